Context: an optimization exercise on an open-source flow, tuned for small area. The choices shown serve that exercise and are no tape-out recipe. At most, simulation tests tie the RTL to the original design; equivalence was not proved. The runs stand in the order in which they began. Some may have run side by side, so a run need not build on the results above it, and the first need not be the original design. Some runs may be left out. An edit can pass the tests and still lose a function that they never use. Function not checked in run 1: the RTL went through the layout flow alone. No activity file was given, so power comes from the tool's default toggle rates.

`flow/run.sh`:
```
#!/bin/bash
# synth_recipe.tcl (not shown) runs the flow's synth.tcl, then flattens the netlist and writes it again
# the make line also repeats each setting of config.mk as NAME=value (left out here)
make -C /OpenROAD-flow-scripts/flow DESIGN_CONFIG=/design/flow/config.mk WORK_HOME=/design/flow/orfs CLKGATE_MAP_FILE= SYNTH_SCRIPT=/design/flow/synth_recipe.tcl finish
```
`flow/config.mk`:
```
export PLATFORM = sky130hd
export DESIGN_NAME = weight_stream_mem
export DESIGN_NICKNAME = weight_stream_mem
export VERILOG_FILES = /design/flow/design.v
export SDC_FILE = /design/flow/constraint.sdc
export NUM_CORES = 4
export LEC_CHECK = 0
export CAP_MARGIN = 30
export CORE_MARGIN = 2
export CORE_UTILIZATION = 40
export SLEW_MARGIN = 50
```
`flow/constraint.sdc`:
```
create_clock -name core_clock -period 10.0 [get_ports {clk}]
set_input_delay 2.0000 -clock core_clock [delete_from_list [all_inputs] [get_ports {clk}]]
set_output_delay 2.0000 -clock core_clock [all_outputs]
set_load 0.01 [all_outputs]
```
`flow/design.v`:
```
package wsm_pkg;
    typedef enum logic [1:0] {
        ST_IDLE  = 2'd0,
        ST_FETCH = 2'd1,
        ST_DRAIN = 2'd2
    } wsm_state_e;
    localparam int WSM_ADDR_W = 18;
    typedef struct packed {
        logic [WSM_ADDR_W-1:0] base;
        logic [WSM_ADDR_W:0]   len;
    } wsm_desc_t;
    localparam int WSM_MNIST_FIRST = 0;
    localparam int WSM_MNIST_LAST  = 7;
    localparam int WSM_CIFAR_FIRST = 16;
    localparam int WSM_CIFAR_LAST  = 59;
endpackage
module rom_generic #(
    parameter int    DATA_WIDTH = 8,
    parameter int    ADDR_WIDTH = 18
) (
    input  logic                  clk,
    input  logic                  en_i,
    input  logic [ADDR_WIDTH-1:0] addr_i,
    output logic [DATA_WIDTH-1:0] data_o
);
    logic [DATA_WIDTH-1:0] data_q;
    function automatic logic [DATA_WIDTH-1:0] image_word(input logic [ADDR_WIDTH-1:0] a);
        logic [DATA_WIDTH-1:0] fold;
        fold = '0;
        for (int i = DATA_WIDTH; i < ADDR_WIDTH; i++) begin
            fold[i % DATA_WIDTH] = fold[i % DATA_WIDTH] ^ a[i];
        end
        image_word = a[DATA_WIDTH-1:0] ^ fold;
    endfunction
    always_ff @(posedge clk) begin
        if (en_i) begin
            data_q <= image_word(addr_i);
        end
    end
    assign data_o = data_q;
endmodule
module wsm_fifo #(
    parameter int  WIDTH = 9,
    parameter int  DEPTH = 4,
    localparam int PTR_W = $clog2(DEPTH),
    localparam int CNT_W = PTR_W + 1
) (
    input  logic             clk,
    input  logic             rst_n,
    input  logic             flush_i,
    input  logic             wr_en_i,
    input  logic [WIDTH-1:0] wr_data_i,
    input  logic             rd_en_i,
    output logic [WIDTH-1:0] rd_data_o,
    output logic             empty_o,
    output logic [CNT_W-1:0] count_o
);
    logic [WIDTH-1:0] mem_q [DEPTH];
    logic [PTR_W-1:0] wr_ptr_q;
    logic [PTR_W-1:0] rd_ptr_q;
    logic [CNT_W-1:0] count_q;
    logic             do_wr;
    logic             do_rd;
    assign do_wr = wr_en_i && (count_q != CNT_W'(DEPTH)) && !flush_i;
    assign do_rd = rd_en_i && (count_q != '0) && !flush_i;
    always_ff @(posedge clk) begin
        if (do_wr) begin
            mem_q[wr_ptr_q] <= wr_data_i;
        end
    end
    always_ff @(posedge clk or negedge rst_n) begin
        if (!rst_n) begin
            wr_ptr_q <= '0;
            rd_ptr_q <= '0;
            count_q  <= '0;
        end else if (flush_i) begin
            wr_ptr_q <= '0;
            rd_ptr_q <= '0;
            count_q  <= '0;
        end else begin
            if (do_wr) wr_ptr_q <= wr_ptr_q + PTR_W'(1);
            if (do_rd) rd_ptr_q <= rd_ptr_q + PTR_W'(1);
            count_q <= count_q + CNT_W'(do_wr) - CNT_W'(do_rd);
        end
    end
    assign empty_o   = (count_q == '0);
    assign count_o   = count_q;
    assign rd_data_o = empty_o ? '0 : mem_q[rd_ptr_q];
endmodule
module weight_stream_mem #(
    parameter int    DATA_WIDTH = 8,
    parameter int    ADDR_WIDTH = 18,
    parameter int    NUM_LAYERS = 64,
    parameter int    FIFO_DEPTH = 4,
    localparam int   LAYER_W    = $clog2(NUM_LAYERS)
) (
    input  logic                  clk,
    input  logic                  rst_n,
    input  logic                  cfg_we,
    input  logic [LAYER_W-1:0]    cfg_layer,
    input  logic [ADDR_WIDTH-1:0] cfg_base,
    input  logic [ADDR_WIDTH:0]   cfg_len,
    output logic                  cfg_err,
    input  logic                  start,
    input  logic [LAYER_W-1:0]    layer_select,
    input  logic [ADDR_WIDTH-1:0] offset,
    input  logic [ADDR_WIDTH:0]   count,
    input  logic                  abort,
    output logic                  busy,
    output logic                  done,
    output logic                  err,
    output logic                  m_valid,
    input  logic                  m_ready,
    output logic [DATA_WIDTH-1:0] m_data,
    output logic                  m_last
);
    localparam int EXT_W = ADDR_WIDTH + 2;
    localparam int CNT_W = $clog2(FIFO_DEPTH) + 1;
    localparam logic [EXT_W-1:0] MEM_WORDS = EXT_W'(1) << ADDR_WIDTH;
    typedef struct packed {
        logic [ADDR_WIDTH-1:0] base;
        logic [ADDR_WIDTH:0]   len;
    } desc_t;
    logic [2*ADDR_WIDTH:0]  desc_q [NUM_LAYERS];
    desc_t                 sel_desc;
    logic                  cfg_err_q;
    logic [EXT_W-1:0]      cfg_end;
    logic [EXT_W-1:0]      req_end;
    logic                  cfg_ok;
    logic                  start_ok;
    wsm_pkg::wsm_state_e            state_q;
    logic                  busy_q;
    logic                  done_q;
    logic                  err_q;
    logic [ADDR_WIDTH-1:0] rd_addr_q;
    logic [ADDR_WIDTH:0]   remaining_q;
    logic                  req_v_q;
    logic                  req_last_q;
    logic [ADDR_WIDTH-1:0] req_addr_q;
    logic                  rd_v_q;
    logic                  rd_last_q;
    logic [DATA_WIDTH-1:0] rom_data;
    logic [DATA_WIDTH:0]   fifo_head;
    logic                  fifo_empty;
    logic [CNT_W-1:0]      fifo_count;
    logic [CNT_W:0]        pending;
    logic                  issue;
    logic                  pop;
    logic                  abort_act;
    assign sel_desc = desc_q[layer_select];
    assign cfg_end  = EXT_W'(cfg_base) + EXT_W'(cfg_len);
    assign cfg_ok   = (cfg_end <= MEM_WORDS);
    assign req_end  = EXT_W'(offset) + EXT_W'(count);
    assign start_ok = (count != '0) && (req_end <= EXT_W'(sel_desc.len));
    assign pending   = (CNT_W+1)'(fifo_count) + (CNT_W+1)'(req_v_q) + (CNT_W+1)'(rd_v_q);
    assign issue     = (state_q == wsm_pkg::ST_FETCH) && (pending < (CNT_W+1)'(FIFO_DEPTH));
    assign pop       = m_valid && m_ready;
    assign abort_act = abort && (state_q != wsm_pkg::ST_IDLE);
    always_ff @(posedge clk or negedge rst_n) begin
        if (!rst_n) begin
            cfg_err_q <= 1'b0;
        end else begin
            cfg_err_q <= cfg_we && !cfg_ok;
        end
    end
    for (genvar g = 0; g < NUM_LAYERS; g++) begin : g_desc
        always_ff @(posedge clk or negedge rst_n) begin
            if (!rst_n) begin
                desc_q[g] <= '0;
            end else if (cfg_we && cfg_ok && (cfg_layer == LAYER_W'(g))) begin
                desc_q[g] <= {cfg_base, cfg_len};
            end
        end
    end
    always_ff @(posedge clk or negedge rst_n) begin
        if (!rst_n) begin
            state_q     <= wsm_pkg::ST_IDLE;
            busy_q      <= 1'b0;
            done_q      <= 1'b0;
            err_q       <= 1'b0;
            rd_addr_q   <= '0;
            remaining_q <= '0;
            req_v_q     <= 1'b0;
            req_last_q  <= 1'b0;
            req_addr_q  <= '0;
            rd_v_q      <= 1'b0;
            rd_last_q   <= 1'b0;
        end else begin
            done_q    <= 1'b0;
            err_q     <= 1'b0;
            req_v_q   <= 1'b0;
            rd_v_q    <= req_v_q;
            rd_last_q <= req_last_q;
            case (state_q)
                wsm_pkg::ST_IDLE: begin
                    if (start) begin
                        if (start_ok) begin
                            rd_addr_q   <= sel_desc.base + offset;
                            remaining_q <= count;
                            state_q     <= wsm_pkg::ST_FETCH;
                            busy_q      <= 1'b1;
                        end else begin
                            err_q <= 1'b1;
                        end
                    end
                end
                wsm_pkg::ST_FETCH: begin
                    if (issue) begin
                        req_v_q     <= 1'b1;
                        req_addr_q  <= rd_addr_q;
                        req_last_q  <= (remaining_q == (ADDR_WIDTH+1)'(1));
                        rd_addr_q   <= rd_addr_q + ADDR_WIDTH'(1);
                        remaining_q <= remaining_q - (ADDR_WIDTH+1)'(1);
                        if (remaining_q == (ADDR_WIDTH+1)'(1)) begin
                            state_q <= wsm_pkg::ST_DRAIN;
                        end
                    end
                end
                wsm_pkg::ST_DRAIN: begin
                    if (pop && m_last) begin
                        done_q  <= 1'b1;
                        busy_q  <= 1'b0;
                        state_q <= wsm_pkg::ST_IDLE;
                    end
                end
                default: state_q <= wsm_pkg::ST_IDLE;
            endcase
            if (abort_act) begin
                state_q <= wsm_pkg::ST_IDLE;
                busy_q  <= 1'b0;
                done_q  <= 1'b0;
                req_v_q <= 1'b0;
                rd_v_q  <= 1'b0;
            end
        end
    end
    rom_generic #(
        .DATA_WIDTH (DATA_WIDTH),
        .ADDR_WIDTH (ADDR_WIDTH)
    ) u_rom (
        .clk    (clk),
        .en_i   (req_v_q),
        .addr_i (req_addr_q),
        .data_o (rom_data)
    );
    wsm_fifo #(
        .WIDTH (DATA_WIDTH + 1),
        .DEPTH (FIFO_DEPTH)
    ) u_fifo (
        .clk       (clk),
        .rst_n     (rst_n),
        .flush_i   (abort_act),
        .wr_en_i   (rd_v_q),
        .wr_data_i ({rd_last_q, rom_data}),
        .rd_en_i   (pop),
        .rd_data_o (fifo_head),
        .empty_o   (fifo_empty),
        .count_o   (fifo_count)
    );
    assign m_valid = !fifo_empty;
    assign m_last  = fifo_head[DATA_WIDTH];
    assign m_data  = fifo_head[DATA_WIDTH-1:0];
    assign busy    = busy_q;
    assign done    = done_q;
    assign err     = err_q;
    assign cfg_err = cfg_err_q;
endmodule
```
==> summary.txt, run 1 <==
Run status
  • Status: complete, no violations

Synth
  • Yosys top cell area share: 53.6%
  • Synthesized Nets: 8,287
  • Post-synth top flop: dfrtp_1
  • Count leader, synth: dfrtp_1
  • FFs w/ async S/R, synth: 98.2%
  • Sequential area share after synthesis: 54.8%
  • Yosys cell types: 81
  • Syn Area/Cell: 14.0 µm²
  • Leading area contributor after synthesis: dfrtp_1
  • Yosys reg bits: 2,484
  • Synthesized area: 114,000 µm²
  • Synth top area cells: dfrtp_1 54%, mux2_2 15%, mux2_4 9.3%
  • Synth Warn #: 4
  • Top cells by instance count after synthesis: 2,440 x dfrtp_1, 1,555 x mux2_2, 925 x a22oi_1, 705 x mux2_4, 468 x clkbuf_1
  • Synth Instances: 8,108
  • Number of synthesized flops with an enable pin: 44

STA
  • RSZ-0062 raised after global routing: false
  • Final setup violating endpoints: 0
  • Final Hold Viols: 0
  • Clk_skew: 0.0648 ns
  • Relative slew slack: 44.2%
  • Max-slew violations: 0
  • Setup_tns: 0 ns
  • Tmin final: 8.01 ns
  • Setup slack after layout: 1.99 ns
  • Slew of the pin with the lowest slew margin: 0.837 ns
  • Peak Freq: 125 MHz
  • Tcrit/Tclk final: 80.1%

Pwr
  • PD cells: 191 nW/µm²
  • Peak supply drop: 189 µV
  • Lkg Pwr: 62.9 nW

Routing
  • Drt pass-1 iters: 7
  • DRC viols: 0
  • Initial DRC count: 11,600
  • Post-route ant nets: 0
  • Via-to-Cell Ratio: 6.80
  • Vias: 82,400
  • Final WL: 503,000 µm
  • Routed wire per std cell: 41.5 µm

Die
  • Core area: 283,000 µm²
  • I/O Pins: 106
  • Site row count: 195
  • Die X: 537 µm
  • Die Area: 289,000 µm²
  • Chip Height: 537 µm
  • Initial Util: 40.3%

Critical path
  • Crit path top cell by count: a21oi_1
  • Critical Path AT: 8.86 ns
  • Worst path bufs/invs: 2
  • Critical Path Start Type: input pin
  • Critical path class: input pin to register
  • CP endpoint kind: register
  • CP top delay family: compound AO/OA/AOI/OAI gates
  • Worst path max stage delay: 0.67 ns
  • Worst-path cell chain: clkdlybuf4s50_1, fa_1, a21o_1, a21oi_1, o21bai_1, a31o_2, a41oi_1, o21ai_0, nand4_1, nand4b_1, a21oi_1, xnor2_4, ha_1, nand3_1, nor4_1, nand2_1, a21oi_1, o2111a_1, nand2_1, o21ai_1, buf_4, o21ai_0, a22oi_1
  • Required @ worst endpoint: 10.85 ns
  • Worst Path Max Fanout: 13
  • Slowest CP cell: clkdlybuf4s50_1

Clock tree
  • Post-CTS Hold Buffers: 0
  • Post-CTS Setup Bufs: 0
  • Post-CTS resize count: 0
  • Max Root-Sink Buffers: 4
  • TritonCTS clock tree: built
  • Clk slew on worst S/H paths: 0.06 ns
  • Root buf cell: clkbuf_16
  • Worst-Skew Late Latency: 0.97 ns
  • CTS Buf Count: 281
  • Sink Count: 2,484
  • Clock H-tree levels: 5

Placed design
  • Place WS: 1.44 ns
  • DP HPWL: 294,000 µm
  • RePlAce Congestion: 0.954
  • Placed insts: 11,600
  • IO Port Bufs: 105

Global route
  • Number of global-route vias before repair: 80,700
  • Grt ovf: 0
  • GRT Util Overall: 34.3%
  • Largest net degree at the start of global routing: 83
  • First-pass GRT wire length: 685,000 µm
  • Antenna violations before repair: 28

Cells and area
  • Nets@finish: 8,359
  • Share of layout cells above drive strength 1: 39.6%
  • Synthesis-to-layout area growth: 14.3%
  • Final non-filler cell total: 12,100
  • Fillers: 24,600

Hold path
  • HP Class: register to register

Job
  • Max_cap viols: 0
registers in the layout, summed over array words and instances, names as in the netlist, 2 cells and up:
register	cells
desc_q	2368
rd_addr_q	18
remaining_q	19
req_addr_q	18
state_q	2
u_fifo.count_q	3
u_fifo.mem_q	36
u_fifo.rd_ptr_q	2
u_fifo.wr_ptr_q	2
u_rom.data_q	8
cell families after synthesis:
family / after synthesis / share of synthesized area [%]
and+or+nand+nor: 840 / 4.69
AOI/OAI and AO/OA: 1487 / 9.66
DFF: 2484 / 54.8
adders and majority gates: 87 / 0.983
xor gates and xnor gates: 48 / 0.381
muxes: 2400 / 26.1
buffers and inverters: 762 / 3.34
worst paths after layout:
check | from | endpoint | slack, ns | cells past startpoint
max reg2reg | desc_q[44][9]$_DFFE_PN0P_ | remaining_q[0]$_DFFE_PN0P_ | 4.56 | 19
min in group asynchronous | rst_n | desc_q[9][35]$_DFFE_PN0P_ | 1.01 | 1
max | offset[1] | remaining_q[0]$_DFFE_PN0P_ | 1.99 | 23
min reg2reg | req_last_q$_DFFE_PN0P_ | rd_last_q$_DFF_PN0_ | 0.38 | 0
max in group asynchronous | rst_n | desc_q[6][22]$_DFFE_PN0P_ | 6.71 | 6
min | req_last_q$_DFFE_PN0P_ | rd_last_q$_DFF_PN0_ | 0.38 | 0
stage by stage:
stage               hold WS [ns]  power [W]  cell area (µm²)  utilization, %
floorplan                  0.354     0.0136           114000               -
global placement           0.363     0.0146           120000            42.4
detailed placement         0.370     0.0148           121000            42.8
CTS                        0.383     0.0248           130000            45.9
global route               0.403     0.0256           130000            46.0
finish                     0.378     0.0249           130000            46.0
power breakdown:
group | internal, W | switching, W | leakage (nW)
combinational | 0.00140 | 0.00150 | 25.0
sequential | 0.0112 | 0.000683 | 33.6
clock | 0.00589 | 0.00424 | 4.29
worst register-to-register path: stages (launching register included):
cell and delay [ns]:
dfrtp_1 0.39, a22o_1 0.23, a221oi_1 0.21, nand3_1 0.15, nor4_1 0.59, nand2_1 0.23, o21ai_0 0.20, ha_1 0.31
a21oi_1 0.17, o21ai_0 0.11, a2111oi_0 0.41, a21oi_1 0.18, a211oi_1 0.27, buf_4 0.17, o2111a_1 0.64, nand2_1 0.33
o21ai_1 0.22, buf_4 0.23, o21ai_0 0.10, a22oi_1 0.21
per-layer routing:
layer / vias up / track usage (%) / wire length, µm
met3: 1756 / 12.4 / 68200
met2: 6077 / 48.9 / 208000
met1: 43800 / 44.8 / 190000
met5: - / 0 / 428
li1: 30700 / - / -
met4: 24 / 20.0 / 36200
placed cells by master, fill, tap and decap left out, types with 52 or more instances in the layout:
cell             count
dfrtp_1           2439
ha_1                83
clkbuf_16          288
nor3_2              55
a22oi_1            925
mux2_4             705
nor2_1             103
buf_6               64
a221oi_1           117
a21oi_1            134
clkbuf_8            62
mux2_2            1555
nand4_4             52
buf_4              245
buf_12              74
clkdlybuf4s50_1     67
nor4_1              67
o21ai_0             74
nand2_1             70
a22o_1             118
mux2_1             126
clkbuf_1            63
nand3_1            104
nand4_1            220
area by class of cell:
cell class | count | area [µm²] | share of cell area [%]
clock buffer | 407 | 8210 | 6.31
sequential | 2484 | 62400 | 47.9
clock inverter | 47 | 502 | 0.386
inverter | 30 | 113 | 0.0865
multi-input combinational | 4862 | 48500 | 37.3
tap | 3743 | 4680 | 3.60
timing repair buffer | 521 | 5710 | 4.39
antenna | 15 | 37.5 | 0.0288
==> run 2, diff against run 1 <==
==> flow/design.v (replaced) <==
package wsm_pkg;
    typedef enum logic [1:0] {
        ST_IDLE  = 2'd0,
        ST_FETCH = 2'd1,
        ST_DRAIN = 2'd2
    } wsm_state_e;
    localparam int WSM_ADDR_W = 18;
    typedef struct packed {
        logic [WSM_ADDR_W-1:0] base;
        logic [WSM_ADDR_W:0]   len;
    } wsm_desc_t;
    localparam int WSM_MNIST_FIRST = 0;
    localparam int WSM_MNIST_LAST  = 7;
    localparam int WSM_CIFAR_FIRST = 16;
    localparam int WSM_CIFAR_LAST  = 59;
endpackage
module rom_generic #(
    parameter int DATA_WIDTH = 8,
    parameter int ADDR_WIDTH = 18
) (
    input  logic [ADDR_WIDTH-1:0] addr_i,
    output logic [DATA_WIDTH-1:0] data_o
);
    always_comb begin
        data_o = addr_i[DATA_WIDTH-1:0];
        for (int i = DATA_WIDTH; i < ADDR_WIDTH; i++) begin
            data_o[i % DATA_WIDTH] = data_o[i % DATA_WIDTH] ^ addr_i[i];
        end
    end
endmodule
module wsm_fifo #(
    parameter int  WIDTH = 8,
    parameter int  DEPTH = 4,
    localparam int PTR_W = $clog2(DEPTH),
    localparam int CNT_W = PTR_W + 1
) (
    input  logic             clk,
    input  logic             rst_n,
    input  logic             flush_i,
    input  logic             alloc_i,      
    input  logic [WIDTH-1:0] alloc_data_i,
    input  logic             arrive_i,     
    input  logic             rd_en_i,      
    output logic [WIDTH-1:0] rd_data_o,
    output logic             empty_o,
    output logic [CNT_W-1:0] count_o
);
    logic [WIDTH-1:0] mem_q [DEPTH];
    logic [PTR_W-1:0] wr_ptr_q;
    logic [PTR_W-1:0] rd_ptr_q;
    logic [CNT_W-1:0] count_q;
    always_ff @(posedge clk) begin
        if (alloc_i) begin
            mem_q[wr_ptr_q] <= alloc_data_i;
        end
    end
    always_ff @(posedge clk or negedge rst_n) begin
        if (!rst_n) begin
            wr_ptr_q <= '0;
            rd_ptr_q <= '0;
            count_q  <= '0;
        end else if (flush_i) begin
            wr_ptr_q <= '0;
            rd_ptr_q <= '0;
            count_q  <= '0;
        end else begin
            if (alloc_i) wr_ptr_q <= wr_ptr_q + PTR_W'(1);
            if (rd_en_i) rd_ptr_q <= rd_ptr_q + PTR_W'(1);
            count_q <= count_q + CNT_W'(arrive_i) - CNT_W'(rd_en_i);
        end
    end
    assign empty_o   = (count_q == '0);
    assign count_o   = count_q;
    assign rd_data_o = empty_o ? '0 : mem_q[rd_ptr_q];
endmodule
module weight_stream_mem #(
    parameter int    DATA_WIDTH = 8,
    parameter int    ADDR_WIDTH = 18,
    parameter int    NUM_LAYERS = 64,
    parameter int    FIFO_DEPTH = 4,
    localparam int   LAYER_W    = $clog2(NUM_LAYERS)
) (
    input  logic                  clk,
    input  logic                  rst_n,
    input  logic                  cfg_we,
    input  logic [LAYER_W-1:0]    cfg_layer,
    input  logic [ADDR_WIDTH-1:0] cfg_base,
    input  logic [ADDR_WIDTH:0]   cfg_len,
    output logic                  cfg_err,
    input  logic                  start,
    input  logic [LAYER_W-1:0]    layer_select,
    input  logic [ADDR_WIDTH-1:0] offset,
    input  logic [ADDR_WIDTH:0]   count,
    input  logic                  abort,
    output logic                  busy,
    output logic                  done,
    output logic                  err,
    output logic                  m_valid,
    input  logic                  m_ready,
    output logic [DATA_WIDTH-1:0] m_data,
    output logic                  m_last
);
    localparam int EXT_W = ADDR_WIDTH + 2;
    localparam int CNT_W = $clog2(FIFO_DEPTH) + 1;
    localparam logic [EXT_W-1:0] MEM_WORDS = EXT_W'(1) << ADDR_WIDTH;
    localparam int ENT_W = 2 * ADDR_WIDTH;
    logic [ENT_W-1:0]      tbl_q [NUM_LAYERS];
    logic [NUM_LAYERS-1:0] vld_q;
    logic [ENT_W-1:0]      sel_ent;
    logic                  sel_vld;
    logic [ADDR_WIDTH-1:0] sel_base;
    logic [ADDR_WIDTH:0]   sel_len;
    logic [EXT_W-1:0]      cfg_end;
    logic [EXT_W-1:0]      req_end;
    logic                  cfg_ok;
    logic                  start_ok;
    logic                  cfg_err_q;
    logic                  busy_q;
    logic                  drain_q;
    logic                  done_q;
    logic                  err_q;
    logic [ADDR_WIDTH-1:0] rd_addr_q;
    logic [ADDR_WIDTH:0]   remaining_q;
    logic                  req_v_q;
    logic                  rd_v_q;
    logic [DATA_WIDTH-1:0] rom_word;
    logic [DATA_WIDTH-1:0] fifo_head;
    logic                  fifo_empty;
    logic [CNT_W-1:0]      fifo_count;
    logic [CNT_W:0]        pending;
    logic                  fetch;
    logic                  issue;
    logic                  pop;
    logic                  abort_act;
    assign cfg_end = EXT_W'(cfg_base) + EXT_W'(cfg_len);
    assign cfg_ok  = (cfg_end <= MEM_WORDS);
    for (genvar g = 0; g < NUM_LAYERS; g++) begin : g_desc
        always_ff @(posedge clk) begin
            if (cfg_we && cfg_ok && (cfg_layer == LAYER_W'(g))) begin
                tbl_q[g] <= {cfg_base, cfg_len[ADDR_WIDTH-1:0]};
            end
        end
        always_ff @(posedge clk or negedge rst_n) begin
            if (!rst_n) begin
                vld_q[g] <= 1'b0;
            end else if (cfg_we && cfg_ok && (cfg_layer == LAYER_W'(g))) begin
                vld_q[g] <= (cfg_len != '0);
            end
        end
    end
    assign sel_ent  = tbl_q[layer_select];
    assign sel_vld  = vld_q[layer_select];
    assign sel_base = sel_ent[ENT_W-1:ADDR_WIDTH];
    assign sel_len  = sel_vld ? {(sel_ent[ADDR_WIDTH-1:0] == '0), sel_ent[ADDR_WIDTH-1:0]} : '0;
    assign req_end  = EXT_W'(offset) + EXT_W'(count);
    assign start_ok = (count != '0) && (req_end <= EXT_W'(sel_len));
    assign fetch     = busy_q && !drain_q;
    assign pending   = (CNT_W+1)'(fifo_count) + (CNT_W+1)'(req_v_q) + (CNT_W+1)'(rd_v_q);
    assign issue     = fetch && (pending < (CNT_W+1)'(FIFO_DEPTH));
    assign pop       = m_valid && m_ready;
    assign abort_act = abort && busy_q;
    always_ff @(posedge clk or negedge rst_n) begin
        if (!rst_n) begin
            cfg_err_q <= 1'b0;
        end else begin
            cfg_err_q <= cfg_we && !cfg_ok;
        end
    end
    always_ff @(posedge clk or negedge rst_n) begin
        if (!rst_n) begin
            busy_q      <= 1'b0;
            drain_q     <= 1'b0;
            done_q      <= 1'b0;
            err_q       <= 1'b0;
            rd_addr_q   <= '0;
            remaining_q <= '0;
            req_v_q     <= 1'b0;
            rd_v_q      <= 1'b0;
        end else begin
            done_q  <= 1'b0;
            err_q   <= 1'b0;
            req_v_q <= 1'b0;
            rd_v_q  <= req_v_q;
            if (!busy_q) begin
                if (start) begin
                    if (start_ok) begin
                        rd_addr_q   <= sel_base + offset;
                        remaining_q <= count;
                        busy_q      <= 1'b1;
                    end else begin
                        err_q <= 1'b1;
                    end
                end
            end else if (!drain_q) begin
                if (issue) begin
                    req_v_q     <= 1'b1;
                    rd_addr_q   <= rd_addr_q + ADDR_WIDTH'(1);
                    remaining_q <= remaining_q - (ADDR_WIDTH+1)'(1);
                    if (remaining_q == (ADDR_WIDTH+1)'(1)) begin
                        drain_q <= 1'b1;
                    end
                end
            end else begin
                if (pop && m_last) begin
                    done_q  <= 1'b1;
                    busy_q  <= 1'b0;
                    drain_q <= 1'b0;
                end
            end
            if (abort_act) begin
                busy_q  <= 1'b0;
                drain_q <= 1'b0;
                done_q  <= 1'b0;
                req_v_q <= 1'b0;
                rd_v_q  <= 1'b0;
            end
        end
    end
    rom_generic #(
        .DATA_WIDTH (DATA_WIDTH),
        .ADDR_WIDTH (ADDR_WIDTH)
    ) u_rom (
        .addr_i (rd_addr_q),
        .data_o (rom_word)
    );
    wsm_fifo #(
        .WIDTH (DATA_WIDTH),
        .DEPTH (FIFO_DEPTH)
    ) u_fifo (
        .clk          (clk),
        .rst_n        (rst_n),
        .flush_i      (abort_act),
        .alloc_i      (issue),
        .alloc_data_i (rom_word),
        .arrive_i     (rd_v_q),
        .rd_en_i      (pop),
        .rd_data_o    (fifo_head),
        .empty_o      (fifo_empty),
        .count_o      (fifo_count)
    );
    assign m_valid = !fifo_empty;
    assign m_last  = m_valid && drain_q && (pending == (CNT_W+1)'(1));
    assign m_data  = fifo_head;
    assign busy    = busy_q;
    assign done    = done_q;
    assign err     = err_q;
    assign cfg_err = cfg_err_q;
endmodule
==> run 2 against run 1 <==
Against the previous run: setup slack lost 0.61 ns; sequential share of layout area grew 19 points; critical endpoint is now remaining_q[12]$_DFFE_PN0P_; design area shrank 16%; still clean on timing, DRC and antenna; utilization grew 1.0 points; non-clock buffer count shrank 52.
==> summary.txt, run 2 <==
Run status
  • Status: complete, no violations

Clock tree
  • Clk slew on worst S/H paths: 0.06 ns
  • Max Root-Sink Buffers: 3
  • Sink Count: 2,451
  • Post-CTS resize count: 0
  • Post-CTS Setup Bufs: 0
  • CTS Buf Count: 239
  • Clock H-tree levels: 4
  • Worst-Skew Late Latency: 0.92 ns
  • Post-CTS Hold Buffers: 0
  • Root buf cell: clkbuf_16
  • TritonCTS clock tree: built

Synth
  • Count leader, synth: edfxtp_1
  • Syn Area/Cell: 17.0 µm²
  • Sequential area share after synthesis: 78.3%
  • Top cells by instance count after synthesis: 2,336 x edfxtp_1, 1,082 x a22oi_1, 386 x nand2_1, 162 x nor2_1, 153 x clkbuf_1
  • Yosys top cell area share: 75.2%
  • Leading area contributor after synthesis: edfxtp_1
  • Synth Warn #: 4
  • Yosys cell types: 76
  • FFs w/ async S/R, synth: 4.69%
  • Yosys reg bits: 2,451
  • Synthesized Nets: 5,660
  • Post-synth top flop: edfxtp_1
  • Synth Instances: 5,480
  • Number of synthesized flops with an enable pin: 2,336
  • Synthesized area: 93,300 µm²
  • Synth top area cells: edfxtp_1 75%, a22oi_1 8.7%, dfrtp_1 3.1%

Placed design
  • Placed insts: 8,721
  • IO Port Bufs: 105
  • RePlAce Congestion: 0.953
  • DP HPWL: 230,000 µm

Critical path
  • Critical Path AT: 9.43 ns
  • Worst path max stage delay: 0.78 ns
  • Worst-path cell chain: clkdlybuf4s50_1, nand2b_2, buf_4, nor2_4, buf_6, a222oi_1, nand3_1, nor3_1, nand4_1, mux2i_1, nand4b_1, or4_1, ha_1, nand4_1, or4_1, o22ai_1, a31oi_1, o21ai_0, o221a_2, a31o_2, buf_4, o21ai_0, nor2_1
  • CP top delay family: simple AND/OR/NAND/NOR gates
  • Worst Path Max Fanout: 23
  • Critical Path Start Type: input pin
  • Worst path bufs/invs: 4
  • CP endpoint kind: register
  • Required @ worst endpoint: 10.81 ns
  • Slowest CP cell: clkdlybuf4s50_1
  • Critical path class: input pin to register

STA
  • Tmin final: 8.62 ns
  • Relative slew slack: 43.3%
  • Max-slew violations: 0
  • Clk_skew: 0.0936 ns
  • Slew of the pin with the lowest slew margin: 0.850 ns
  • Peak Freq: 116 MHz
  • RSZ-0062 raised after global routing: false
  • Final setup violating endpoints: 0
  • Tcrit/Tclk final: 86.2%
  • Final Hold Viols: 0
  • Setup_tns: 0 ns
  • Hold Slack: 0.482 ns

Routing
  • Via-to-Cell Ratio: 6.92
  • Vias: 63,700
  • DRC viols: 0
  • Final WL: 401,000 µm
  • Post-route ant nets: 0
  • Routed wire per std cell: 43.6 µm
  • Drt pass-1 iters: 10
  • Initial DRC count: 14,000

Pwr
  • Switching power: 0.00528 W
  • Lkg Pwr: 36.3 nW
  • Peak supply drop: 186 µV
  • Internal power: 0.0171 W
  • Switching Share: 23.6%
  • Reg power frac: 51.9%
  • Gate power share: 7.2%
  • PD cells: 205 nW/µm²
  • Clock Power Share: 40.9%

Global route
  • Number of global-route vias before repair: 58,300
  • First-pass GRT wire length: 525,000 µm
  • Grt ovf: 0
  • Largest net degree at the start of global routing: 68
  • Antenna violations before repair: 26
  • GRT Util Overall: 33.1%

Job
  • Max_cap viols: 0

Cells and area
  • Share of layout cells above drive strength 1: 16.2%
  • Final non-filler cell total: 9,192
  • Area of the multi-input gates: 19,900 µm²
  • Most common cell after layout, fill and taps aside: edfxtp_1
  • Synthesis-to-layout area growth: 17.2%
  • Register area: 73,000 µm²
  • Nets@finish: 6,105
  • Max FFs per register: 2,304
  • Biggest regs: tbl_q: 2304 flops, vld_q: 64 flops, u_fifo.mem_q: 32 flops
  • Final core occ: 47.0%
  • Fillers: 19,400
  • Commonest cells after routing, fill and taps aside: 2,336 x edfxtp_1, 1,082 x a22oi_1, 386 x nand2_1
  • Biggest register: tbl_q

Die
  • Initial Util: 40.2%
  • I/O Pins: 106
  • Die Area: 237,000 µm²
  • Site row count: 177
  • Chip Height: 487 µm
  • Die X: 487 µm
  • Core area: 232,000 µm²

Hold path
  • HP Class: register to register
[run 2: changes by cell type in the layout (fill, tap and decap cells not counted), moves of 68 or more]
cell,previous run,this run
a221oi_1,117,7
a22o_1,118,6
a22oi_1,925,1082
dfrtp_1,2439,115
edfxtp_1,44,2336
mux2_1,126,39
mux2_2,1555,27
mux2_4,705,0
nand2_1,70,386
nand4_1,220,152
[run 2: cells by family after synthesis]
family / after synthesis / share of synthesized area, %
buffers and inverters: 293 / 1.38
muxes: 110 / 1.64
and+or+nand+nor: 1125 / 6.18
AOI/OAI and AO/OA: 1357 / 10.8
DFF: 2451 / 78.3
adders and majority gates: 88 / 1.22
xor gates and xnor gates: 56 / 0.526
[run 2: routing by layer]
metal | vias up | share of wire (%) | track usage, %
li1 | 23400 | - | -
met1 | 32000 | 33 | 43.2
met2 | 6789 | 42 | 47.2
met3 | 1454 | 18 | 12.3
met4 | 36 | 7.2 | 19.4
met5 | - | 0.12 | 0.163
[run 2: per-stage QoR]
step | power [W] | instance area [µm²] | setup slack [ns]
finish | 0.0224 | 109000 | 1.38
detailed placement | 0.0134 | 101000 | 0.671
global route | 0.0229 | 109000 | 1.24
CTS | 0.0223 | 109000 | 1.61
floorplan | 0.0126 | 93300 | 2.75
global placement | 0.0134 | 101000 | 0.669
[run 2: path summary, 6_finish.rpt]
path	slack, ns	from	cells past startpoint	end
max reg2reg	4.19	tbl_q[61][15]$_DFFE_PP_	19	remaining_q[12]$_DFFE_PN0P_
max	1.38	layer_select[0]	23	remaining_q[12]$_DFFE_PN0P_
min in group asynchronous	0.93	rst_n	1	vld_q[41]$_DFFE_PN0P_
max in group asynchronous	8.25	rst_n	3	rd_addr_q[2]$_DFFE_PN0P_
min	0.48	vld_q[26]$_DFFE_PN0P_	1	vld_q[26]$_DFFE_PN0P_
min reg2reg	0.48	vld_q[26]$_DFFE_PN0P_	1	vld_q[26]$_DFFE_PN0P_
[run 2: worst reg2reg max path, stage by stage (launching register included)]
cell,delay (ns)
edfxtp_1,0.39
a22oi_1,0.43
nand2_1,0.10
nor4_1,0.43
nand4_1,0.17
o21ai_0,0.30
and4_1,0.43
nand4_1,0.13
or4_1,0.67
ha_1,0.37
nand4_1,0.10
or4_1,0.55
o22ai_1,0.12
a31oi_1,0.06
o21ai_0,0.15
o221a_2,0.27
a31o_2,0.42
buf_4,0.32
o21ai_0,0.12
nor2_1,0.12
[run 2: area by class of cell]
type / count / share of cell area (%)
Sequential cell: 2451 / 66.8
Multi-Input combinational cell: 2736 / 18.2
Clock buffer: 286 / 5.65
Timing Repair Buffer: 469 / 4.10
Tap cell: 3043 / 3.48
Clock inverter: 161 / 1.61
Inverter: 28 / 0.0973
Antenna cell: 18 / 0.0412
[run 2: power by group through the flow]
stage	clock (W)	combinational, W	sequential, W
after global routing	0.00956	0.00172	0.0116
after floorplan	0	0.000872	0.0118
after global placement	0	0.00152	0.0118
final	0.00917	0.00161	0.0116
after CTS	0.00915	0.00156	0.0116
after detailed placement	0	0.00156	0.0118
==> run 3, diff against run 2 <==
--- a/flow/design.v
+++ b/flow/design.v
@@ -31,6 +31,4 @@
 module wsm_fifo #(
-    parameter int  WIDTH = 8,
     parameter int  DEPTH = 4,
-    localparam int PTR_W = $clog2(DEPTH),
-    localparam int CNT_W = PTR_W + 1
+    localparam int CNT_W = $clog2(DEPTH) + 1
 ) (
@@ -39,7 +37,4 @@
     input  logic             flush_i,
-    input  logic             alloc_i,      
-    input  logic [WIDTH-1:0] alloc_data_i,
     input  logic             arrive_i,     
     input  logic             rd_en_i,      
-    output logic [WIDTH-1:0] rd_data_o,
     output logic             empty_o,
@@ -47,23 +42,9 @@
 );
-    logic [WIDTH-1:0] mem_q [DEPTH];
-    logic [PTR_W-1:0] wr_ptr_q;
-    logic [PTR_W-1:0] rd_ptr_q;
     logic [CNT_W-1:0] count_q;
-    always_ff @(posedge clk) begin
-        if (alloc_i) begin
-            mem_q[wr_ptr_q] <= alloc_data_i;
-        end
-    end
-    always_ff @(posedge clk or negedge rst_n) begin
-        if (!rst_n) begin
-            wr_ptr_q <= '0;
-            rd_ptr_q <= '0;
-            count_q  <= '0;
+    always_ff @(posedge clk or negedge rst_n) begin
+        if (!rst_n) begin
+            count_q <= '0;
         end else if (flush_i) begin
-            wr_ptr_q <= '0;
-            rd_ptr_q <= '0;
-            count_q  <= '0;
-        end else begin
-            if (alloc_i) wr_ptr_q <= wr_ptr_q + PTR_W'(1);
-            if (rd_en_i) rd_ptr_q <= rd_ptr_q + PTR_W'(1);
+            count_q <= '0;
+        end else begin
             count_q <= count_q + CNT_W'(arrive_i) - CNT_W'(rd_en_i);
@@ -71,5 +52,4 @@
     end
-    assign empty_o   = (count_q == '0);
-    assign count_o   = count_q;
-    assign rd_data_o = empty_o ? '0 : mem_q[rd_ptr_q];
+    assign empty_o = (count_q == '0);
+    assign count_o = count_q;
 endmodule
@@ -105,13 +85,78 @@
     localparam logic [EXT_W-1:0] MEM_WORDS = EXT_W'(1) << ADDR_WIDTH;
-    localparam int ENT_W = 2 * ADDR_WIDTH;
+    localparam int ENT_W = 2 * ADDR_WIDTH;    
+    localparam int HB    = ADDR_WIDTH / 2;    
+    localparam int AW    = ADDR_WIDTH;
+    localparam int HI_W  = LAYER_W / 2;
+    localparam int LO_W  = LAYER_W - HI_W;
+    localparam int N_HI  = 1 << HI_W;
+    localparam int N_LO  = 1 << LO_W;
     logic [ENT_W-1:0]      tbl_q [NUM_LAYERS];
     logic [NUM_LAYERS-1:0] vld_q;
-    logic [ENT_W-1:0]      sel_ent;
+    logic                  phase_q;       
+    logic [ENT_W:0]        pw_c_q;        
+    logic [N_HI-1:0]       hi_q;          
+    logic [N_LO-1:0]       lo_q;          
+    logic [N_LO-1:0]       lo_n_q;        
+    logic [HB-1:0]         c_p1;          
+    logic [HB-1:0]         c_p2;
+    logic [ENT_W-1:0]      c_row;
+    logic [EXT_W-1:0]      cfg_end;
+    logic                  cfg_ok;
+    logic                  cfg_acc;
+    logic [ENT_W:0]        cfg_word;
+    logic [LAYER_W-1:0]    layer_q;       
+    logic [LAYER_W-1:0]    rsel;
+    logic [ENT_W-1:0]      sel_t;
+    logic                  bypass;
+    logic [AW-1:0]         sel_len_raw;
     logic                  sel_vld;
-    logic [ADDR_WIDTH-1:0] sel_base;
-    logic [ADDR_WIDTH:0]   sel_len;
-    logic [EXT_W-1:0]      cfg_end;
+    logic [HB-1:0]         sel_half;      
+    logic [AW:0]           sel_len;
+    logic [AW-1:0]         half_placed;
     logic [EXT_W-1:0]      req_end;
-    logic                  cfg_ok;
     logic                  start_ok;
+    assign cfg_end  = EXT_W'(cfg_base) + EXT_W'(cfg_len);
+    assign cfg_ok   = (cfg_end <= MEM_WORDS);
+    assign cfg_acc  = cfg_we && cfg_ok;
+    assign cfg_word = {(cfg_len != '0), cfg_base, cfg_len[AW-1:0]};
+    always_ff @(posedge clk or negedge rst_n) begin
+        if (!rst_n) begin
+            phase_q <= 1'b0;
+            hi_q    <= '0;
+        end else begin
+            phase_q <= !phase_q;
+            for (int h = 0; h < N_HI; h++) begin
+                hi_q[h] <= cfg_acc && (cfg_layer[LAYER_W-1:LO_W] == HI_W'(h));
+            end
+        end
+    end
+    always_ff @(posedge clk) begin
+        for (int l = 0; l < N_LO; l++) begin
+            lo_q[l]   <= (cfg_layer[LO_W-1:0] == LO_W'(l));
+            lo_n_q[l] <= (cfg_layer[LO_W-1:0] != LO_W'(l));
+        end
+        pw_c_q     <= cfg_word ^ {(ENT_W+1){!phase_q}};
+        layer_q    <= layer_select;
+    end
+    assign c_p1  = phase_q ? pw_c_q[AW +: HB] : pw_c_q[AW+HB +: HB];
+    assign c_p2  = phase_q ? pw_c_q[AW+HB +: HB] : pw_c_q[AW +: HB];
+    assign c_row = {c_p2, c_p1, pw_c_q[AW-1:0]};
+    for (genvar g = 0; g < NUM_LAYERS; g++) begin : g_desc
+        logic             wr;      
+        logic             hold_n;  
+        logic [ENT_W-1:0] keep;
+        assign wr     = hi_q[g / N_LO] && lo_q[g % N_LO];
+        assign hold_n = !hi_q[g / N_LO] || lo_n_q[g % N_LO];
+        assign keep   = {tbl_q[g][AW +: HB], tbl_q[g][AW+HB +: HB], tbl_q[g][AW-1:0]};
+        always_ff @(posedge clk) begin
+            tbl_q[g] <= ~((keep | {ENT_W{wr}}) & ({ENT_W{hold_n}} | c_row));
+        end
+        always_ff @(posedge clk or negedge rst_n) begin
+            if (!rst_n) begin
+                vld_q[g] <= 1'b0;
+            end else begin
+                vld_q[g] <= ~((vld_q[g] | wr) & (hold_n | pw_c_q[ENT_W]));
+            end
+        end
+    end
     logic                  cfg_err_q;
@@ -119,6 +164,9 @@
     logic                  drain_q;
+    logic                  asm_q;         
     logic                  done_q;
     logic                  err_q;
-    logic [ADDR_WIDTH-1:0] rd_addr_q;
-    logic [ADDR_WIDTH:0]   remaining_q;
+    logic [AW-1:0]         head_q;        
+    logic [AW-1:0]         head_a;
+    logic [AW-1:0]         head_b;
+    logic [AW:0]           remaining_q;
     logic                  req_v_q;
@@ -126,3 +174,2 @@
     logic [DATA_WIDTH-1:0] rom_word;
-    logic [DATA_WIDTH-1:0] fifo_head;
     logic                  fifo_empty;
@@ -134,22 +181,11 @@
     logic                  abort_act;
-    assign cfg_end = EXT_W'(cfg_base) + EXT_W'(cfg_len);
-    assign cfg_ok  = (cfg_end <= MEM_WORDS);
-    for (genvar g = 0; g < NUM_LAYERS; g++) begin : g_desc
-        always_ff @(posedge clk) begin
-            if (cfg_we && cfg_ok && (cfg_layer == LAYER_W'(g))) begin
-                tbl_q[g] <= {cfg_base, cfg_len[ADDR_WIDTH-1:0]};
-            end
-        end
-        always_ff @(posedge clk or negedge rst_n) begin
-            if (!rst_n) begin
-                vld_q[g] <= 1'b0;
-            end else if (cfg_we && cfg_ok && (cfg_layer == LAYER_W'(g))) begin
-                vld_q[g] <= (cfg_len != '0);
-            end
-        end
-    end
-    assign sel_ent  = tbl_q[layer_select];
-    assign sel_vld  = vld_q[layer_select];
-    assign sel_base = sel_ent[ENT_W-1:ADDR_WIDTH];
-    assign sel_len  = sel_vld ? {(sel_ent[ADDR_WIDTH-1:0] == '0), sel_ent[ADDR_WIDTH-1:0]} : '0;
+    assign rsel        = busy_q ? layer_q : layer_select;
+    assign sel_t       = tbl_q[rsel];
+    assign bypass      = !busy_q && hi_q[layer_select[LAYER_W-1:LO_W]] && lo_q[layer_select[LO_W-1:0]];
+    assign sel_len_raw = bypass ? pw_c_q[AW-1:0] : sel_t[AW-1:0];
+    assign sel_vld     = (bypass ? pw_c_q[ENT_W] : vld_q[rsel]) ^ phase_q;
+    assign sel_half    = (bypass ? c_p2 : sel_t[AW +: HB]) ^ {HB{phase_q}};
+    assign sel_len     = sel_vld ? {((sel_len_raw ^ {AW{phase_q}}) == '0), sel_len_raw ^ {AW{phase_q}}}
+                                 : '0;
+    assign half_placed = phase_q ? {sel_half, HB'(0)} : {HB'(0), sel_half};
     assign req_end  = EXT_W'(offset) + EXT_W'(count);
@@ -170,13 +206,13 @@
         if (!rst_n) begin
-            busy_q      <= 1'b0;
-            drain_q     <= 1'b0;
-            done_q      <= 1'b0;
-            err_q       <= 1'b0;
-            rd_addr_q   <= '0;
-            remaining_q <= '0;
-            req_v_q     <= 1'b0;
-            rd_v_q      <= 1'b0;
-        end else begin
+            busy_q  <= 1'b0;
+            drain_q <= 1'b0;
+            asm_q   <= 1'b0;
             done_q  <= 1'b0;
             err_q   <= 1'b0;
+            req_v_q <= 1'b0;
+            rd_v_q  <= 1'b0;
+        end else begin
+            done_q  <= 1'b0;
+            err_q   <= 1'b0;
+            asm_q   <= 1'b0;
             req_v_q <= 1'b0;
@@ -186,5 +222,4 @@
                     if (start_ok) begin
-                        rd_addr_q   <= sel_base + offset;
-                        remaining_q <= count;
-                        busy_q      <= 1'b1;
+                        busy_q <= 1'b1;
+                        asm_q  <= 1'b1;
                     end else begin
@@ -195,6 +230,4 @@
                 if (issue) begin
-                    req_v_q     <= 1'b1;
-                    rd_addr_q   <= rd_addr_q + ADDR_WIDTH'(1);
-                    remaining_q <= remaining_q - (ADDR_WIDTH+1)'(1);
-                    if (remaining_q == (ADDR_WIDTH+1)'(1)) begin
+                    req_v_q <= 1'b1;
+                    if (remaining_q == (AW+1)'(1)) begin
                         drain_q <= 1'b1;
@@ -218,2 +251,10 @@
     end
+    always_ff @(posedge clk) begin
+        remaining_q <= busy_q ? remaining_q - (AW+1)'(issue) : count;
+    end
+    assign head_a = busy_q ? head_q : offset;
+    assign head_b = (!busy_q || asm_q) ? half_placed : AW'(pop);
+    always_ff @(posedge clk) begin
+        head_q <= head_a + head_b;
+    end
     rom_generic #(
@@ -222,3 +263,3 @@
     ) u_rom (
-        .addr_i (rd_addr_q),
+        .addr_i (head_q),
         .data_o (rom_word)
@@ -226,15 +267,11 @@
     wsm_fifo #(
-        .WIDTH (DATA_WIDTH),
         .DEPTH (FIFO_DEPTH)
     ) u_fifo (
-        .clk          (clk),
-        .rst_n        (rst_n),
-        .flush_i      (abort_act),
-        .alloc_i      (issue),
-        .alloc_data_i (rom_word),
-        .arrive_i     (rd_v_q),
-        .rd_en_i      (pop),
-        .rd_data_o    (fifo_head),
-        .empty_o      (fifo_empty),
-        .count_o      (fifo_count)
+        .clk       (clk),
+        .rst_n     (rst_n),
+        .flush_i   (abort_act),
+        .arrive_i  (rd_v_q),
+        .rd_en_i   (pop),
+        .empty_o   (fifo_empty),
+        .count_o   (fifo_count)
     );
@@ -242,3 +279,3 @@
     assign m_last  = m_valid && drain_q && (pending == (CNT_W+1)'(1));
-    assign m_data  = fifo_head;
+    assign m_data  = m_valid ? rom_word : '0;
     assign busy    = busy_q;
==> run 3 against run 2 <==
Against the previous run: largest cell class unchanged; synthesized cell count grew 51%; flip-flop and latch count grew 33; via count grew 42%; global-route usage grew 13 points.
==> summary.txt, run 3 <==
Run status
  • Status: complete, no violations

Pwr
  • Clock Power Share: 38.1%
  • Lkg Pwr: 39.0 nW
  • PD cells: 254 nW/µm²
  • Internal power: 0.0183 W
  • Switching Share: 30.2%
  • Peak supply drop: 165 µV
  • Reg power frac: 44.5%
  • Switching power: 0.00791 W
  • Gate power share: 17.4%

Synth
  • FFs w/ async S/R, synth: 3.38%
  • Sequential area share after synthesis: 58.2%
  • Top cells by instance count after synthesis: 2,444 x o22ai_1, 2,400 x dfxtp_1, 655 x clkbuf_1, 473 x a22oi_1, 253 x buf_1
  • Yosys top cell area share: 55.8%
  • Count leader, synth: o22ai_1
  • Synthesized area: 86,100 µm²
  • Yosys reg bits: 2,484
  • Post-synth top flop: dfxtp_1
  • Leading area contributor after synthesis: dfxtp_1
  • Number of synthesized flops with an enable pin: 0
  • Synth top area cells: dfxtp_1 56%, o22ai_1 18%, a22oi_1 4.1%
  • Synth Instances: 8,260
  • Yosys cell types: 89
  • Synth Warn #: 4
  • Synthesized Nets: 8,435
  • Syn Area/Cell: 10.4 µm²

Cells and area
  • Nets@finish: 8,241
  • Fillers: 19,100
  • Max FFs per register: 2,304
  • Commonest cells after routing, fill and taps aside: 2,441 x o22ai_1, 2,381 x dfxtp_1, 473 x a22oi_1
  • Biggest register: tbl_q
  • Synthesis-to-layout area growth: 19.6%
  • Most common cell after layout, fill and taps aside: o22ai_1
  • Biggest regs: tbl_q: 2304 flops, vld_q: 64 flops, pw_c_q: 37 flops
  • Share of layout cells above drive strength 1: 14.3%

Critical path
  • Required @ worst endpoint: 10.78 ns
  • Critical Path Start Type: input pin
  • Worst Path Max Fanout: 13
  • Critical Path AT: 9.82 ns
  • Critical path class: input pin to register
  • CP endpoint kind: register

Placed design
  • Place WS: 0.653 ns
  • IO Port Bufs: 105
  • RePlAce Congestion: 1.05
  • DP HPWL: 328,000 µm

Routing
  • Final WL: 532,000 µm
  • Routed wire per std cell: 47.4 µm
  • Via-to-Cell Ratio: 8.05
  • Initial DRC count: 20,400
  • DRC viols: 0
  • Drt pass-1 iters: 12
  • Vias: 90,300
  • Post-route ant nets: 0

Global route
  • First-pass GRT wire length: 699,000 µm
  • Grt ovf: 0
  • GRT Util Overall: 46.6%
  • Largest net degree at the start of global routing: 67
  • Number of global-route vias before repair: 78,800
  • Antenna violations before repair: 88

Clock tree
  • Clock H-tree levels: 4
  • Sink Count: 2,484
  • Worst-Skew Late Latency: 0.96 ns
  • TritonCTS clock tree: built
  • Post-CTS resize count: 0
  • Post-CTS Setup Bufs: 0
  • Max Root-Sink Buffers: 3
  • Clk slew on worst S/H paths: 0.06 ns
  • Post-CTS Hold Buffers: 0
  • CTS Buf Count: 241
  • Root buf cell: clkbuf_16

STA
  • Setup_tns: 0 ns
  • Setup slack after layout: 0.962 ns
  • Final Hold Viols: 0
  • RSZ-0062 raised after global routing: false
  • Slew of the pin with the lowest slew margin: 0.917 ns
  • Final setup violating endpoints: 0
  • Max-slew violations: 0
  • Tmin final: 9.04 ns
  • Clk_skew: 0.0985 ns
  • Tcrit/Tclk final: 90.4%
  • Relative slew slack: 38.7%
  • Peak Freq: 111 MHz

Die
  • Initial Util: 40.2%
  • Chip Height: 468 µm
  • Site row count: 170
  • Die Area: 219,000 µm²
  • I/O Pins: 106
  • Die X: 468 µm
  • Core area: 214,000 µm²

Hold path
  • HP Class: register to register

Job
  • Max_cap viols: 0
[run 3: cell types whose count changed after synthesis, moves of 56 or more]
cell	before	now
nor3_1	116	38
nand2_1	386	168
o22ai_1	5	2444
nand2b_1	8	80
a22o_1	6	128
clkbuf_1	153	655
edfxtp_1	2336	0
a22oi_1	1082	473
buf_1	17	253
a221oi_1	7	149
dfxtp_1	0	2400
and2_1	18	74
[run 3: logic make-up after synthesis]
logic type | Yosys count | synth area share [%]
AND/OR/NAND/NOR | 867 | 5.40
flip-flops | 2484 | 58.2
AO/OA/AOI/OAI | 3600 | 28.1
XOR/XNOR | 106 | 1.08
buffers and inverters | 1052 | 4.82
adder cells (fa/ha/maj) | 83 | 1.25
multiplexers | 68 | 1.14
[run 3: path summary, 6_finish.rpt]
| path | cells past startpoint | start | slack (ns) | endpoint |
|---|---|---|---|---|
| max | 27 | layer_select[5] | 0.96 | busy_q$_DFF_PN0_ |
| min | 1 | tbl_q[45][35]$_DFF_P_ | 0.37 | tbl_q[45][26]$_DFF_P_ |
| max reg2reg | 27 | busy_q$_DFF_PN0_ | 2.07 | busy_q$_DFF_PN0_ |
| min reg2reg | 1 | tbl_q[45][35]$_DFF_P_ | 0.37 | tbl_q[45][26]$_DFF_P_ |
| max in group asynchronous | 3 | rst_n | 8.10 | vld_q[53]$_DFF_PN0_ |
| min in group asynchronous | 1 | rst_n | 0.98 | vld_q[26]$_DFF_PN0_ |
[run 3: per-stage QoR]
stage | power (W) | util (%) | hold WS [ns] | instances | instance area, µm²
after CTS | 0.0256 | 47.8 | 0.389 | 11100 | 102000
after floorplan | 0.0139 | - | 0.388 | 8260 | 86100
after global routing | 0.0266 | 47.9 | 0.390 | 11100 | 103000
after detailed placement | 0.0159 | 43.7 | 0.394 | 10600 | 93800
after global placement | 0.0158 | 41.9 | 0.391 | 10500 | 89900
final | 0.0262 | 48.0 | 0.375 | 11200 | 103000
[run 3: cell type report]
class	count	area [µm²]	share of cell area (%)
sequential	2484	50200	48.7
multi-input combinational	4724	32700	31.8
timing repair buffer	576	7450	7.23
clock buffer	359	7270	7.06
tap	2838	3550	3.45
clock inverter	93	1400	1.35
antenna	112	280	0.272
inverter	39	146	0.142
[run 3: power groups by stage]
stage                     registers (W)  logic, W  clock network, W
after floorplan                  0.0116   0.00229                 0
after global placement           0.0118   0.00400                 0
after detailed placement         0.0118   0.00409                 0
after CTS                        0.0116   0.00411           0.00985
after global routing             0.0117   0.00455            0.0103
final                            0.0116   0.00456           0.00999
[run 3: metal layers]
metal,global-route usage [%],part of all wire [%],routed length [µm],vias up
met4,37.5,11,58500,56
met3,30.5,19,101000,3646
li1,-,-,-,32100
met1,54.0,34,179000,43600
met2,58.1,36,192000,10800
met5,6.90,0.36,1940,-
[run 3: critical path, cell delays in order]
cell and delay [ns]:
clkdlybuf4s50_1 0.81, or3b_1 0.63, a222oi_1 0.22, dlymetal6s2s_1 0.27
buf_4 0.25, buf_4 0.29, a22o_1 0.22, a221oi_1 0.25
nand4_1 0.39, or4_1 0.67, nor4_1 0.64, buf_4 0.24
o31ai_1 0.09, xnor2_1 0.19, nand2b_1 0.18, ha_1 0.22
a21o_1 0.18, a21o_1 0.18, a21o_1 0.17, a21o_1 0.18
a21oi_1 0.18, o21ai_0 0.13, a2111oi_0 0.42, o21ai_0 0.15
a41o_1 0.24, nor3b_1 0.25, o21bai_1 0.14
==> run 4, diff against run 3 <==
==> flow/flow/run.sh (new file) <==
#!/bin/bash
# Standard layout (standard.sh: standard synthesis, floorplan, place,
# CTS, route, finish) with two changes passed to the ORFS scripts through
# their own variables:
#  - port buffers use buf_2 instead of the default pick (a delay cell);
#  - clock tree synthesis without dummy loads, from clkbuf_8 buffers with
#    clusters of at most 20 sinks within 40 um.
set -euo pipefail
export BUFFER_PORTS_ARGS="-buffer_cell sky130_fd_sc_hd__buf_2"
export CTS_ARGS="-sink_clustering_enable -repair_clock_nets -dont_use_dummy_load -buf_list {sky130_fd_sc_hd__clkbuf_8} -sink_clustering_size 20 -sink_clustering_max_diameter 40"
bash standard.sh > standard_flow.log 2>&1
==> flow/standard.sh (new file) <==
#!/bin/bash
# synth_recipe.tcl (not shown) runs the flow's synth.tcl, then flattens the netlist and writes it again
# the make line also repeats each setting of config.mk as NAME=value (left out here)
make -C /OpenROAD-flow-scripts/flow DESIGN_CONFIG=/design/flow/config.mk WORK_HOME=/design/flow/orfs CLKGATE_MAP_FILE= SYNTH_SCRIPT=/design/flow/synth_recipe.tcl "${@:-finish}"
--- a/flow/config.mk
+++ b/flow/config.mk
@@ -10,2 +10,2 @@
 export CORE_UTILIZATION = 40
-export SLEW_MARGIN = 50
+export SLEW_MARGIN = 40
removed: flow/run.sh
==> run 4 against run 3 <==
Against the previous run: still clean; setup slack improved by 0.79 ns; critical endpoint unchanged; largest power group unchanged; highest routed layer unchanged; area after synthesis unchanged; sequential share of layout area increased by 3.2 points; first-iteration DRC count decreased by 10%; die area unchanged; sequential power about the same.
==> summary.txt, run 4 <==
STA
  • Clk_skew: 0.146 ns
  • Tmin final: 8.25 ns
  • Max-slew violations: 0
  • Final Hold Viols: 0
  • RSZ-0062 raised after global routing: false
  • Setup_tns: 0 ns
  • Final setup violating endpoints: 0
  • Slew of the pin with the lowest slew margin: 1.09 ns
  • Tcrit/Tclk final: 82.5%
  • Relative slew slack: 27.6%
  • Peak Freq: 121 MHz

Routing
  • Via-to-Cell Ratio: 8.04
  • DRC viols: 0
  • Routed wire per std cell: 48.2 µm
  • Initial DRC count: 18,300
  • Final WL: 531,000 µm
  • Top Metal Used: met5
  • Vias: 88,500
  • WL met3: 94,900 µm
  • Routed wl met2: 193,000 µm
  • Post-route ant nets: 0
  • M1 WL: 185,000 µm
  • Drt pass-1 iters: 8

Placed design
  • IO Port Bufs: 105
  • Placed insts: 10,600
  • RePlAce Congestion: 1.05
  • DP HPWL: 327,000 µm

Job
  • Max_cap viols: 0

Synth
  • FFs w/ async S/R, synth: 3.38%
  • Synth Instances: 8,260
  • Top cells by instance count after synthesis: 2,444 x o22ai_1, 2,400 x dfxtp_1, 655 x clkbuf_1, 473 x a22oi_1, 253 x buf_1
  • Leading area contributor after synthesis: dfxtp_1
  • Number of synthesized flops with an enable pin: 0
  • Syn Area/Cell: 10.4 µm²
  • Synth Warn #: 4
  • Yosys top cell area share: 55.8%
  • Yosys reg bits: 2,484
  • Post-synth top flop: dfxtp_1
  • Sequential area share after synthesis: 58.2%
  • Synthesized Nets: 8,435
  • Synth top area cells: dfxtp_1 56%, o22ai_1 18%, a22oi_1 4.1%
  • Synthesized area: 86,100 µm²
  • Count leader, synth: o22ai_1
  • Yosys cell types: 89

Cells and area
  • Most common cell after layout, fill and taps aside: o22ai_1
  • Area of the multi-input gates: 32,600 µm²
  • Register area: 50,200 µm²
  • Final non-filler cell total: 11,000
  • Share of layout cells above drive strength 1: 14.0%
  • Biggest register: tbl_q
  • Biggest regs: tbl_q: 2304 flops, vld_q: 64 flops, pw_c_q: 37 flops
  • Fillers: 19,900
  • Max FFs per register: 2,304
  • Synthesis-to-layout area growth: 12.3%
  • Nets@finish: 8,262
  • Final core occ: 45.1%
  • Commonest cells after routing, fill and taps aside: 2,443 x o22ai_1, 2,381 x dfxtp_1, 473 x a22oi_1

Global route
  • Largest net degree at the start of global routing: 67
  • Antenna violations before repair: 67
  • GRT Util Overall: 46.3%
  • Number of global-route vias before repair: 78,100
  • Grt ovf: 0
  • First-pass GRT wire length: 694,000 µm

Die
  • Core area: 214,000 µm²
  • I/O Pins: 106
  • Die X: 468 µm
  • Die Area: 219,000 µm²
  • Initial Util: 40.2%
  • Site row count: 170
  • Chip Height: 468 µm

Clock tree
  • Clock H-tree levels: 5
  • Sink Count: 2,484
  • Max Root-Sink Buffers: 4
  • TritonCTS clock tree: built
  • Clk slew on worst S/H paths: 0.06 ns
  • CTS Buf Count: 342
  • Post-CTS Hold Buffers: 0
  • Post-CTS Setup Bufs: 0
  • Root buf cell: clkbuf_8
  • Post-CTS resize count: 0
  • Worst-Skew Late Latency: 1.19 ns

Critical path
  • Slowest CP cell: nor4_1
  • Worst path bufs/invs: 1
  • Reg2Reg Depth: 22
  • Worst path max stage delay: 0.80 ns
  • RR Startpoint: busy_q$_DFF_PN0_
  • Worst-path cell chain: buf_2, or3b_1, nand2_2, nand2_1, o22ai_1, nor4_1, nand4_1, o22ai_1, mux2_1, a211oi_1, nand2_1, ha_1, a21oi_1, nor2b_1, o21ai_0, nand2b_1, a21oi_1, nor2b_1, a2111oi_0, o21ai_0, a41o_1, nor3b_1, o21bai_1
  • Required @ worst endpoint: 10.96 ns
  • R2R Setup Slk: 1.94 ns
  • CP top delay family: simple AND/OR/NAND/NOR gates
  • Worst Path Max Fanout: 21
  • Critical Path AT: 9.21 ns
  • Critical Path Start Type: input pin
  • Critical path class: input pin to register
  • FF-to-FF End: busy_q$_DFF_PN0_
  • CP endpoint kind: register

Hold path
  • Worst Hold Depth: 1
  • Hold_sp: tbl_q[10][34]$_DFF_P_
  • Hold Path End: tbl_q[10][25]$_DFF_P_
  • HP Class: register to register

Pwr
  • Peak supply drop: 126 µV
  • PD cells: 236 nW/µm²
  • Lkg Pwr: 36.5 nW

Run status
  • Status: complete, no violations
==> run 4: changes by cell type in the layout (fill, tap and decap cells not counted), sizes merged, moves of 27 or more <==
cell / previous run / this run
clkdlybuf4s50: 104 / 0
clkinv: 57 / 1
buf: 454 / 496
clkbuf: 373 / 342
diode: 112 / 83
bufinv: 27 / 0
==> run 4: metrics by stage <==
stage	cell area, µm²	worst slack [ns]	total power, W	hold slack, ns
after floorplan	86100	3.21	0.0139	0.388
after global placement	89100	1.05	0.0157	0.389
after detailed placement	91500	1.11	0.0158	0.394
after CTS	96200	2.19	0.0223	0.336
after global routing	96500	1.82	0.0231	0.362
final	96700	1.75	0.0228	0.343
==> run 4: worst max-delay path by stage <==
stage          slack (ns)       startpoint                 end  cells after the start
2_1_floorplan        3.21  layer_select[4]  head_q[14]$_DFF_P_                     26
3_5_place_dp         1.11  layer_select[4]    busy_q$_DFF_PN0_                     24
5_1_grt              1.82  layer_select[4]    busy_q$_DFF_PN0_                     24
3_3_place_gp         1.05  layer_select[4]    busy_q$_DFF_PN0_                     24
6_report             1.75  layer_select[0]    busy_q$_DFF_PN0_                     23
4_1_cts              2.19  layer_select[4]    busy_q$_DFF_PN0_                     24
==> run 4: layout make-up <==
| cell class | count | share of cell area (%) |
|---|---|---|
| tap | 2838 | 3.67 |
| sequential | 2484 | 51.9 |
| clock buffer | 342 | 4.87 |
| antenna | 83 | 0.215 |
| multi-input combinational | 4724 | 33.8 |
| timing repair buffer | 496 | 5.43 |
| inverter | 39 | 0.151 |
==> run 4: logic make-up after synthesis <==
kind of cell | after synthesis | synth area share (%)
and+or+nand+nor | 867 | 5.40
adders and majority gates | 83 | 1.25
muxes | 68 | 1.14
AOI/OAI and AO/OA | 3600 | 28.1
buffers and inverters | 1052 | 4.82
xor gates and xnor gates | 106 | 1.08
DFF | 2484 | 58.2
==> run 4: metal layers <==
layer / track usage [%] / vias to the layer above
met3: 27.4 / 3309
met4: 38.7 / 61
li1: - / 31900
met5: 3.89 / -
met1: 55.1 / 43000
met2: 58.1 / 10300
==> run 4: power by group <==
part           internal [W]  leakage (nW)  total (W)  switching [W]
clock               0.00302          2.46    0.00674        0.00372
combinational       0.00144          13.0    0.00438        0.00294
sequential           0.0110          21.0     0.0117       0.000666
==> run 5, diff against run 4 <==
==> flow/flow/run.sh (replaced) <==
#!/bin/bash
# Standard layout (standard.sh: standard synthesis, floorplan, place,
# CTS, route, finish) with two changes passed to the ORFS scripts through
# their own variables:
#  - port buffers use buf_2 instead of the default pick (a delay cell);
#  - clock tree synthesis without dummy loads, from clkbuf_16 buffers with
#    clusters of at most 26 sinks within 60 um.
set -euo pipefail
export BUFFER_PORTS_ARGS="-buffer_cell sky130_fd_sc_hd__buf_2"
export CTS_ARGS="-sink_clustering_enable -repair_clock_nets -dont_use_dummy_load -buf_list {sky130_fd_sc_hd__clkbuf_16} -sink_clustering_size 26 -sink_clustering_max_diameter 60"
bash standard.sh > standard_flow.log 2>&1
==> run 5 against run 4 <==
Against the previous run: highest routed layer unchanged; first-iteration DRC count grew 1.4%; flip-flop and latch count did not move; area after synthesis did not move; critical path type unchanged; combinational power about the same; synthesized cell count stayed put; setup slack got worse by 0.17 ns; wire length is 0.60% lower.
==> summary.txt, run 5 <==
Die
  • I/O Pins: 106
  • Core area: 214,000 µm²
  • Initial Util: 40.2%
  • Site row count: 170
  • Die X: 468 µm
  • Die Area: 219,000 µm²
  • Chip Height: 468 µm

Synth
  • Synth top area cells: dfxtp_1 56%, o22ai_1 18%, a22oi_1 4.1%
  • Sequential area share after synthesis: 58.2%
  • Synthesized Nets: 8,435
  • Top cells by instance count after synthesis: 2,444 x o22ai_1, 2,400 x dfxtp_1, 655 x clkbuf_1, 473 x a22oi_1, 253 x buf_1
  • Syn Area/Cell: 10.4 µm²
  • Yosys top cell area share: 55.8%
  • Count leader, synth: o22ai_1
  • Yosys cell types: 89
  • Post-synth top flop: dfxtp_1
  • Synthesized area: 86,100 µm²
  • Synth Warn #: 4
  • Leading area contributor after synthesis: dfxtp_1
  • Yosys reg bits: 2,484
  • Synth Instances: 8,260
  • Number of synthesized flops with an enable pin: 0
  • FFs w/ async S/R, synth: 3.38%

STA
  • Peak Freq: 119 MHz
  • Relative slew slack: 26.5%
  • Setup_tns: 0 ns
  • Final Hold Viols: 0
  • Max-slew violations: 0
  • Final setup violating endpoints: 0
  • Tcrit/Tclk final: 84.3%
  • Tmin final: 8.43 ns
  • Slew of the pin with the lowest slew margin: 1.10 ns
  • Clk_skew: 0.0982 ns
  • RSZ-0062 raised after global routing: false

Job
  • Max_cap viols: 0

Clock tree
  • Worst-Skew Late Latency: 0.92 ns
  • Post-CTS Setup Bufs: 0
  • Post-CTS Hold Buffers: 0
  • CTS Buf Count: 156
  • Post-CTS resize count: 0
  • TritonCTS clock tree: built
  • Sink Count: 2,484
  • Clock H-tree levels: 4
  • Max Root-Sink Buffers: 3
  • Root buf cell: clkbuf_16
  • Clk slew on worst S/H paths: 0.10 ns

Routing
  • Via-to-Cell Ratio: 8.07
  • Post-route ant nets: 0
  • Vias: 87,500
  • Initial DRC count: 18,600
  • Drt pass-1 iters: 13
  • Final WL: 528,000 µm
  • Routed wire per std cell: 48.7 µm
  • DRC viols: 0

Pwr
  • PD cells: 232 nW/µm²
  • Lkg Pwr: 35.9 nW
  • Peak supply drop: 146 µV
  • Overall Power: 0.0223 W

Cells and area
  • Register area: 50,200 µm²
  • Fillers: 19,900
  • Finished Cell Area: 96,000 µm²
  • Biggest register: tbl_q
  • Synthesis-to-layout area growth: 11.4%
  • Max FFs per register: 2,304
  • Nets@finish: 8,077
  • Biggest regs: tbl_q: 2304 flops, vld_q: 64 flops, pw_c_q: 37 flops
  • Area of the multi-input gates: 32,600 µm²
  • Share of layout cells above drive strength 1: 12.0%
  • Final core occ: 44.8%
  • Most common cell after layout, fill and taps aside: o22ai_1
  • Commonest cells after routing, fill and taps aside: 2,443 x o22ai_1, 2,381 x dfxtp_1, 473 x a22oi_1

Global route
  • Grt ovf: 0
  • GRT Util Overall: 46.2%
  • Largest net degree at the start of global routing: 67
  • First-pass GRT wire length: 689,000 µm
  • Antenna violations before repair: 82
  • Number of global-route vias before repair: 76,500

Critical path
  • Worst Path Max Fanout: 21
  • CP endpoint kind: register
  • RR Startpoint: busy_q$_DFF_PN0_
  • Critical Path AT: 9.19 ns
  • Critical path class: input pin to register
  • Critical Path Start Type: input pin
  • Required @ worst endpoint: 10.76 ns
  • FF-to-FF End: busy_q$_DFF_PN0_
  • Reg2Reg Depth: 22
  • R2R Setup Slk: 1.96 ns

Run status
  • Status: complete, no violations

Placed design
  • DP HPWL: 327,000 µm
  • RePlAce Congestion: 1.05
  • DP Area: 91,500 µm²
  • IO Port Bufs: 105

Hold path
  • Hold_sp: tbl_q[14][27]$_DFF_P_
  • Worst Hold Depth: 1
  • HP Class: register to register
  • Hold Path End: tbl_q[14][18]$_DFF_P_
[run 5: cell count changes in the layout (fill, tap and decap cells not counted), sizes merged]
cell	change
buf	-1
clkbuf	-184
diode	+21
[run 5: how the worst max path moves through the flow]
stage                          startpoint                  to
after floorplan           layer_select[4]  head_q[14]$_DFF_P_
after global placement    layer_select[4]    busy_q$_DFF_PN0_
after detailed placement  layer_select[4]    busy_q$_DFF_PN0_
after CTS                 layer_select[4]    busy_q$_DFF_PN0_
after global routing      layer_select[4]    busy_q$_DFF_PN0_
final                     layer_select[0]    busy_q$_DFF_PN0_
[run 5: cell type report]
class / count / share of cell area, %
Sequential cell: 2484 / 52.3
Multi-Input combinational cell: 4724 / 34.0
Timing Repair Buffer: 497 / 5.49
Clock buffer: 156 / 4.07
Tap cell: 2838 / 3.70
Antenna cell: 104 / 0.271
Inverter: 39 / 0.153
[run 5: critical path, cell delays in order]
cell       delay (ns)
buf_2            0.30
or3b_1           0.42
nand2_2          0.61
nand2_1          0.80
o22ai_1          0.16
nor4_1           0.92
nand4_1          0.18
o22ai_1          0.65
mux2_1           0.39
a211oi_1         0.38
nand2_1          0.12
ha_1             0.26
a21oi_1          0.17
nor2b_1          0.07
o21ai_0          0.16
nand2b_1         0.10
a21oi_1          0.15
nor2b_1          0.06
a2111oi_0        0.45
o21ai_0          0.15
a41o_1           0.23
nor3b_1          0.26
o21bai_1         0.15
[run 5: metal layers]
layer	global-route usage, %	vias up	routed length, µm
met5	2.06	-	819
met4	37.5	46	56100
met3	27.5	3217	94500
met2	58.0	10000	192000
met1	55.2	42600	184000
li1	-	31600	-
[run 5: stage by stage]
| step | hold slack, ns | cells | setup WS (ns) |
|---|---|---|---|
| floorplan | 0.388 | 8260 | 3.21 |
| global placement | 0.389 | 10500 | 1.05 |
| detailed placement | 0.394 | 10600 | 1.11 |
| CTS | 0.355 | 10700 | 1.96 |
| global route | 0.377 | 10800 | 1.60 |
| finish | 0.345 | 10800 | 1.57 |
[run 5: cell families (layout without fill, tap and decap cells)]
group | Yosys count | in the layout | synth area share (%)
buf+inv | 1052 | 692 | 4.82
simple gates | 867 | 867 | 5.40
fa+ha+maj | 83 | 83 | 1.25
xor+xnor | 106 | 106 | 1.08
other cells | 0 | 104 | 0
mux | 68 | 68 | 1.14
flops | 2484 | 2484 | 58.2
compound gates | 3600 | 3600 | 28.1
[run 5: where the power goes]
| group | switching [W] | internal (W) |
|---|---|---|
| clock | 0.00344 | 0.00276 |
| combinational | 0.00295 | 0.00144 |
| sequential | 0.000663 | 0.0110 |
| total | 0.00705 | 0.0152 |
==> run 6, diff against run 5 <==
--- a/flow/config.mk
+++ b/flow/config.mk
@@ -10,2 +10,2 @@
 export CORE_UTILIZATION = 40
-export SLEW_MARGIN = 40
+export SLEW_MARGIN = 30
==> run 6 against run 5 <==
Against the previous run: still clean on timing, DRC and antenna; first-iteration DRC count decreased by 0.31%; synthesized cell count unchanged; die area unchanged; critical path type unchanged.
==> summary.txt, run 6 <==
Die
  • Die Area: 219,000 µm²
  • Die X: 468 µm
  • Initial Util: 40.2%
  • I/O Pins: 106
  • Chip Height: 468 µm
  • Core area: 214,000 µm²
  • Site row count: 170

Clock tree
  • Post-CTS resize count: 0
  • Post-CTS Setup Bufs: 0
  • Max Root-Sink Buffers: 3
  • Sink Count: 2,484
  • Root buf cell: clkbuf_16
  • Clk slew on worst S/H paths: 0.10 ns
  • Worst-Skew Late Latency: 0.91 ns
  • TritonCTS clock tree: built
  • Post-CTS Hold Buffers: 0
  • CTS Buf Count: 157
  • Clock H-tree levels: 4

Critical path
  • Required @ worst endpoint: 10.73 ns
  • CP endpoint kind: register
  • Slowest CP cell: nand2_2
  • Worst Path Max Fanout: 22
  • Reg2Reg Depth: 23
  • Worst-path cell chain: buf_2, or3_1, nand2_2, buf_4, nand2_1, a2bb2oi_1, nand4_1, or4_1, o22ai_1, mux2_1, a211oi_1, nand2_1, ha_1, a21oi_1, nor2b_1, o21ai_0, nand2b_1, a21oi_1, nor2b_1, a2111oi_0, o21ai_0, a41o_1, nor3b_1, o21bai_1
  • Critical Path Start Type: input pin
  • Worst path max stage delay: 0.72 ns
  • Critical Path AT: 9.48 ns
  • Critical path class: input pin to register

Routing
  • Via-to-Cell Ratio: 8.09
  • Drt pass-1 iters: 22
  • Initial DRC count: 18,600
  • Post-route ant nets: 0
  • Routed wire per std cell: 48.8 µm
  • Final WL: 525,000 µm
  • Vias: 87,100
  • DRC viols: 0

Cells and area
  • Nets@finish: 8,005
  • Fillers: 20,000
  • Synthesis-to-layout area growth: 9.64%
  • Most common cell after layout, fill and taps aside: o22ai_1
  • Register area: 50,200 µm²
  • Biggest regs: tbl_q: 2304 flops, vld_q: 64 flops, pw_c_q: 37 flops
  • Share of layout cells above drive strength 1: 11.1%
  • Commonest cells after routing, fill and taps aside: 2,443 x o22ai_1, 2,381 x dfxtp_1, 473 x a22oi_1
  • Max FFs per register: 2,304
  • Biggest register: tbl_q
  • Area of the multi-input gates: 32,600 µm²

Global route
  • Largest net degree at the start of global routing: 67
  • Grt ovf: 0
  • Antenna violations before repair: 74
  • First-pass GRT wire length: 685,000 µm
  • GRT Util Overall: 45.9%
  • Number of global-route vias before repair: 76,000

STA
  • Peak Freq: 114 MHz
  • Setup_tns: 0 ns
  • Slew of the pin with the lowest slew margin: 1.33 ns
  • Hold Slack: 0.366 ns
  • Clk_skew: 0.117 ns
  • Final setup violating endpoints: 0
  • Final Hold Viols: 0
  • Tmin final: 8.75 ns
  • RSZ-0062 raised after global routing: false
  • Relative slew slack: 11.3%
  • Max-slew violations: 0
  • Tcrit/Tclk final: 87.5%
  • Setup slack after layout: 1.25 ns

Synth
  • Synthesized Nets: 8,435
  • Synth Warn #: 4
  • Post-synth top flop: dfxtp_1
  • Synth top area cells: dfxtp_1 56%, o22ai_1 18%, a22oi_1 4.1%
  • Number of synthesized flops with an enable pin: 0
  • Synthesized area: 86,100 µm²
  • Leading area contributor after synthesis: dfxtp_1
  • FFs w/ async S/R, synth: 3.38%
  • Count leader, synth: o22ai_1
  • Yosys cell types: 89
  • Sequential area share after synthesis: 58.2%
  • Yosys reg bits: 2,484
  • Synth Instances: 8,260
  • Yosys top cell area share: 55.8%
  • Top cells by instance count after synthesis: 2,444 x o22ai_1, 2,400 x dfxtp_1, 655 x clkbuf_1, 473 x a22oi_1, 253 x buf_1
  • Syn Area/Cell: 10.4 µm²

Run status
  • Status: complete, no violations

Hold path
  • Worst Hold Depth: 1
  • HP Class: register to register

Placed design
  • RePlAce Congestion: 1.05
  • DP HPWL: 303,000 µm
  • IO Port Bufs: 105
  • Place WS: 1.09 ns

Pwr
  • Peak supply drop: 183 µV
  • Overall Power: 0.0222 W
  • PD cells: 235 nW/µm²
  • Lkg Pwr: 35.3 nW

Job
  • Max_cap viols: 0
run 6: stage by stage:
step / util, % / area, µm² / cells
final: 44.0 / 94400 / 10800
after global routing: 43.9 / 94200 / 10700
after CTS: 43.6 / 93600 / 10600
after detailed placement: 41.8 / 89600 / 10500
after global placement: 41.6 / 89100 / 10500
after floorplan: - / 86100 / 8260
run 6: power breakdown:
part / total [W] / switching [W] / leakage, nW / internal (W)
combinational: 0.00436 / 0.00293 / 12.3 / 0.00142
sequential: 0.0117 / 0.000663 / 21.0 / 0.0110
clock: 0.00622 / 0.00344 / 1.94 / 0.00278
total: 0.0222 / 0.00704 / 35.3 / 0.0152
run 6: cell families after synthesis:
kind of cell | Yosys count | synth area share, %
AO/OA/AOI/OAI | 3600 | 28.1
XOR/XNOR | 106 | 1.08
buffers and inverters | 1052 | 4.82
adder cells (fa/ha/maj) | 83 | 1.25
multiplexers | 68 | 1.14
flip-flops | 2484 | 58.2
AND/OR/NAND/NOR | 867 | 5.40
run 6: metal layers:
layer | GRT usage, % | vias to the layer above | wire length, µm | share of wire (%)
li1 | - | 31400 | - | -
met1 | 55.0 | 42500 | 183000 | 35
met2 | 57.8 | 9954 | 192000 | 37
met3 | 27.0 | 3160 | 92800 | 18
met4 | 37.0 | 44 | 55600 | 11
met5 | 3.34 | - | 1250 | 0.24
run 6: final cells by class:
cell class	instances	area share (%)
diodes	101	0.268
flip-flops and latches	2484	53.1
well taps	2838	3.76
repair buffers	424	4.02
inverters	39	0.155
multi-input cells	4724	34.5
clock buffers	157	4.16
run 6: worst paths after layout:
path                                       start                     to  slack (ns)
hold reg to reg            tbl_q[36][31]$_DFF_P_  tbl_q[36][22]$_DFF_P_        0.37
min in group asynchronous                  rst_n    cfg_err_q$_DFF_PN0_        1.13
setup / recovery                 layer_select[4]       busy_q$_DFF_PN0_        1.25
max in group asynchronous                  rst_n    vld_q[43]$_DFF_PN0_        7.63
hold / removal             tbl_q[36][31]$_DFF_P_  tbl_q[36][22]$_DFF_P_        0.37
setup reg to reg                busy_q$_DFF_PN0_       busy_q$_DFF_PN0_        1.70
run 6: critical path, delay by kind of cell:
kind	cells	cell delay, ns
AO/OA/AOI/OAI	10	2.94
buffers and inverters	2	0.74
multiplexers	1	0.40
AND/OR/NAND/NOR	10	3.05
adder cells (fa/ha/maj)	1	0.26

-- static timing again, ports no longer ideal --
No port has a modelled driver above. Below, the same layouts with a new extraction and two added sets of constraints.
Step 1 sets driving cells, clkbuf_16 on the clock port and buf_2 on the other inputs (assumed; they add their load-dependent delay and slew).
Step 2 times the ports against the registers' clock, not the clock port: input delays grow and output delays shrink by t, the midpoint of the rising clock arrivals with the driver on.
Slacks: ideal / step 1 / step 2; pairs: ideal / step 1.
run	t, ns	slack for setup (ns)	clock arrival spread, ns	slew at the worst register clock pin (ns)
run 1	1.047	1.986 / 2.067 / 1.020	0.068 / 0.068	0.07 / 0.07
run 2	0.985	1.378 / 1.451 / 0.466	0.126 / 0.126	0.07 / 0.07
run 3	1.003	0.962 / 1.010 / 0.007	0.100 / 0.100	0.07 / 0.07
run 4	1.203	1.747 / 1.776 / 0.573	0.172 / 0.173	0.11 / 0.11
run 5	0.962	1.574 / 1.603 / 0.642	0.119 / 0.119	0.11 / 0.11
run 6	0.944	1.246 / 1.267 / 0.324	0.117 / 0.117	0.11 / 0.11
After both steps setup and hold are still met in every run listed. For run 4, which loses most, drivers alone change the setup slack by +0.029 ns; drivers and shift together by -1.174 ns.
